This is an optimization exercise on Yosys and OpenROAD, whose aim is small area, not a production implementation. At most, simulation tests tie the RTL to the original design; equivalence was not proved. Order is by start time. A run may have started before the one above it ended, and the first run may already hold edits. The series may have gaps, and a smaller design here may also do less where the tests do not look. For runs 3, 6 and 10, only the layout was checked, not whether the RTL still works. No activity file was given, so power comes from the tool's default toggle rates. The clock port is modelled as an ideal driver; clocking choices that lean on that would not hold on a real chip.

### flow/design.v
package sweep_pkg;
  localparam int IDX_W  = 5;
  localparam int DATA_W = 32;
  localparam int NREGS  = 32;
  localparam logic [IDX_W-1:0] CNT_MAX = 5'd31;
  typedef enum logic [2:0] {
    IDLE,
    SEEN1,
    UP,
    DOWN,
    REPORT
  } state_e;
  typedef struct packed {
    logic [IDX_W-1:0]  count;
    logic [IDX_W-1:0]  first;
    logic [IDX_W-1:0]  last;
    logic              dir;
    logic              err;
    logic [DATA_W-1:0] cks;
  } sweep_t;
endpackage
import sweep_pkg::*;
module regfile32
(
  input  logic              clock,
  input  logic              reset,
  input  logic [IDX_W-1:0]  waddr,
  input  logic [DATA_W-1:0] wdata,
  input  logic [IDX_W-1:0]  raddr,
  output logic [DATA_W-1:0] rdata
);
  logic [NREGS-1:0][DATA_W-1:0] mem_q;
  logic [NREGS-1:0][DATA_W-1:0] mem_d;
  always_comb begin
    mem_d = mem_q;
    if (waddr != '0) begin
      mem_d[waddr] = wdata;
    end
    mem_d[0] = '0;
  end
  always_ff @(posedge clock or negedge reset) begin
    if (!reset) begin
      mem_q <= '0;
    end else begin
      mem_q <= mem_d;
    end
  end
  assign rdata = (raddr == '0) ? '0 : mem_q[raddr];
endmodule
import sweep_pkg::*;
module sweep_recorder
(
  input  logic              clock,
  input  logic              reset,
  input  logic [IDX_W-1:0]  regnum,
  input  logic [DATA_W-1:0] wdata,
  input  logic              done,
  input  logic [IDX_W-1:0]  rsel,
  output logic [DATA_W-1:0] rdata,
  output logic              sweep_valid,
  output logic [IDX_W-1:0]  sweep_count,
  output logic [IDX_W-1:0]  sweep_first,
  output logic [IDX_W-1:0]  sweep_last,
  output logic              sweep_dir,
  output logic              sweep_err,
  output logic [DATA_W-1:0] checksum
);
  sweep_pkg::state_e state_q;
  sweep_pkg::state_e state_d;
  sweep_pkg::sweep_t sw_q;
  sweep_pkg::sweep_t sw_d;
  sweep_pkg::sweep_t rpt_q;
  sweep_pkg::sweep_t rpt_d;
  logic   done_prev_q;
  logic   done_prev_d;
  logic   rise;
  logic   is_new;
  logic   step_up;
  logic   step_dn;
  regfile32 u_rf (
    .clock (clock),
    .reset (reset),
    .waddr (regnum),
    .wdata (wdata),
    .raddr (rsel),
    .rdata (rdata)
  );
  assign rise    = done && !done_prev_q;
  assign is_new  = (regnum != '0) &&
                   (regnum != sw_q.last);
  assign step_up = (regnum == sw_q.last + 5'd1);
  assign step_dn = (regnum == sw_q.last - 5'd1);
  always_comb begin
    state_d     = state_q;
    sw_d        = sw_q;
    rpt_d       = rpt_q;
    done_prev_d = done;
    if (is_new && state_q != IDLE &&
        state_q != REPORT) begin
      sw_d.last = regnum;
      sw_d.cks  = sw_q.cks ^ wdata;
      if (sw_q.count != CNT_MAX) begin
        sw_d.count = sw_q.count + 5'd1;
      end
    end
    unique case (state_q)
      IDLE: begin
        if (regnum != '0) begin
          state_d    = SEEN1;
          sw_d.count = 5'd1;
          sw_d.first = regnum;
          sw_d.last  = regnum;
          sw_d.dir   = 1'b0;
          sw_d.err   = 1'b0;
          sw_d.cks   = wdata;
        end
      end
      SEEN1: begin
        if (is_new) begin
          if (step_up) begin
            state_d  = UP;
            sw_d.dir = 1'b1;
          end else if (step_dn) begin
            state_d = DOWN;
          end else begin
            sw_d.err = 1'b1;
          end
        end
      end
      UP: begin
        if (is_new && !step_up) begin
          sw_d.err = 1'b1;
        end
      end
      DOWN: begin
        if (is_new && !step_dn) begin
          sw_d.err = 1'b1;
        end
      end
      REPORT: begin
        state_d = IDLE;
        sw_d    = '0;
      end
      default: begin
        state_d = IDLE;
        sw_d    = '0;
      end
    endcase
    if (rise && state_q != REPORT) begin
      state_d = REPORT;
      rpt_d   = sw_d;
    end
  end
  always_ff @(posedge clock or negedge reset) begin
    if (!reset) begin
      state_q     <= IDLE;
      sw_q        <= '0;
      rpt_q       <= '0;
      done_prev_q <= 1'b0;
    end else begin
      state_q     <= state_d;
      sw_q        <= sw_d;
      rpt_q       <= rpt_d;
      done_prev_q <= done_prev_d;
    end
  end
  assign sweep_valid = (state_q == REPORT);
  assign sweep_count = rpt_q.count;
  assign sweep_first = rpt_q.first;
  assign sweep_last  = rpt_q.last;
  assign sweep_dir   = rpt_q.dir;
  assign sweep_err   = rpt_q.err;
  assign checksum    = rpt_q.cks;
endmodule
### flow/run.sh
#!/bin/bash
# synth_recipe.tcl (not shown) runs the flow's synth.tcl, then flattens the netlist and writes it again
# the make line also repeats each setting of config.mk as NAME=value (left out here)
make -C /OpenROAD-flow-scripts/flow DESIGN_CONFIG=/design/flow/config.mk WORK_HOME=/design/flow/orfs CLKGATE_MAP_FILE= SYNTH_SCRIPT=/design/flow/synth_recipe.tcl finish
### flow/config.mk
export PLATFORM = sky130hd
export DESIGN_NAME = sweep_recorder
export DESIGN_NICKNAME = sweep_recorder
export VERILOG_FILES = /design/flow/design.v
export SDC_FILE = /design/flow/constraint.sdc
export NUM_CORES = 4
export LEC_CHECK = 0
export CAP_MARGIN = 20
export CORE_MARGIN = 2
export CORE_UTILIZATION = 40
export SLEW_MARGIN = 20
### flow/constraint.sdc
create_clock -name core_clock -period 7.0 [get_ports {clock}]
set_input_delay 1.4000 -clock core_clock [delete_from_list [all_inputs] [get_ports {clock}]]
set_output_delay 1.4000 -clock core_clock [all_outputs]
set_load 0.01 [all_outputs]
==> impl_metrics.ini, run 1 <==
[outcome]
status = finished clean

[floorplanning]
fp.coreArea_sq_um = 124000
dieWidth_microns = 357
die-area_sq_um = 128000
start_util_pct = 40.4
chipHeight_microns = 357
io_pins = 127
fp-row-count = 129

[synth]
synth_top_flop_cell = dfrtp_1
synthArstFlopShare_pct = 100
yosysWarnings = 2
synth_edf_count = 0
synth_cells = 3236
synth_seq_cells = 1094
synth_area_sq_um = 50000
synth_area_per_cell_sq_um = 15.4
ys_types = 57
seq_area_frac_synth_pct = 54.8

[global_route]
grt_max_degree = 169
grt_pass1_wl_mm = 205
grt.total_usage_pct = 21.8
globalRoute.totalOverflow = 0
grt_pass1_vias = 30100
antenna_found_initial = 3

[detailed_routing]
ant_nets = 0
drc = 0
vias = 28500
dr.pass1.iters = 5
routedWlPerCell_microns = 27.1
wirelength_mm = 136
via_per_inst = 5.68
first_iter_violations = 2001

[timing]
rsz0062_at_grt = false
hold_viol = 0
fin_setup_tns_ns = 0
slew_headroom_pct = 26.9
worst_pin_slew_ns = 1.10
drv_slew = 0
finalCritPeriodShare_pct = 83.0
whs_ns = 0.471
final.setup_skew_ns = 0.0197
max_freq_mhz = 172
setup_violations = 0
fin_crit_ns = 5.81

[cells_and_area]
fin_nets = 3333
fill_cells = 10800
final_common_cell = dfrtp_1
layout_common_cells = 1,094 x dfrtp_1, 1,007 x mux2_2, 288 x mux4_2
drive_above_1_share_pct = 49.5
syn_to_final_growth_pct = 15.0

[placement]
io_buffers = 126
place_congestion = 0.738
dp_hpwl_mm = 78.0

[worst_setup_path]
crit_start = rsel[0]
critPathMostFrequentCell = mux4_2
r2r-end = rpt_q[46]$_DFFE_PN0P_
slowest_stage = mux4_2
slowest_delay_ns = 0.57
critical-path-top-delay-family = buffers and inverters
r2r_start = state_q[1]$_DFFE_PN0P_
start_kind = input pin
critPathRequiredTime_ns = 5.60
worstPathArrival_ns = 4.41
rrSetupSlack_ns = 3.90
crit_buf_inv = 3
path_max_fanout = 62
worst-setup-path-type = input pin to output port
cp_cell_sequence = buf_8 > buf_4 > mux4_2 > mux4_2 > mux2_2 > clkdlybuf4s50_1
cp.depth = 6
endpoint = rdata[23]
reg2reg_depth = 6
end_kind = output port

[clock_tree]
clk_pin_slew_ns = 0.06
htreeDepth = 3
cts_buffers = 117
cts-resized-gates = 0
root_buffer = clkbuf_16
cts_hold_buf = 0
clock-sinks = 1094
cts_buffer_depth = 3
clock_latency_ns = 0.75
cts_tree = built
post-cts-setup-buffers = 0

[run]
cap_violations = 0

[power_and_ir_drop]
finalPower_mw = 20.9
leakage_nw = 24.5
vdd_drop_max_mv = 0.246
power_density_nw_per_um2 = 364

[hold_path]
min_from = rpt_q[41]$_DFFE_PN0P_
worstHoldPathType = flip-flop to flip-flop
[worst min path at each step]
stage / endpoint / slack, ns / cells after the start
6_report: rpt_q[41]$_DFFE_PN0P_ / 0.47 / 2
5_1_grt: u_rf.mem_q[459]$_DFFE_PN0N_ / 0.49 / 1
4_1_cts: rpt_q[41]$_DFFE_PN0P_ / 0.48 / 2
3_5_place_dp: rpt_q[41]$_DFFE_PN0P_ / 0.46 / 2
3_3_place_gp: sw_q[32]$_DFF_PN0_ / 0.45 / 2
2_1_floorplan: sw_q[32]$_DFF_PN0_ / 0.44 / 2
[power breakdown]
part	switching (mW)	total, mW	internal, mW
Clock	2.70	6.77	4.07
Sequential	1.06	9.49	8.43
Combinational	1.72	4.68	2.96
Total	5.48	20.9	15.5
[sequential cells by signal, indices dropped and copies added (netlist names)]
register     flops
sw_q            49
rpt_q           49
u_rf.mem_q     992
state_q          3
done_prev_q      1
[worst register-to-register path: cells and delay by family, from the launching register on]
family	cells	cell delay, ns
flip-flops	1	0.42
AND/OR/NAND/NOR	4	1.71
AO/OA/AOI/OAI	1	0.12
buffers and inverters	1	0.71
[cell type report]
type,count,area [sq um],share of cell area [%]
Clock buffer,170,3500,6.09
Timing Repair Buffer,238,2410,4.20
Antenna cell,1,2.50,0.00435
Tap cell,1637,2050,3.56
Clock inverter,52,785,1.37
Sequential cell,1094,27400,47.6
Multi-Input combinational cell,1817,21300,37.0
Inverter,15,56.3,0.0980
[cell usage after synthesis (8+ instances only)]
cell type	count	area (sq um)
a21oi_1	32	160
clkbuf_1	168	631
buf_2	102	510
nor2_1	85	319
o21ai_0	70	350
nand3_1	8	40.0
mux2_2	1007	11300
buf_1	15	56.3
a22o_1	31	272
buf_4	20	150
nand2_1	105	394
a21o_1	19	143
a31oi_1	23	144
mux2_1	47	529
mux4_2	288	6490
dfrtp_1	1094	27400
inv_1	15	56.3
[stage by stage]
step	setup slack (ns)	instance area, sq um	utilization, %	instances
after global placement	1.06	53200	42.9	4800
after global routing	1.03	57500	46.4	5023
final	1.19	57500	46.4	5024
after detailed placement	1.03	53200	42.9	4800
after CTS	1.14	57400	46.4	5022
after floorplan	2.12	50000	-	3236
[cells by family (layout without fill, tap and decap cells)]
logic type | count (synthesis) | count (layout) | share of synthesized area, %
AO/OA/AOI/OAI | 207 | 207 | 2.80
AND/OR/NAND/NOR | 247 | 247 | 2.25
multiplexers | 1349 | 1349 | 36.9
other | 0 | 1 | 0
XOR/XNOR | 9 | 9 | 0.218
buffers and inverters | 325 | 475 | 2.92
adder cells (fa/ha/maj) | 5 | 5 | 0.125
flip-flops | 1094 | 1094 | 54.8
[per-layer routing]
| layer | up-vias | share of wire (%) | GRT usage (%) |
|---|---|---|---|
| li1 | 12100 | - | - |
| met1 | 15600 | 45 | 30.5 |
| met2 | 615 | 48 | 35.3 |
| met3 | 176 | 4.2 | 3.17 |
| met4 | 0 | 2.5 | 6.49 |
| met5 | - | 0 | 0 |
==> run 2: changes to the inputs <==
==> flow/design.v (replaced) <==
package sweep_pkg;
  localparam int IDX_W  = 5;
  localparam int DATA_W = 32;
  localparam int NREGS  = 32;
  localparam logic [IDX_W-1:0] CNT_MAX = 5'd31;
  typedef enum logic [2:0] {
    IDLE,
    SEEN1,
    UP,
    DOWN,
    REPORT
  } state_e;
  typedef struct packed {
    logic [IDX_W-1:0]  count;
    logic [IDX_W-1:0]  first;
    logic [IDX_W-1:0]  last;
    logic              dir;
    logic              err;
    logic [DATA_W-1:0] cks;
  } sweep_t;
endpackage
import sweep_pkg::*;
module regfile32
(
  input  logic              clock,
  input  logic              reset,
  input  logic [IDX_W-1:0]  waddr,
  input  logic [DATA_W-1:0] wdata,
  input  logic [IDX_W-1:0]  raddr,
  output logic [DATA_W-1:0] rdata
);
  logic [NREGS-1:1][DATA_W-1:0] mem_q;
  logic [NREGS-1:1]             vld_q;
  logic [NREGS-1:1]             we;
  logic [NREGS-1:1]             sel;
  for (genvar i = 1; i < NREGS; i++) begin : g_reg
    assign we[i]  = (waddr == IDX_W'(i));
    assign sel[i] = vld_q[i] && (raddr == IDX_W'(i));
    always_ff @(posedge clock) begin
      if (we[i]) begin
        mem_q[i] <= wdata;
      end
    end
    always_ff @(posedge clock or negedge reset) begin
      if (!reset) begin
        vld_q[i] <= 1'b0;
      end else if (we[i]) begin
        vld_q[i] <= 1'b1;
      end
    end
  end
  always_comb begin
    rdata = '0;
    for (int i = 1; i < NREGS; i++) begin
      rdata = rdata | ({DATA_W{sel[i]}} & mem_q[i]);
    end
  end
endmodule
import sweep_pkg::*;
module sweep_recorder
(
  input  logic              clock,
  input  logic              reset,
  input  logic [IDX_W-1:0]  regnum,
  input  logic [DATA_W-1:0] wdata,
  input  logic              done,
  input  logic [IDX_W-1:0]  rsel,
  output logic [DATA_W-1:0] rdata,
  output logic              sweep_valid,
  output logic [IDX_W-1:0]  sweep_count,
  output logic [IDX_W-1:0]  sweep_first,
  output logic [IDX_W-1:0]  sweep_last,
  output logic              sweep_dir,
  output logic              sweep_err,
  output logic [DATA_W-1:0] checksum
);
  logic act_q, rep_q, up_q, dn_q, done_prev_q;
  logic act_d, up_d, dn_d;
  logic [IDX_W-1:0]  cnt_q, first_q, last_q;
  logic              err_q;
  logic [DATA_W-1:0] cks_q;
  logic [IDX_W-1:0]  cnt_d, first_d, last_d;
  logic              err_d;
  logic [DATA_W-1:0] cks_d;
  sweep_pkg::sweep_t rpt_q;
  logic idle, wr, is_new, step_up, step_dn, seen1, bad, take, ld;
  regfile32 u_rf (
    .clock (clock),
    .reset (reset),
    .waddr (regnum),
    .wdata (wdata),
    .raddr (rsel),
    .rdata (rdata)
  );
  assign idle    = !act_q && !rep_q;
  assign wr      = (regnum != '0);
  assign is_new  = act_q && wr && (regnum != last_q);
  assign step_up = (regnum == last_q + 5'd1);
  assign step_dn = (regnum == last_q - 5'd1);
  assign seen1   = !up_q && !dn_q;
  assign bad     = seen1 ? !(step_up || step_dn) :
                   up_q  ? !step_up : !step_dn;
  assign ld      = idle || is_new;    
  assign take    = done && !done_prev_q && !rep_q;
  always_comb begin
    act_d   = idle ? wr : act_q;
    up_d    = act_q && (up_q || (seen1 && is_new && step_up));
    dn_d    = act_q && (dn_q || (seen1 && is_new && step_dn));
    first_d = idle ? regnum : first_q;
    last_d  = ld ? regnum : last_q;
    err_d   = act_q && (err_q || (is_new && bad));
    cks_d   = ({DATA_W{act_q}} & cks_q) ^ ({DATA_W{ld && wr}} & wdata);
    if (idle) begin
      cnt_d = {4'd0, wr};
    end else if (is_new && cnt_q != CNT_MAX) begin
      cnt_d = cnt_q + 5'd1;
    end else begin
      cnt_d = cnt_q;
    end
  end
  always_ff @(posedge clock) begin
    up_q    <= up_d;
    dn_q    <= dn_d;
    cnt_q   <= cnt_d;
    first_q <= first_d;
    last_q  <= last_d;
    err_q   <= err_d;
    cks_q   <= cks_d;
  end
  always_ff @(posedge clock or negedge reset) begin
    if (!reset) begin
      act_q       <= 1'b0;
      rep_q       <= 1'b0;
      done_prev_q <= 1'b0;
      rpt_q       <= '0;
    end else begin
      done_prev_q <= done;
      rep_q       <= take;
      act_q       <= act_d && !take && !rep_q;
      if (take) begin
        rpt_q.count <= cnt_d;
        rpt_q.first <= first_d;
        rpt_q.last  <= last_d;
        rpt_q.dir   <= up_d;
        rpt_q.err   <= err_d;
        rpt_q.cks   <= cks_d;
      end
    end
  end
  assign sweep_valid = rep_q;
  assign sweep_count = rpt_q.count;
  assign sweep_first = rpt_q.first;
  assign sweep_last  = rpt_q.last;
  assign sweep_dir   = rpt_q.dir;
  assign sweep_err   = rpt_q.err;
  assign checksum    = rpt_q.cks;
endmodule
==> run 2 against run 1 <==
Net effect: still clean; worst setup slack worse by 1.0 ns; sequential power is 18% lower; design area is 14% lower; sequential share of layout area is 19 points higher; hold slack worse by 0.014 ns; non-clock buffer count is 54 higher; critical path type unchanged; largest cell class unchanged.
==> impl_metrics.ini, run 2 <==
[worst_setup_path]
path_max_fanout = 20
crit_start = rsel[1]
r2r_start = last_q[2]$_DFF_P_
slowest_delay_ns = 0.95
worstPathArrival_ns = 5.42
cp_cell_sequence = clkdlybuf4s50_1 > buf_4 > and3_1 > and2_2 > a2111oi_0 > nand3_1 > or4_1 > clkdlybuf4s50_1
critPathMostFrequentCell = clkdlybuf4s50_1
slowest_stage = a2111oi_0
rrSetupSlack_ns = 4.22
worst-setup-path-type = input pin to output port
endpoint = rdata[4]
start_kind = input pin
critPathRequiredTime_ns = 5.60
end_kind = output port
r2r-end = rpt_q[35]$_DFFE_PN0P_
reg2reg_depth = 5

[timing]
max_freq_mhz = 147
worst_pin_slew_ns = 1.23
finalCritPeriodShare_pct = 97.4
hold_viol = 0
drv_slew = 0
final.setup_skew_ns = 0.0166
slew_headroom_pct = 18.1
fin_crit_ns = 6.82
fin_setup_tns_ns = 0
rsz0062_at_grt = false
worst_slack_ns = 0.179
setup_violations = 0

[clock_tree]
root_buffer = clkbuf_16
cts-resized-gates = 0
clk_pin_slew_ns = 0.07
post-cts-setup-buffers = 0
clock-sinks = 1125
cts_buffer_depth = 3
cts_buffers = 110
clock_latency_ns = 0.70
cts_hold_buf = 0
htreeDepth = 3
cts_tree = built

[power_and_ir_drop]
power_density_nw_per_um2 = 300
vdd_drop_max_mv = 0.238
p_int_mw = 11.4
p_sw_mw = 3.46
seqPwrFrac_pct = 52.5
power_frac_comb_pct = 8.8
switching_share_pct = 23.3
leakage_nw = 17.0
p_clk_share_pct = 38.7

[floorplanning]
chipHeight_microns = 327
io_pins = 127
die-area_sq_um = 107000
dieWidth_microns = 327
fp-row-count = 118
fp.coreArea_sq_um = 104000
start_util_pct = 40.4

[synth]
synthArstFlopShare_pct = 7.38
synth_cells = 2486
synth-simple-area-share_pct = 7.63
seq_area_frac_synth_pct = 78.5
synth_edf_count = 992
synth_area_sq_um = 41900
synth_area_leaders = edfxtp_1 71%, a22oi_1 6.1%, dfrtp_1 5.0%
synthAdderAreaFrac_pct = 0.120
muxShareOfSynthArea_pct = 1.34
yosysTopAreaCellShare_pct = 71.2
synth_seq_cells = 1125
synth_most_common_cell = edfxtp_1
synth_top_flop_cell = edfxtp_1
synth_xor_area_share_pct = 0.983
synth_area_per_cell_sq_um = 16.8
synth_top_area_cell = edfxtp_1
yosysWarnings = 2
ys_types = 51
ys_top_cells_by_count = 992 x edfxtp_1, 342 x a22oi_1, 168 x and3_1, 115 x clkbuf_1, 91 x nand3_1
synth_comb_area_leader = compound AO/OA/AOI/OAI gates
synth_compound_area_share_pct = 9.38

[placement]
dp_worst_setup_slack_ns = 0.224
dp_hpwl_mm = 84.2
place_area_sq_um = 45800
io_buffers = 126
dpl.cell_count = 3996
place_congestion = 0.883

[cells_and_area]
final_common_cell = edfxtp_1
largest-register = u_rf.mem_q
layout_common_cells = 992 x edfxtp_1, 342 x a22oi_1, 167 x and3_1
fin_area_sq_um = 49300
drive_above_1_share_pct = 16.9
fin_nets = 2780
fill_cells = 8767
fin_util_pct = 47.6
largest_reg_flops = 992
largest_registers = u_rf.mem_q: 992 flops, rpt_q: 49 flops, cks_q: 32 flops
fin_cells = 4200
syn_to_final_growth_pct = 17.8

[detailed_routing]
routedWlPerCell_microns = 34.9
wirelength_mm = 147
ant_nets = 0
vias = 26500
dr.pass1.iters = 9
via_per_inst = 6.32
drc = 0
first_iter_violations = 4436

[global_route]
globalRoute.totalOverflow = 0
grt_pass1_wl_mm = 202
grt.total_usage_pct = 26.9
grt_max_degree = 84
antenna_found_initial = 8
grt_pass1_vias = 25700

[outcome]
status = finished clean

[run]
cap_violations = 0

[hold_path]
worstHoldPathType = flip-flop to flip-flop
## run 2: cell types whose count changed in the layout (fill, tap and decap cells not counted), moves of 50 or more
cell | previous run | this run
dfrtp_1 | 1094 | 83
edfxtp_1 | 0 | 992
and3_1 | 2 | 167
nand3_1 | 7 | 91
mux4_2 | 288 | 0
nor2_1 | 80 | 13
buf_4 | 88 | 151
mux2_2 | 1007 | 47
dfxtp_1 | 0 | 50
a22oi_1 | 2 | 342
## run 2: final cells by class
cell class / instances / area, sq um / share of cell area, %
sequential: 1125 / 32900 / 66.6
multi-input combinational: 1164 / 8450 / 17.1
clock buffer: 145 / 3000 / 6.09
timing repair buffer: 292 / 2670 / 5.42
tap: 1380 / 1730 / 3.50
clock inverter: 53 / 459 / 0.931
inverter: 38 / 143 / 0.289
antenna: 3 / 7.51 / 0.0152
## run 2: critical path, delay by kind of cell
kind                   cells  cell delay (ns)
AOI/OAI and AO/OA          1             0.95
buffers and inverters      3             1.30
and+or+nand+nor            4             1.74
## run 2: metal layers
| layer | up-vias | track usage, % | wire length [microns] |
|---|---|---|---|
| li1 | 10500 | - | - |
| met1 | 13700 | 35.9 | 54400 |
| met2 | 2026 | 42.8 | 67900 |
| met3 | 315 | 5.90 | 17900 |
| met4 | 2 | 11.4 | 6380 |
| met5 | - | 0 | 13 |
## run 2: kinds of logic after synthesis
family,Yosys count
buffers and inverters,197
muxes,50
and+or+nand+nor,551
xor gates and xnor gates,47
AOI/OAI and AO/OA,512
adders and majority gates,4
DFF,1125
## run 2: power groups by stage
stage	Clock [mW]	Sequential, mW	Combinational [mW]
after floorplan	0	7.93	0.496
after global placement	0	7.90	1.27
after detailed placement	0	7.91	1.29
after CTS	5.75	7.78	1.30
after global routing	6.01	7.81	1.38
final	5.73	7.78	1.31
## run 2: through the flow
step | total power, mW | hold slack (ns)
after detailed placement | 9.21 | 0.444
final | 14.8 | 0.458
after floorplan | 8.43 | 0.424
after global routing | 15.2 | 0.473
after CTS | 14.8 | 0.459
after global placement | 9.17 | 0.439
## run 2: worst min path at each step
| stage | startpoint | to | slack [ns] | depth (start not counted) |
|---|---|---|---|---|
| after floorplan | err_q$_DFF_P_ | err_q$_DFF_P_ | 0.42 | 2 |
| after global placement | err_q$_DFF_P_ | err_q$_DFF_P_ | 0.44 | 2 |
| after detailed placement | err_q$_DFF_P_ | err_q$_DFF_P_ | 0.44 | 2 |
| after CTS | u_rf.vld_q[13]$_DFFE_PN0N_ | u_rf.vld_q[13]$_DFFE_PN0N_ | 0.46 | 1 |
| after global routing | u_rf.vld_q[26]$_DFFE_PN0N_ | u_rf.vld_q[26]$_DFFE_PN0N_ | 0.47 | 1 |
| final | err_q$_DFF_P_ | err_q$_DFF_P_ | 0.46 | 2 |
==> run 3: changes to the inputs <==
--- a/flow/design.v
+++ b/flow/design.v
@@ -49,12 +49,34 @@
       end
     end
   end
+  logic [DATA_W-1:0] grp_n [11];
+  logic [NREGS:1] sel_x;
+  logic [NREGS:1][DATA_W-1:0] mem_x;
+  assign sel_x = {1'b0, sel};
+  assign mem_x = {{DATA_W{1'b0}}, mem_q};
+  for (genvar g = 0; g < 11; g++) begin : g_grp
+    for (genvar b = 0; b < DATA_W; b++) begin : g_bit
+      aoi222 u_aoi (
+        .a0 (sel_x[3*g+1]), .a1 (mem_x[3*g+1][b]),
+        .b0 (sel_x[3*g+2]), .b1 (mem_x[3*g+2][b]),
+        .c0 (sel_x[3*g+3]), .c1 (mem_x[3*g+3][b]),
+        .y  (grp_n[g][b])
+      );
+    end
+  end
   always_comb begin
     rdata = '0;
-    for (int i = 1; i < NREGS; i++) begin
-      rdata = rdata | ({DATA_W{sel[i]}} & mem_q[i]);
+    for (int g = 0; g < 11; g++) begin
+      rdata = rdata | ~grp_n[g];
     end
   end
+endmodule
+module aoi222
+(
+  input  logic a0, a1, b0, b1, c0, c1,
+  output logic y
+);
+  assign y = !((a0 && a1) || (b0 && b1) || (c0 && c1));
 endmodule
 import sweep_pkg::*;
 module sweep_recorder
--- a/flow/config.mk
+++ b/flow/config.mk
@@ -7,5 +7,7 @@
 export LEC_CHECK = 0
 export CAP_MARGIN = 20
 export CORE_MARGIN = 2
-export CORE_UTILIZATION = 40
+export CORE_UTILIZATION = 60
+export CTS_BUF_LIST = sky130_fd_sc_hd__clkbuf_4 sky130_fd_sc_hd__clkbuf_8
 export SLEW_MARGIN = 20
+export SYNTH_HIERARCHICAL = 1
==> run 3 against run 2 <==
Net effect: still clean on timing, DRC and antenna; power is 5.2% lower; via count is 4.1% lower; global-route usage grew 8.2 points; non-clock buffer count decreased by 67; final cell count down 14%; combinational power decreased by about 20%; worst setup slack better by 0.40 ns; sequential power decreased by 1%; synthesized cell count shrank 15%.
==> impl_metrics.ini, run 3 <==
[worst_setup_path]
path_max_fanout = 13
start_kind = input pin
worst-setup-path-type = input pin to output port
worstPathArrival_ns = 5.03
end_kind = output port
critPathRequiredTime_ns = 5.60

[cells_and_area]
largest_reg_flops = 992
drive_above_1_share_pct = 17.5
fill_cells = 4329
final_common_cell = edfxtp_1
layout_common_cells = 992 x edfxtp_1, 352 x a222oi_1, 177 x clkbuf_8
largest-register = u_rf.mem_q
syn_to_final_growth_pct = 17.3
largest_registers = u_rf.mem_q: 992 flops, rpt_q: 49 flops, cks_q: 32 flops
fin_nets = 2646

[detailed_routing]
wirelength_mm = 121
dr.pass1.iters = 7
first_iter_violations = 5475
routedWlPerCell_microns = 33.6
vias = 25500
ant_nets = 0
drc = 0
via_per_inst = 7.05

[synth]
synth_seq_cells = 1125
yosysTopAreaCellShare_pct = 73.9
synth_area_leaders = edfxtp_1 74%, a222oi_1 8.7%, dfrtp_1 5.2%
synth_top_area_cell = edfxtp_1
synth_top_flop_cell = edfxtp_1
synth_edf_count = 992
ys_types = 61
seq_area_frac_synth_pct = 81.6
ys_top_cells_by_count = 992 x edfxtp_1, 352 x a222oi_1, 83 x dfrtp_1, 73 x nand2_1, 67 x a31oi_1
synth_cells = 2120
synth_area_per_cell_sq_um = 19.0
yosysWarnings = 137
synth_area_sq_um = 40300
synthArstFlopShare_pct = 7.38
synth_most_common_cell = edfxtp_1

[timing]
hold_viol = 0
slew_headroom_pct = 22.1
final.setup_skew_ns = 0.0312
fin_crit_ns = 6.43
worst_pin_slew_ns = 1.17
fin_setup_tns_ns = 0
finalCritPeriodShare_pct = 91.8
setup_violations = 0
drv_slew = 0
whs_ns = 0.456
rsz0062_at_grt = false
max_freq_mhz = 156

[run]
cap_violations = 0

[global_route]
grt.total_usage_pct = 35.1
grt_pass1_vias = 25300
grt_pass1_wl_mm = 173
globalRoute.totalOverflow = 0
grt_max_degree = 80
antenna_found_initial = 8

[placement]
place_congestion = 0.825
dp_hpwl_mm = 68.1
io_buffers = 126

[clock_tree]
clock_latency_ns = 0.83
root_buffer = clkbuf_8
clock-sinks = 1125
cts_hold_buf = 0
cts_buffer_depth = 3
cts-resized-gates = 0
clk_pin_slew_ns = 0.06
cts_buffers = 172
cts_tree = built
htreeDepth = 4
post-cts-setup-buffers = 0

[floorplanning]
fp.coreArea_sq_um = 66800
chipHeight_microns = 263
io_pins = 127
die-area_sq_um = 69200
start_util_pct = 60.3
dieWidth_microns = 263
fp-row-count = 95

[power_and_ir_drop]
vdd_drop_max_mv = 0.208
leakage_nw = 15.8
power_density_nw_per_um2 = 297
finalPower_mw = 14.1

[hold_path]
worstHoldPathType = input pin to async pin

[outcome]
status = finished clean
-- run 3: changes by cell type after synthesis, moves of 36 or more --
cell	before	now
a22oi_1	342	0
a222oi_1	32	352
and3_1	168	34
clkbuf_1	115	21
a31oi_1	0	67
nand3_1	91	36
a2111oi_0	47	0
mux2_2	47	1
xor2_1	38	2
-- run 3: where the power goes --
part	total (mW)	switching, mW	internal, mW	leakage [nW]
clock network	5.30	2.52	2.78	1.79
logic	1.05	0.640	0.408	3.67
registers	7.70	0.121	7.58	10.3
total	14.1	3.28	10.8	15.8
-- run 3: metrics by stage --
stage	utilization (%)	instance area (sq um)	worst slack [ns]	cells
after floorplan	-	40800	2.68	2247
after global placement	65.7	43900	0.848	3294
after detailed placement	65.7	43900	0.804	3294
after CTS	70.7	47200	0.799	3609
after global routing	70.7	47300	0.630	3612
final	70.7	47300	0.575	3613
-- run 3: cell families after synthesis --
logic type | synth area share, %
AO/OA/AOI/OAI | 12.2
XOR/XNOR | 0.255
adder cells (fa/ha/maj) | 0.124
buffers and inverters | 0.801
flip-flops | 81.6
multiplexers | 0.140
other | 0.00931
AND/OR/NAND/NOR | 4.85
-- run 3: final timing paths --
check / startpoint / end / slack [ns] / cells past startpoint
hold / removal: reset / rpt_q[2]$_DFFE_PN0P_ / 0.46 / 1
setup reg to reg: act_q$_DFF_PN0_ / cks_q[19]$_DFF_P_ / 4.30 / 6
min in group core_clock: first_q[0]$_DFF_P_ / first_q[0]$_DFF_P_ / 0.46 / 2
setup / recovery: rsel[0] / rdata[29] / 0.57 / 9
max in group asynchronous: reset / rpt_q[32]$_DFFE_PN0P_ / 5.38 / 2
hold reg to reg: first_q[0]$_DFF_P_ / first_q[0]$_DFF_P_ / 0.46 / 2
-- run 3: metal layers --
| layer | share of wire (%) | vias to the layer above | track usage (%) |
|---|---|---|---|
| li1 | - | 10300 | - |
| met4 | 3.0 | 4 | 11.0 |
| met3 | 14 | 237 | 10.0 |
| met2 | 46 | 1926 | 53.7 |
| met1 | 37 | 13000 | 49.7 |
| met5 | 0.020 | - | 0 |
-- run 3: cell type report --
cell class | instances | area (sq um) | share of cell area (%)
Sequential cell | 1125 | 32900 | 69.5
Clock buffer | 247 | 2960 | 6.27
Antenna cell | 2 | 5.00 | 0.0106
Clock inverter | 68 | 404 | 0.855
Inverter | 12 | 45.0 | 0.0953
Multi-Input combinational cell | 1061 | 7830 | 16.6
Timing Repair Buffer | 225 | 2060 | 4.36
Tap cell | 873 | 1090 | 2.31
-- run 3: critical path, cell delays in order --
cell             delay (ns)
clkdlybuf4s50_1        0.55
nor3b_1                0.21
buf_4                  0.15
and3_1                 0.46
buf_4                  0.38
a222oi_1               0.41
nand4_1                0.36
or3_1                  0.57
clkdlybuf4s50_1        0.53
-- run 3: per-module statistics from Yosys (local to each module, per instance) --
module	copies in the design	flip-flops and latches	cell area (sq um)
regfile32	1	1023	32200
sweep_recorder	1	102	4570
aoi222	352	0	10.0
==> run 4: changes to the inputs <==
--- a/flow/design.v
+++ b/flow/design.v
@@ -49,24 +49,20 @@
       end
     end
   end
-  logic [DATA_W-1:0] grp_n [11];
-  logic [NREGS:1] sel_x;
-  logic [NREGS:1][DATA_W-1:0] mem_x;
-  assign sel_x = {1'b0, sel};
-  assign mem_x = {{DATA_W{1'b0}}, mem_q};
-  for (genvar g = 0; g < 11; g++) begin : g_grp
+  logic [9:0][DATA_W-1:0] grp_n;
+  for (genvar g = 0; g < 10; g++) begin : g_grp
     for (genvar b = 0; b < DATA_W; b++) begin : g_bit
       aoi222 u_aoi (
-        .a0 (sel_x[3*g+1]), .a1 (mem_x[3*g+1][b]),
-        .b0 (sel_x[3*g+2]), .b1 (mem_x[3*g+2][b]),
-        .c0 (sel_x[3*g+3]), .c1 (mem_x[3*g+3][b]),
+        .a0 (sel[3*g+1]), .a1 (mem_q[3*g+1][b]),
+        .b0 (sel[3*g+2]), .b1 (mem_q[3*g+2][b]),
+        .c0 (sel[3*g+3]), .c1 (mem_q[3*g+3][b]),
         .y  (grp_n[g][b])
       );
     end
   end
   always_comb begin
-    rdata = '0;
-    for (int g = 0; g < 11; g++) begin
+    rdata = {DATA_W{sel[NREGS-1]}} & mem_q[NREGS-1];
+    for (int g = 0; g < 10; g++) begin
       rdata = rdata | ~grp_n[g];
     end
   end
@@ -104,7 +100,10 @@
   logic [IDX_W-1:0]  cnt_d, first_d, last_d;
   logic              err_d;
   logic [DATA_W-1:0] cks_d;
-  sweep_pkg::sweep_t rpt_q;
+  logic [IDX_W-1:0]  rpt_cnt_q, rpt_first_q, rpt_last_q;
+  logic              rpt_dir_q, rpt_err_q;
+  logic [DATA_W-1:0] rpt_cks_q;
+  logic [DATA_W-1:0] rpt_cks_d;
   logic idle, wr, is_new, step_up, step_dn, seen1, bad, take, ld;
   regfile32 u_rf (
     .clock (clock),
@@ -131,7 +130,6 @@
     first_d = idle ? regnum : first_q;
     last_d  = ld ? regnum : last_q;
     err_d   = act_q && (err_q || (is_new && bad));
-    cks_d   = ({DATA_W{act_q}} & cks_q) ^ ({DATA_W{ld && wr}} & wdata);
     if (idle) begin
       cnt_d = {4'd0, wr};
     end else if (is_new && cnt_q != CNT_MAX) begin
@@ -139,6 +137,18 @@
     end else begin
       cnt_d = cnt_q;
     end
+  end
+  for (genvar b = 0; b < DATA_W; b++) begin : g_cks
+    cks_bit u_cks (
+      .act  (act_q),
+      .en   (ld && wr),
+      .c    (cks_q[b]),
+      .w    (wdata[b]),
+      .take (take),
+      .r    (rpt_cks_q[b]),
+      .c_d  (cks_d[b]),
+      .r_d  (rpt_cks_d[b])
+    );
   end
   always_ff @(posedge clock) begin
     up_q    <= up_d;
@@ -154,26 +164,39 @@
       act_q       <= 1'b0;
       rep_q       <= 1'b0;
       done_prev_q <= 1'b0;
-      rpt_q       <= '0;
+      rpt_cnt_q   <= '0;
+      rpt_first_q <= '0;
+      rpt_last_q  <= '0;
+      rpt_dir_q   <= 1'b0;
+      rpt_err_q   <= 1'b0;
+      rpt_cks_q   <= '0;
     end else begin
       done_prev_q <= done;
       rep_q       <= take;
       act_q       <= act_d && !take && !rep_q;
+      rpt_cks_q   <= rpt_cks_d;
       if (take) begin
-        rpt_q.count <= cnt_d;
-        rpt_q.first <= first_d;
-        rpt_q.last  <= last_d;
-        rpt_q.dir   <= up_d;
-        rpt_q.err   <= err_d;
-        rpt_q.cks   <= cks_d;
+        rpt_cnt_q   <= cnt_d;
+        rpt_first_q <= first_d;
+        rpt_last_q  <= last_d;
+        rpt_dir_q   <= up_d;
+        rpt_err_q   <= err_d;
       end
     end
   end
   assign sweep_valid = rep_q;
-  assign sweep_count = rpt_q.count;
-  assign sweep_first = rpt_q.first;
-  assign sweep_last  = rpt_q.last;
-  assign sweep_dir   = rpt_q.dir;
-  assign sweep_err   = rpt_q.err;
-  assign checksum    = rpt_q.cks;
-endmodule
+  assign sweep_count = rpt_cnt_q;
+  assign sweep_first = rpt_first_q;
+  assign sweep_last  = rpt_last_q;
+  assign sweep_dir   = rpt_dir_q;
+  assign sweep_err   = rpt_err_q;
+  assign checksum    = rpt_cks_q;
+endmodule
+module cks_bit
+(
+  input  logic act, en, c, w, take, r,
+  output logic c_d, r_d
+);
+  assign c_d = (act && c) ^ (en && w);
+  assign r_d = take ? c_d : r;
+endmodule
--- a/flow/config.mk
+++ b/flow/config.mk
@@ -7,7 +7,8 @@
 export LEC_CHECK = 0
 export CAP_MARGIN = 20
 export CORE_MARGIN = 2
-export CORE_UTILIZATION = 60
-export CTS_BUF_LIST = sky130_fd_sc_hd__clkbuf_4 sky130_fd_sc_hd__clkbuf_8
+export CORE_UTILIZATION = 50
+export CTS_CLUSTER_DIAMETER = 80
+export CTS_CLUSTER_SIZE = 28
 export SLEW_MARGIN = 20
 export SYNTH_HIERARCHICAL = 1
==> run 4 against run 3 <==
Net effect: still clean; power shrank 12%; register-to-register slack lost 0.64 ns; die area grew 18%; global-route usage shrank 8.1 points; design area shrank 5.8%; largest power group unchanged; highest routed layer unchanged.
==> impl_metrics.ini, run 4 <==
[detailed_routing]
ant_nets = 0
routedWlPerCell_microns = 33.8
drc = 0
vias = 22300
wirelength_mm = 111
dr.pass1.iters = 9
first_iter_violations = 3982
via_per_inst = 6.78

[cells_and_area]
fill_cells = 5998
layout_common_cells = 992 x edfxtp_1, 320 x a222oi_1, 127 x nand2_1
fin_area_sq_um = 44500
largest_registers = u_rf.mem_q: 992 flops, cks_q: 32 flops, rpt_cks_q: 32 flops
final_common_cell = edfxtp_1
fin_nets = 2252
fin_cells = 3288
syn_to_final_growth_pct = 12.1
multi_input_area_sq_um = 6980
drive_above_1_share_pct = 13.7
regArea_sq_um = 32900
largest_reg_flops = 992
largest-register = u_rf.mem_q

[synth]
synth_top_flop_cell = edfxtp_1
synth_area_leaders = edfxtp_1 75%, a222oi_1 8.1%, dfrtp_1 5.2%
synth_area_per_cell_sq_um = 20.2
synthAdderAreaFrac_pct = 0.126
synth-simple-area-share_pct = 4.46
synth_seq_cells = 1125
ys_top_cells_by_count = 992 x edfxtp_1, 320 x a222oi_1, 127 x nand2_1, 83 x dfrtp_1, 65 x nand4_1
synth_xor_area_share_pct = 1.05
synth_edf_count = 992
yosysWarnings = 8
yosysTopAreaCellShare_pct = 75.0
synth_top_area_cell = edfxtp_1
synth_comb_area_leader = compound AO/OA/AOI/OAI gates
synth_cells = 1968
ys_types = 63
synthArstFlopShare_pct = 7.38
synth_compound_area_share_pct = 9.64
seq_area_frac_synth_pct = 82.8
muxShareOfSynthArea_pct = 1.63
synth_most_common_cell = edfxtp_1
synth_area_sq_um = 39700

[clock_tree]
clock-sinks = 1125
root_buffer = clkbuf_16
htreeDepth = 2
cts_buffer_depth = 3
clk_pin_slew_ns = 0.10
cts_tree = built
post-cts-setup-buffers = 0
clock_latency_ns = 0.65
cts_hold_buf = 0
cts_buffers = 48
cts-resized-gates = 0

[run]
cap_violations = 0

[power_and_ir_drop]
power_frac_comb_pct = 9.5
vdd_drop_max_mv = 0.220
power_density_nw_per_um2 = 279
leakage_nw = 14.4
seqPwrFrac_pct = 62.6
p_clk_share_pct = 27.9
switching_share_pct = 22.4
p_int_mw = 9.64
p_sw_mw = 2.78

[worst_setup_path]
worst-setup-path-type = input pin to output port
worstPathArrival_ns = 5.14
path_max_fanout = 12
start_kind = input pin
rrSetupSlack_ns = 3.66
end_kind = output port
critPathRequiredTime_ns = 5.60

[global_route]
grt.total_usage_pct = 27.0
grt_pass1_wl_mm = 157
grt_pass1_vias = 21800
globalRoute.totalOverflow = 0
grt_max_degree = 51
antenna_found_initial = 2

[timing]
slew_headroom_pct = 14.2
finalCritPeriodShare_pct = 93.4
drv_slew = 0
worst_pin_slew_ns = 1.29
fin_crit_ns = 6.54
hold_viol = 0
max_freq_mhz = 153
rsz0062_at_grt = false
fin_setup_tns_ns = 0
setup_violations = 0
final.setup_skew_ns = 0.0134

[placement]
place_area_sq_um = 43100
place_congestion = 0.817
dp_hpwl_mm = 64.4
io_buffers = 126
dpl.cell_count = 3203

[floorplanning]
chipHeight_microns = 286
fp.coreArea_sq_um = 78900
fp-row-count = 103
dieWidth_microns = 286
die-area_sq_um = 81700
start_util_pct = 50.4
io_pins = 127

[outcome]
status = finished clean

[hold_path]
worstHoldPathType = flip-flop to flip-flop
## run 4: layout make-up
type                    count  area share, %
well taps                1050           2.95
clock buffers              70           2.95
flip-flops and latches   1125           73.8
multi-input cells         822           15.7
inverters                   5         0.0422
clock inverters            14          0.416
repair buffers            201           4.15
diodes                      1        0.00562
## run 4: per-stage QoR
| stage | hold slack (ns) | util, % | power (mW) | worst slack, ns |
|---|---|---|---|---|
| CTS | 0.462 | 56.5 | 12.5 | 0.610 |
| detailed placement | 0.436 | 54.6 | 9.11 | 0.620 |
| global route | 0.489 | 56.5 | 12.8 | 0.453 |
| global placement | 0.435 | 54.6 | 9.09 | 0.719 |
| floorplan | 0.422 | - | 8.43 | 2.49 |
| finish | 0.460 | 56.5 | 12.4 | 0.460 |
## run 4: worst paths after layout
check / from / endpoint / cells after the start
min in group asynchronous: reset / done_prev_q$_DFF_PN0_ / 1
worst min register to register: err_q$_DFF_P_ / err_q$_DFF_P_ / 2
worst min-delay path: err_q$_DFF_P_ / err_q$_DFF_P_ / 2
worst max-delay path: rsel[2] / rdata[14] / 9
worst max register to register: act_q$_DFF_PN0_ / rpt_cks_q[30]$_DFF_PN0_ / 8
max in group asynchronous: reset / u_rf.vld_q[21]$_DFFE_PN0N_ / 2
## run 4: critical path, stage by stage
cell	delay, ns
clkdlybuf4s50_1	0.50
nor2b_1	0.22
and2_2	0.24
and3_1	0.50
buf_4	0.35
a222oi_1	0.48
nand4_1	0.42
a2111o_1	0.51
clkdlybuf4s50_1	0.50
## run 4: per-layer routing
metal  GRT usage (%)  routed length [microns]  share of wire, %
met4            6.99                     2870               2.6
met5               0                        7            0.0063
met3            5.19                    12400                11
met1            38.5                    43900                40
met2            43.2                    52000                47
## run 4: logic make-up (layout without fill, tap and decap cells)
kind of cell,count (synthesis),after routing
AND/OR/NAND/NOR,343,343
multiplexers,47,47
XOR/XNOR,46,46
AO/OA/AOI/OAI,382,382
other,0,1
flip-flops,1125,1125
adder cells (fa/ha/maj),4,4
buffers and inverters,21,290
## run 4: Yosys stat by module, one instance, submodules excluded
module          cells inside  cell area [sq um]
cks_bit                    4               31.3
sweep_recorder           240               3290
aoi222                     1               10.0
regfile32               1280              32200
## run 4: power by group through the flow
| stage | Clock, mW | Combinational [mW] | Sequential (mW) |
|---|---|---|---|
| 3_5_place_dp | 0 | 1.20 | 7.92 |
| 4_1_cts | 3.51 | 1.20 | 7.77 |
| 3_3_place_gp | 0 | 1.18 | 7.91 |
| 5_1_grt | 3.72 | 1.26 | 7.81 |
| 2_1_floorplan | 0 | 0.500 | 7.93 |
| 6_report | 3.47 | 1.18 | 7.77 |
==> run 5: changes to the inputs <==
==> flow/flow/run.sh (new file) <==
#!/bin/bash
# The standard layout (standard.sh, unchanged synthesis) with two changes:
#  - clock tree synthesis without dummy loads (sink clusters as in config.mk),
#  - port buffers of the smallest buffer cell (repair may still resize them).
# make's output goes to flow_make.log here; ORFS keeps each tool's own log under orfs/logs/.
set -euo pipefail
export CTS_ARGS="-sink_clustering_enable -repair_clock_nets -dont_use_dummy_load -sink_clustering_size 28 -sink_clustering_max_diameter 80"
export BUFFER_PORTS_ARGS="-buffer_cell sky130_fd_sc_hd__buf_1"
bash standard.sh > flow_make.log 2>&1
==> flow/standard.sh (new file) <==
#!/bin/bash
# synth_recipe.tcl (not shown) runs the flow's synth.tcl, then flattens the netlist and writes it again
# the make line also repeats each setting of config.mk as NAME=value (left out here)
make -C /OpenROAD-flow-scripts/flow DESIGN_CONFIG=/design/flow/config.mk WORK_HOME=/design/flow/orfs CLKGATE_MAP_FILE= SYNTH_SCRIPT=/design/flow/synth_recipe.tcl "${@:-finish}"
removed: flow/run.sh
==> run 5 against run 4 <==
Net effect: sequential share of layout area rose by 1.7 points; critical path depth did not move; sequential power barely moved; combinational power fell by 15%; hold slack improved by 0.0073 ns; area after synthesis did not move; die area did not move; global-route usage fell by 0.14 points; largest power group unchanged; worst setup slack improved by 0.73 ns; design area fell by 2.2%; still clean.
==> impl_metrics.ini, run 5 <==
[detailed_routing]
routedWlPerCell_microns = 34.0
via_per_inst = 6.75
dr.pass1.iters = 8
met2_length_mm = 51.2
first_iter_violations = 4056
ant_nets = 0
highest_layer = met5
wl_met3_mm = 12.8
wirelength_mm = 111
drt-met1-wl_mm = 43.1
drc = 0
vias = 22000

[synth]
ys_top_cells_by_count = 992 x edfxtp_1, 320 x a222oi_1, 127 x nand2_1, 83 x dfrtp_1, 65 x nand4_1
synth_area_leaders = edfxtp_1 75%, a222oi_1 8.1%, dfrtp_1 5.2%
ys_types = 63
seq_area_frac_synth_pct = 82.8
synth_seq_cells = 1125
yosysWarnings = 8
synth_cells = 1968
synth_area_sq_um = 39700
synth_most_common_cell = edfxtp_1
synth_top_area_cell = edfxtp_1
synth_edf_count = 992
yosysTopAreaCellShare_pct = 75.0
synth_area_per_cell_sq_um = 20.2
synthArstFlopShare_pct = 7.38
synth_top_flop_cell = edfxtp_1

[power_and_ir_drop]
seqPwrFrac_pct = 64.9
p_int_mw = 9.28
leakage_nw = 14.0
vdd_drop_max_mv = 0.223
finalPower_mw = 12.0
power_frac_comb_pct = 8.4
power_density_nw_per_um2 = 275
p_clk_share_pct = 26.7
p_sw_mw = 2.69
switching_share_pct = 22.5

[clock_tree]
cts-resized-gates = 0
post-cts-setup-buffers = 0
clock-sinks = 1125
clock_latency_ns = 0.64
clk_pin_slew_ns = 0.06
cts_hold_buf = 0
cts_tree = built
cts_buffers = 50
cts_buffer_depth = 3
htreeDepth = 2
root_buffer = clkbuf_16

[cells_and_area]
fin_nets = 2259
syn_to_final_growth_pct = 9.60
largest-register = u_rf.mem_q
largest_reg_flops = 992
final_common_cell = edfxtp_1
fin_util_pct = 55.2
antennaDiodeCount = 0
layout_common_cells = 992 x edfxtp_1, 320 x a222oi_1, 127 x nand2_1
drive_above_1_share_pct = 13.0
largest_registers = u_rf.mem_q: 992 flops, cks_q: 32 flops, rpt_cks_q: 32 flops

[hold_path]
worstHoldPathType = flip-flop to flip-flop
min_path_cells = 1
min_from = u_rf.vld_q[2]$_DFFE_PN0N_
hold_path_end = u_rf.vld_q[2]$_DFFE_PN0N_

[global_route]
grt.total_usage_pct = 26.9
globalRoute.totalOverflow = 0
grt_max_degree = 84
antenna_found_initial = 2
grt_pass1_wl_mm = 155
grt_pass1_vias = 21600

[floorplanning]
dieWidth_microns = 286
die-area_sq_um = 81700
fp.coreArea_sq_um = 78900
fp-row-count = 103
io_pins = 127
start_util_pct = 50.4
chipHeight_microns = 286

[placement]
io_buffers = 126
dp_worst_setup_slack_ns = 1.33
place_congestion = 0.807
dp_hpwl_mm = 60.7

[worst_setup_path]
start_kind = input pin
reg2reg_depth = 8
r2r_start = act_q$_DFF_PN0_
critPathRequiredTime_ns = 5.60
worstPathArrival_ns = 4.41
rrSetupSlack_ns = 3.38
worst-setup-path-type = input pin to output port
path_max_fanout = 18
r2r-end = rpt_cks_q[16]$_DFF_PN0_
end_kind = output port

[timing]
fin_crit_ns = 5.81
hold_viol = 0
worst_pin_slew_ns = 1.21
whs_ns = 0.467
rsz0062_at_grt = false
max_freq_mhz = 172
slew_headroom_pct = 19.1
fin_setup_tns_ns = 0
final.setup_skew_ns = 0.0366
worst_slack_ns = 1.19
setup_violations = 0
drv_slew = 0
finalCritPeriodShare_pct = 83.0

[outcome]
status = finished clean

[run]
cap_violations = 0
==> run 5: worst max-delay path by stage <==
stage / cells past startpoint / start / end
2_1_floorplan: 6 / rsel[0] / rdata[30]
3_3_place_gp: 9 / rsel[3] / rdata[30]
3_5_place_dp: 9 / rsel[2] / rdata[30]
4_1_cts: 9 / rsel[2] / rdata[30]
5_1_grt: 9 / rsel[2] / rdata[30]
6_report: 9 / rsel[3] / rdata[2]
==> run 5: power by group through the flow <==
stage,Sequential [mW],Combinational [mW],Clock (mW)
after detailed placement,7.92,1.01,0
after global placement,7.91,0.986,0
final,7.77,1.00,3.20
after floorplan,7.93,0.500,0
after global routing,7.81,1.08,3.47
after CTS,7.77,1.01,3.24
==> run 5: layout make-up <==
| type | count | area (sq um) |
|---|---|---|
| fill | 6112 | 35300 |
| tap | 1050 | 1310 |
| multi-input combinational | 822 | 6980 |
| sequential | 1125 | 32900 |
| timing repair buffer | 206 | 1090 |
| clock buffer | 50 | 1250 |
| inverter | 5 | 18.8 |
==> run 5: kinds of logic (layout without fill, tap and decap cells) <==
| group | count (synthesis) | count (layout) | synth area share, % |
|---|---|---|---|
| XOR/XNOR | 46 | 46 | 1.05 |
| AND/OR/NAND/NOR | 343 | 343 | 4.46 |
| flip-flops | 1125 | 1125 | 82.8 |
| buffers and inverters | 21 | 261 | 0.331 |
| AO/OA/AOI/OAI | 382 | 382 | 9.64 |
| multiplexers | 47 | 47 | 1.63 |
| adder cells (fa/ha/maj) | 4 | 4 | 0.126 |
==> run 5: worst max-delay path, stage by stage <==
cell      delay (ns)
buf_1           0.24
nor2b_1         0.33
and2_2          0.24
and3_1          0.92
buf_4           0.47
a222oi_1        0.17
nand4_1         0.13
a2111o_1        0.28
buf_1           0.19
==> run 5: per-stage QoR <==
stage	std cells	area, sq um
final	3258	43500
after global routing	3258	43500
after CTS	3257	43500
after detailed placement	3207	42300
after global placement	3207	42200
after floorplan	1968	39700
==> run 5: per-layer routing <==
layer  vias up  track usage [%]
li1       9079                -
met1     11400             37.4
met2      1373             42.6
met3       179             6.07
met4         4             8.43
met5         -                0
==> run 5: modules after synthesis, one instance, submodules excluded <==
| module | cell area [sq um] | flops+latches | cells inside | times used |
|---|---|---|---|---|
| aoi222 | 10.0 | 0 | 1 | 320 |
| cks_bit | 31.3 | 0 | 4 | 32 |
| sweep_recorder | 3290 | 102 | 240 | 1 |
| regfile32 | 32200 | 1023 | 1280 | 1 |
==> run 6: changes to the inputs <==
--- a/flow/design.v
+++ b/flow/design.v
@@ -197,6 +197,15 @@
   input  logic act, en, c, w, take, r,
   output logic c_d, r_d
 );
-  assign c_d = (act && c) ^ (en && w);
-  assign r_d = take ? c_d : r;
-endmodule
+  logic x;
+  assign x   = (act && c) ^ (en && w);
+  assign c_d = x;
+  mux2x u_mux (.s (take), .a (x), .b (r), .y (r_d));
+endmodule
+module mux2x
+(
+  input  logic s, a, b,
+  output logic y
+);
+  assign y = s ? a : b;
+endmodule
==> flow/flow/run.sh (replaced) <==
#!/bin/bash
# The standard layout (standard.sh) with these changes:
#  - synthesis maps with ABC's speed script minus its buffer and upsize passes
#    (a copy of ORFS's scripts folder, edited here, in ./scripts); the flip-flops
#    and the rest of synthesis are unchanged,
#  - clock tree synthesis without dummy loads (sink clusters as in config.mk),
#  - port buffers of the smallest buffer cell (repair may still resize them).
# make's output goes to flow_make.log here; ORFS keeps each tool's own log under orfs/logs/.
set -euo pipefail
rm -rf scripts
cp -r "$FLOW_HOME/scripts" scripts
sed -i -e '/^buffer -c$/d' -e '/^upsize -c$/d' scripts/abc_speed.script
export CTS_ARGS="-sink_clustering_enable -repair_clock_nets -dont_use_dummy_load -sink_clustering_size 28 -sink_clustering_max_diameter 80"
export BUFFER_PORTS_ARGS="-buffer_cell sky130_fd_sc_hd__buf_1"
bash standard.sh "SCRIPTS_DIR=$PWD/scripts" finish > flow_make.log 2>&1
==> run 6 against run 5 <==
Net effect: utilization is 0.67 points higher; critical endpoint is now rdata[22]; combinational power is 8% lower; still clean; power decreased by 1.2%; non-clock buffer count is 15 higher; first-iteration DRC count rose by 7.9%; design area fell by 0.26%; worst setup slack better by 0.22 ns.
==> impl_metrics.ini, run 6 <==
[cells_and_area]
largest_registers = u_rf.mem_q: 992 flops, cks_q: 32 flops, rpt_cks_q: 32 flops
largest_reg_flops = 992
largest-register = u_rf.mem_q
fin_cells = 3262
antennaDiodeCount = 0
fin_nets = 2273
syn_to_final_growth_pct = 10.3
drive_above_1_share_pct = 8.87
final_common_cell = edfxtp_1
layout_common_cells = 992 x edfxtp_1, 320 x a222oi_1, 127 x nand2_1
fill_cells = 5909

[timing]
setup_violations = 0
final.setup_skew_ns = 0.0361
finalCritPeriodShare_pct = 79.9
whs_ns = 0.467
drv_slew = 0
hold_viol = 0
worst_pin_slew_ns = 1.20
fin_crit_ns = 5.59
rsz0062_at_grt = false
fin_setup_tns_ns = 0
slew_headroom_pct = 20.3
max_freq_mhz = 179

[synth]
yosysTopAreaCellShare_pct = 75.7
seq_area_frac_synth_pct = 83.5
synth_most_common_cell = edfxtp_1
synthArstFlopShare_pct = 7.38
synth_top_area_cell = edfxtp_1
synth_area_sq_um = 39400
synth_area_per_cell_sq_um = 20.2
ys_types = 43
ys_top_cells_by_count = 992 x edfxtp_1, 320 x a222oi_1, 127 x nand2_1, 83 x dfrtp_1, 65 x nand4_1
synth_seq_cells = 1125
synth_area_leaders = edfxtp_1 76%, a222oi_1 8.1%, dfrtp_1 5.3%
yosysWarnings = 8
synth_top_flop_cell = edfxtp_1
synth_edf_count = 992
synth_cells = 1952

[worst_setup_path]
start_kind = input pin
worstPathArrival_ns = 4.19
worst-setup-path-type = input pin to output port
end_kind = output port
path_max_fanout = 14
critPathRequiredTime_ns = 5.60

[power_and_ir_drop]
vdd_drop_max_mv = 0.229
finalPower_mw = 11.8
power_density_nw_per_um2 = 272
leakage_nw = 13.9

[clock_tree]
post-cts-setup-buffers = 0
cts_buffers = 49
clock-sinks = 1125
root_buffer = clkbuf_16
cts_tree = built
htreeDepth = 2
clock_latency_ns = 0.62
clk_pin_slew_ns = 0.08
cts_hold_buf = 0
cts_buffer_depth = 3
cts-resized-gates = 0

[placement]
dpl.cell_count = 3213
place_congestion = 0.809
io_buffers = 126
dp_hpwl_mm = 63.6

[detailed_routing]
drc = 0
first_iter_violations = 4376
dr.pass1.iters = 11
vias = 22300
routedWlPerCell_microns = 34.5
via_per_inst = 6.84
wirelength_mm = 112
ant_nets = 0

[outcome]
status = finished clean

[floorplanning]
start_util_pct = 50.7
die-area_sq_um = 81000
fp-row-count = 102
chipHeight_microns = 285
dieWidth_microns = 285
io_pins = 127
fp.coreArea_sq_um = 77700

[global_route]
grt_pass1_wl_mm = 159
grt.total_usage_pct = 27.5
antenna_found_initial = 6
globalRoute.totalOverflow = 0
grt_pass1_vias = 22300
grt_max_degree = 47

[run]
cap_violations = 0

[hold_path]
worstHoldPathType = flip-flop to flip-flop
==> run 6: worst max-delay path, stage by stage <==
cell,delay (ns)
buf_1,0.21
nor2b_1,0.14
and2_0,0.25
and3_1,0.49
a222oi_1,0.55
nand4_1,0.50
a2111o_1,0.50
buf_1,0.14
==> run 6: final timing paths <==
| path | startpoint | endpoint | slack [ns] | depth (start not counted) |
|---|---|---|---|---|
| max | rsel[2] | rdata[22] | 1.41 | 8 |
| min | err_q$_DFF_P_ | err_q$_DFF_P_ | 0.47 | 2 |
| max reg2reg | last_q[2]$_DFF_P_ | rpt_cks_q[5]$_DFF_PN0_ | 3.60 | 7 |
| min reg2reg | err_q$_DFF_P_ | err_q$_DFF_P_ | 0.47 | 2 |
| max in group asynchronous | reset | rpt_cks_q[0]$_DFF_PN0_ | 5.07 | 2 |
| min in group asynchronous | reset | rpt_cks_q[9]$_DFF_PN0_ | 0.79 | 1 |
==> run 6: metrics by stage <==
stage,cell area [sq um],setup WS (ns),util [%]
after global routing,43400,1.32,55.9
after global placement,42100,1.55,54.1
after floorplan,39400,2.52,-
final,43400,1.41,55.9
after detailed placement,42200,1.50,54.3
after CTS,43400,1.50,55.9
==> run 6: per-layer routing <==
layer	vias up	GRT usage, %	wire length (microns)
met3	173	5.26	12700
met2	1439	43.4	52300
met1	11600	39.0	43700
met4	8	8.86	3720
li1	9108	-	-
met5	-	0	55
==> run 6: logic make-up after synthesis <==
kind of cell	share of synthesized area (%)
xor+xnor	1.02
fa+ha+maj	0.127
simple gates	4.41
compound gates	9.57
buf+inv	0.0477
mux	1.34
flops	83.5
==> run 6: cell type report <==
| class | count | area (sq um) | area share, % |
|---|---|---|---|
| Clock buffer | 49 | 1230 | 2.82 |
| Timing Repair Buffer | 221 | 1260 | 2.90 |
| Sequential cell | 1125 | 32900 | 75.7 |
| Multi-Input combinational cell | 822 | 6740 | 15.5 |
| Inverter | 5 | 18.8 | 0.0432 |
| Tap cell | 1040 | 1300 | 3.00 |
==> run 6: power breakdown <==
part,leakage [nW],internal [mW],switching [mW],total [mW]
registers,10.3,7.63,0.132,7.76
clock network,0.604,1.26,1.90,3.15
logic,2.98,0.291,0.625,0.917
==> run 6: modules after synthesis (local to each module, per instance) <==
module,cell area (sq um),flip-flops and latches
regfile32,32100,1023
sweep_recorder,3160,102
cks_bit,16.3,0
mux2x,11.3,0
aoi222,10.0,0
==> run 7: changes to the inputs <==
--- a/flow/design.v
+++ b/flow/design.v
@@ -197,15 +197,6 @@
   input  logic act, en, c, w, take, r,
   output logic c_d, r_d
 );
-  logic x;
-  assign x   = (act && c) ^ (en && w);
-  assign c_d = x;
-  mux2x u_mux (.s (take), .a (x), .b (r), .y (r_d));
-endmodule
-module mux2x
-(
-  input  logic s, a, b,
-  output logic y
-);
-  assign y = s ? a : b;
-endmodule
+  assign c_d = (act && c) ^ (en && w);
+  assign r_d = take ? c_d : r;
+endmodule
==> flow/flow/run.sh (replaced) <==
#!/bin/bash
# The standard layout (standard.sh, unchanged synthesis) with two changes:
#  - clock tree synthesis without dummy loads and larger sink clusters,
#  - port buffers of the smallest buffer cell (repair may still resize them).
# make's output goes to flow_make.log here; ORFS keeps each tool's own log under orfs/logs/.
set -euo pipefail
export CTS_ARGS="-sink_clustering_enable -repair_clock_nets -dont_use_dummy_load -sink_clustering_size 32 -sink_clustering_max_diameter 80"
export BUFFER_PORTS_ARGS="-buffer_cell sky130_fd_sc_hd__buf_1"
bash standard.sh > flow_make.log 2>&1
==> flow/config.mk (replaced) <==
export PLATFORM = sky130hd
export DESIGN_NAME = sweep_recorder
export DESIGN_NICKNAME = sweep_recorder
export VERILOG_FILES = /design/flow/design.v
export SDC_FILE = /design/flow/constraint.sdc
export NUM_CORES = 4
export LEC_CHECK = 0
export CAP_MARGIN = 5
export CORE_MARGIN = 2
export CORE_UTILIZATION = 60
export SLEW_MARGIN = 5
export SYNTH_HIERARCHICAL = 1
==> run 7 against run 6 <==
Net effect: critical path depth rose by 1; final cell count fell by 6.2%; still clean on timing, DRC and antenna; worst setup slack got worse by 0.13 ns; hold slack got worse by 0.0077 ns; combinational power is 7.6% higher; synthesized cell count increased by 0.82%; sequential share of layout area rose by 0.60 points; highest routed layer is now met4; non-clock buffer count down 23; sequential power is essentially flat.
==> impl_metrics.ini, run 7 <==
[clock_tree]
clock_latency_ns = 0.65
cts_buffer_depth = 3
cts_hold_buf = 0
htreeDepth = 2
cts-resized-gates = 0
clock-sinks = 1125
cts_tree = built
root_buffer = clkbuf_16
clk_pin_slew_ns = 0.09
cts_buffers = 44
post-cts-setup-buffers = 0

[worst_setup_path]
slowest_stage = and3_1
end_kind = output port
critPathMostFrequentCell = buf_1
slowest_delay_ns = 0.54
r2r-end = rpt_cks_q[19]$_DFF_PN0_
critical-path-top-delay-family = simple AND/OR/NAND/NOR gates
start_kind = input pin
r2r_start = act_q$_DFF_PN0_
reg2reg_depth = 6
crit_buf_inv = 3
worstPathArrival_ns = 4.32
worst-setup-path-type = input pin to output port
cp.depth = 9
critPathRequiredTime_ns = 5.60
crit_start = rsel[3]
path_max_fanout = 19
cp_cell_sequence = buf_1 > nor2_1 > and2_2 > and3_1 > buf_4 > a222oi_1 > nand4_1 > a2111o_1 > buf_1
rrSetupSlack_ns = 3.72

[placement]
place_congestion = 0.834
dp_hpwl_mm = 56.8
io_buffers = 126
dp_worst_setup_slack_ns = 1.32
place_area_sq_um = 42000

[cells_and_area]
largest-register = u_rf.mem_q
multi_input_area_sq_um = 6980
largest_reg_flops = 992
final_common_cell = edfxtp_1
fin_area_sq_um = 43100
drive_above_1_share_pct = 12.3
fin_util_pct = 65.6
syn_to_final_growth_pct = 8.44
largest_registers = u_rf.mem_q: 992 flops, cks_q: 32 flops, rpt_cks_q: 32 flops
fin_nets = 2245
layout_common_cells = 992 x edfxtp_1, 320 x a222oi_1, 127 x nand2_1
fill_cells = 4407
regArea_sq_um = 32900

[power_and_ir_drop]
power_density_nw_per_um2 = 273
finalPower_mw = 11.8
vdd_drop_max_mv = 0.257
leakage_nw = 13.9

[synth]
yosysWarnings = 8
synth_top_area_cell = edfxtp_1
synth_area_per_cell_sq_um = 20.2
synth_edf_count = 992
muxShareOfSynthArea_pct = 1.63
synth_seq_cells = 1125
synth_area_leaders = edfxtp_1 75%, a222oi_1 8.1%, dfrtp_1 5.2%
synth_top_flop_cell = edfxtp_1
synth_compound_area_share_pct = 9.64
yosysTopAreaCellShare_pct = 75.0
synth_most_common_cell = edfxtp_1
synth_xor_area_share_pct = 1.05
ys_top_cells_by_count = 992 x edfxtp_1, 320 x a222oi_1, 127 x nand2_1, 83 x dfrtp_1, 65 x nand4_1
seq_area_frac_synth_pct = 82.8
synth-simple-area-share_pct = 4.46
synth_area_sq_um = 39700
synth_comb_area_leader = compound AO/OA/AOI/OAI gates
synthArstFlopShare_pct = 7.38
ys_types = 63
synth_cells = 1968
synthAdderAreaFrac_pct = 0.126

[global_route]
antenna_found_initial = 2
met1_usage_pct = 43.3
grt_busiest_layer = met2
grt_max_degree = 61
grt_use_met3_pct = 4.24
grt_pass1_vias = 21400
grt_pass1_wl_mm = 147
use_met2_pct = 49.7
grt.total_usage_pct = 30.2
globalRoute.totalOverflow = 0

[hold_path]
min_from = err_q$_DFF_P_
min_path_cells = 2
hold_path_end = err_q$_DFF_P_
worstHoldPathType = flip-flop to flip-flop

[detailed_routing]
dr.pass1.iters = 7
drc = 0
vias = 21800
wirelength_mm = 103
routedWlPerCell_microns = 33.7
via_per_inst = 7.12
first_iter_violations = 3844
ant_nets = 0

[floorplanning]
chipHeight_microns = 261
dieWidth_microns = 261
fp-row-count = 94
fp.coreArea_sq_um = 65600
die-area_sq_um = 68300
io_pins = 127
start_util_pct = 60.5

[timing]
fin_setup_tns_ns = 0
worst_slack_ns = 1.28
hold_viol = 0
worst_pin_slew_ns = 1.24
max_freq_mhz = 175
rsz0062_at_grt = false
drv_slew = 0
fin_crit_ns = 5.72
slew_headroom_pct = 17.3
final.setup_skew_ns = 0.0474
finalCritPeriodShare_pct = 81.7
setup_violations = 0

[run]
cap_violations = 0

[outcome]
status = finished clean
==> run 7: cell types whose count changed in the layout (fill, tap and decap cells not counted), sizes merged <==
cell    change
diode       +1
and2b       +3
clkbuf      -4
buf        -24
nor2b       -3
clkinv      -4
inv         +4
==> run 7: cells by family after synthesis <==
group / Yosys count
buffers and inverters: 21
DFF: 1125
AOI/OAI and AO/OA: 382
adders and majority gates: 4
muxes: 47
and+or+nand+nor: 343
xor gates and xnor gates: 46
==> run 7: final cells by class <==
cell class / instances / area share (%)
Antenna cell: 1 / 0.00581
Clock buffer: 44 / 2.56
Inverter: 5 / 0.0436
Multi-Input combinational cell: 822 / 16.2
Sequential cell: 1125 / 76.3
Tap cell: 864 / 2.51
Timing Repair Buffer: 198 / 2.37
==> run 7: worst max-delay path by stage <==
stage	to
after floorplan	rdata[30]
after global placement	rdata[21]
after detailed placement	rdata[21]
after CTS	rdata[21]
after global routing	rdata[21]
final	rdata[21]
==> run 7: modules after synthesis (local to each module, per instance) <==
| module | copies in the design | cell area, sq um |
|---|---|---|
| regfile32 | 1 | 32200 |
| cks_bit | 32 | 31.3 |
| aoi222 | 320 | 10.0 |
| sweep_recorder | 1 | 3290 |
==> run 7: per-stage QoR <==
step                      cells  hold WS (ns)
after global placement     3014         0.433
after global routing       3058         0.490
after floorplan            1968         0.422
after detailed placement   3014         0.437
after CTS                  3058         0.460
final                      3059         0.459
==> run 7: per-layer routing <==
layer / up-vias / share of wire (%)
li1: 9046 / -
met3: 153 / 9.8
met5: - / 0
met4: 0 / 2.5
met1: 11300 / 39
met2: 1282 / 49
==> run 7: tightest hold or removal path: stages, from the launching register on <==
cell and delay (ns):
dfxtp_1 0.32, nand2_1 0.06, nand2_1 0.06
==> run 7: power breakdown <==
part	internal, mW	switching, mW	total [mW]
registers	7.63	0.145	7.77
clock network	1.14	1.86	2.99
logic	0.366	0.621	0.987
==> run 8: changes to the inputs <==
--- a/flow/design.v
+++ b/flow/design.v
@@ -33,13 +33,21 @@
   logic [NREGS-1:1]             vld_q;
   logic [NREGS-1:1]             we;
   logic [NREGS-1:1]             sel;
+  logic [NREGS-1:1]             we_n;
+  logic [NREGS-1:1][DATA_W-1:0] mem_d;
   for (genvar i = 1; i < NREGS; i++) begin : g_reg
-    assign we[i]  = (waddr == IDX_W'(i));
-    assign sel[i] = vld_q[i] && (raddr == IDX_W'(i));
+    assign we[i]   = (waddr == IDX_W'(i));
+    assign we_n[i] = !we[i];
+    assign sel[i]  = vld_q[i] && (raddr == IDX_W'(i));
+    for (genvar b = 0; b < DATA_W; b++) begin : g_bit
+      ao22 u_hold (
+        .a0 (we[i]),   .a1 (wdata[b]),
+        .b0 (we_n[i]), .b1 (mem_q[i][b]),
+        .y  (mem_d[i][b])
+      );
+    end
     always_ff @(posedge clock) begin
-      if (we[i]) begin
-        mem_q[i] <= wdata;
-      end
+      mem_q[i] <= mem_d[i];
     end
     always_ff @(posedge clock or negedge reset) begin
       if (!reset) begin
@@ -73,6 +81,13 @@
   output logic y
 );
   assign y = !((a0 && a1) || (b0 && b1) || (c0 && c1));
+endmodule
+module ao22
+(
+  input  logic a0, a1, b0, b1,
+  output logic y
+);
+  assign y = (a0 && a1) || (b0 && b1);
 endmodule
 import sweep_pkg::*;
 module sweep_recorder
@@ -197,6 +212,15 @@
   input  logic act, en, c, w, take, r,
   output logic c_d, r_d
 );
-  assign c_d = (act && c) ^ (en && w);
-  assign r_d = take ? c_d : r;
-endmodule
+  logic x;
+  assign x   = (act && c) ^ (en && w);
+  assign c_d = x;
+  mux2x u_mux (.s (take), .a (x), .b (r), .y (r_d));
+endmodule
+module mux2x
+(
+  input  logic s, a, b,
+  output logic y
+);
+  assign y = s ? a : b;
+endmodule
==> flow/run.sh (new file) <==
#!/bin/bash
# synth_recipe.tcl (not shown) runs the flow's synth.tcl, then flattens the netlist and writes it again
# the make line also repeats each setting of config.mk as NAME=value (left out here)
make -C /OpenROAD-flow-scripts/flow DESIGN_CONFIG=/design/flow/config.mk WORK_HOME=/design/flow/orfs CLKGATE_MAP_FILE= SYNTH_SCRIPT=/design/flow/synth_recipe.tcl finish
--- a/flow/config.mk
+++ b/flow/config.mk
@@ -8,5 +8,7 @@
 export CAP_MARGIN = 5
 export CORE_MARGIN = 2
 export CORE_UTILIZATION = 60
+export CTS_CLUSTER_DIAMETER = 80
+export CTS_CLUSTER_SIZE = 28
 export SLEW_MARGIN = 5
 export SYNTH_HIERARCHICAL = 1
removed: flow/flow/run.sh
removed: flow/standard.sh
==> run 8 against run 7 <==
Net effect: global-route usage rose by 11 points; utilization rose by 2.4 points; maximum frequency fell by 8.8%; non-clock buffer count rose by 62; sequential power rose by 12%; hold slack improved by 0.0070 ns; clock power rose by 12%; wire length rose by 39%; highest routed layer is now met5; register-to-register slack got worse by 0.17 ns; design area did not move; clock-buffer cell count rose by 16.
==> impl_metrics.ini, run 8 <==
[outcome]
status = finished clean

[clock_tree]
cts-resized-gates = 0
clock_latency_ns = 0.65
cts_buffer_depth = 3
post-cts-setup-buffers = 0
cts_buffers = 47
cts_tree = built
clk_pin_slew_ns = 0.10
htreeDepth = 2
clock-sinks = 1125
root_buffer = clkbuf_16
cts_hold_buf = 0

[detailed_routing]
dr.pass1.iters = 13
drc = 0
routedWlPerCell_microns = 34.3
first_iter_violations = 6896
wirelength_mm = 143
via_per_inst = 7.86
ant_nets = 0
vias = 32800

[cells_and_area]
largest-register = u_rf.mem_q
fin_nets = 3351
largest_reg_flops = 992
drive_above_1_share_pct = 7.35
fin_area_sq_um = 43100
syn_to_final_growth_pct = 11.8
final_common_cell = dfxtp_1
largest_registers = u_rf.mem_q: 992 flops, cks_q: 32 flops, rpt_cks_q: 32 flops
layout_common_cells = 1,042 x dfxtp_1, 992 x a22o_1, 320 x a222oi_1

[timing]
drv_slew = 0
rsz0062_at_grt = false
hold_viol = 0
final.setup_skew_ns = 0.0118
max_freq_mhz = 159
fin_setup_tns_ns = 0
worst_pin_slew_ns = 1.34
finalCritPeriodShare_pct = 89.6
slew_headroom_pct = 10.3
setup_violations = 0
fin_crit_ns = 6.27
worst_slack_ns = 0.727

[placement]
dp_worst_setup_slack_ns = 0.814
io_buffers = 126
place_area_sq_um = 41700
dp_hpwl_mm = 82.0
place_congestion = 0.918

[worst_setup_path]
critPathRequiredTime_ns = 5.60
worstPathArrival_ns = 4.87
path_max_fanout = 19
end_kind = output port
worst-setup-path-type = input pin to output port
start_kind = input pin

[synth]
synth_cells = 3009
synth_area_leaders = dfxtp_1 54%, a22o_1 23%, a222oi_1 8.3%
synth_area_sq_um = 38500
synth_edf_count = 0
synth_area_per_cell_sq_um = 12.8
seq_area_frac_synth_pct = 59.5
synthArstFlopShare_pct = 7.38
ys_top_cells_by_count = 1,042 x dfxtp_1, 992 x a22o_1, 320 x a222oi_1, 164 x nand2_1, 83 x dfrtp_1
synth_most_common_cell = dfxtp_1
yosysTopAreaCellShare_pct = 54.1
ys_types = 52
synth_seq_cells = 1125
synth_top_flop_cell = dfxtp_1
yosysWarnings = 8
synth_top_area_cell = dfxtp_1

[floorplanning]
dieWidth_microns = 257
io_pins = 127
die-area_sq_um = 66200
fp.coreArea_sq_um = 63300
start_util_pct = 60.8
chipHeight_microns = 257
fp-row-count = 92

[global_route]
grt_pass1_wl_mm = 208
grt.total_usage_pct = 41.3
grt_max_degree = 59
globalRoute.totalOverflow = 0
grt_pass1_vias = 32000
antenna_found_initial = 1

[power_and_ir_drop]
power_density_nw_per_um2 = 337
p_clk_share_pct = 23.0
leakage_nw = 18.8
switching_share_pct = 27.3
p_int_mw = 10.5
vdd_drop_max_mv = 0.227
finalPower_mw = 14.5
power_frac_comb_pct = 16.8
seqPwrFrac_pct = 60.2
p_sw_mw = 3.95

[run]
cap_violations = 0

[hold_path]
worstHoldPathType = flip-flop to flip-flop
run 8: layout make-up:
| cell class | count | area (sq um) |
|---|---|---|
| Clock inverter | 7 | 65.1 |
| Inverter | 36 | 135 |
| Sequential cell | 1125 | 22900 |
| Fill cell | 4659 | 20200 |
| Timing Repair Buffer | 260 | 2260 |
| Antenna cell | 2 | 5.00 |
| Clock buffer | 60 | 1280 |
| Tap cell | 846 | 1060 |
| Multi-Input combinational cell | 1832 | 15300 |
run 8: critical path, stage by stage:
cell and delay [ns]:
clkdlybuf4s50_1 0.48, nor2b_1 0.25, and2_2 0.24, and3_1 0.38
buf_4 0.34, a222oi_1 0.33, nand4_1 0.41, a2111o_1 0.52
clkdlybuf4s50_1 0.50
run 8: cells by family (layout without fill, tap and decap cells):
family          count (synthesis)  count (layout)  share of synthesized area, %
compound gates               1384            1384                          32.5
xor+xnor                       42              42                         0.955
fa+ha+maj                       4               4                         0.130
buf+inv                        52             363                         0.692
flops                        1125            1125                          59.5
mux                            37              37                          1.38
other cells                     0               2                             0
simple gates                  365             365                          4.81
run 8: per-layer routing:
metal  GRT usage [%]  part of all wire, %  vias to the layer above
li1                -                    -                    13300
met4            23.0                  5.9                        2
met2            59.9                   42                     2700
met5               0                0.072                        -
met3            11.4                   14                      430
met1            56.0                   38                    16300
run 8: Yosys stat by module (local to each module, per instance):
module / cells inside / area, sq um / times used
aoi222: 1 / 10.0 / 320
regfile32: 1310 / 22400 / 1
mux2x: 1 / 15.0 / 32
sweep_recorder: 259 / 3220 / 1
cks_bit: 3 / 16.3 / 32
ao22: 1 / 8.76 / 992
run 8: metrics by stage:
step,hold WS [ns],utilization (%),instances
after global routing,0.490,68.0,4166
after global placement,0.430,65.9,4099
after detailed placement,0.443,65.9,4099
after CTS,0.469,68.0,4166
after floorplan,0.417,-,3009
final,0.466,68.0,4168
run 8: power by group through the flow:
stage | combinational [mW] | clock, mW | sequential (mW)
2_1_floorplan | 1.46 | 0 | 8.59
3_3_place_gp | 2.27 | 0 | 8.74
3_5_place_dp | 2.37 | 0 | 8.78
4_1_cts | 2.38 | 3.34 | 8.67
5_1_grt | 2.57 | 3.55 | 8.83
6_report | 2.43 | 3.34 | 8.72
run 8: final timing paths:
check	startpoint	end	slack, ns	depth (start not counted)
max in group asynchronous	reset	u_rf.vld_q[25]$_DFFE_PN0P_	5.18	2
min in group asynchronous	reset	rpt_cnt_q[0]$_DFFE_PN0P_	0.65	1
hold reg to reg	u_rf.vld_q[30]$_DFFE_PN0P_	u_rf.vld_q[30]$_DFFE_PN0P_	0.47	1
setup / recovery	rsel[2]	rdata[31]	0.73	9
hold / removal	u_rf.vld_q[30]$_DFFE_PN0P_	u_rf.vld_q[30]$_DFFE_PN0P_	0.47	1
setup reg to reg	last_q[4]$_DFF_P_	rpt_cks_q[28]$_DFF_PN0_	3.55	7
==> run 9: changes to the inputs <==
==> flow/flow/run.sh (new file) <==
#!/bin/bash
# The standard layout (standard.sh) with these changes:
#  - synthesis maps with ABC's speed script minus its buffer and upsize passes
#    (a copy of ORFS's scripts folder, edited here, in ./scripts); the flip-flops
#    and the rest of synthesis are unchanged,
#  - clock tree synthesis without dummy loads and larger sink clusters,
#  - port buffers of the smallest buffer cell (repair may still resize them).
# make's output goes to flow_make.log here; ORFS keeps each tool's own log under orfs/logs/.
set -euo pipefail
rm -rf scripts
cp -r "$FLOW_HOME/scripts" scripts
sed -i -e '/^buffer -c$/d' -e '/^upsize -c$/d' scripts/abc_speed.script
export CTS_ARGS="-sink_clustering_enable -repair_clock_nets -dont_use_dummy_load -sink_clustering_size 32 -sink_clustering_max_diameter 80"
export BUFFER_PORTS_ARGS="-buffer_cell sky130_fd_sc_hd__buf_1"
bash standard.sh "SCRIPTS_DIR=$PWD/scripts" finish > flow_make.log 2>&1
==> flow/standard.sh (new file) <==
#!/bin/bash
# synth_recipe.tcl (not shown) runs the flow's synth.tcl, then flattens the netlist and writes it again
# the make line also repeats each setting of config.mk as NAME=value (left out here)
make -C /OpenROAD-flow-scripts/flow DESIGN_CONFIG=/design/flow/config.mk WORK_HOME=/design/flow/orfs CLKGATE_MAP_FILE= SYNTH_SCRIPT=/design/flow/synth_recipe.tcl "${@:-finish}"
--- a/flow/config.mk
+++ b/flow/config.mk
@@ -8,7 +8,5 @@
 export CAP_MARGIN = 5
 export CORE_MARGIN = 2
 export CORE_UTILIZATION = 60
-export CTS_CLUSTER_DIAMETER = 80
-export CTS_CLUSTER_SIZE = 28
 export SLEW_MARGIN = 5
 export SYNTH_HIERARCHICAL = 1
removed: flow/run.sh
==> run 9 against run 8 <==
Net effect: still clean on timing, DRC and antenna; critical path depth unchanged; sequential share of layout area up 1.8 points; wire length down 4.7%; clock-buffer cell count down 17; clock power down 9.0%; power down 4.3%; combinational power down 12%; design area down 3.2%; non-clock buffer count down 29; critical endpoint is now rdata[0]; highest routed layer unchanged.
==> impl_metrics.ini, run 9 <==
[outcome]
status = finished clean

[detailed_routing]
via_per_inst = 7.82
routedWlPerCell_microns = 33.1
dr.pass1.iters = 10
drc = 0
first_iter_violations = 6135
vias = 32200
ant_nets = 0
wirelength_mm = 136

[worst_setup_path]
slowest_delay_ns = 0.83
slowest_stage = and3_1
worst-setup-path-type = input pin to output port
reg2reg_depth = 8
rrSetupSlack_ns = 3.48
end_kind = output port
critical-path-top-delay-family = simple AND/OR/NAND/NOR gates
path_max_fanout = 17
start_kind = input pin
crit_buf_inv = 3
worstPathArrival_ns = 4.34
critPathRequiredTime_ns = 5.60
r2r-end = rpt_cks_q[23]$_DFF_PN0_
critPathMostFrequentCell = buf_1
cp_cell_sequence = buf_1 > nor2b_1 > and2_0 > and3_1 > buf_4 > a222oi_1 > nand4_1 > a2111o_1 > buf_1
r2r_start = act_q$_DFF_PN0_

[clock_tree]
clk_pin_slew_ns = 0.09
cts_buffers = 43
root_buffer = clkbuf_16
post-cts-setup-buffers = 0
htreeDepth = 2
cts_buffer_depth = 3
clock_latency_ns = 0.62
cts-resized-gates = 0
cts_hold_buf = 0
cts_tree = built
clock-sinks = 1125

[global_route]
grt_pass1_wl_mm = 200
grt_pass1_vias = 30900
grt.total_usage_pct = 39.6
antenna_found_initial = 4
grt_max_degree = 64
globalRoute.totalOverflow = 0

[hold_path]
min_path_cells = 2
worstHoldPathType = flip-flop to flip-flop
hold_path_end = first_q[1]$_DFF_P_
min_from = first_q[1]$_DFF_P_

[floorplanning]
die-area_sq_um = 65800
fp-row-count = 92
fp.coreArea_sq_um = 63100
io_pins = 127
start_util_pct = 60.6
chipHeight_microns = 256
dieWidth_microns = 256

[synth]
yosysTopAreaCellShare_pct = 54.6
synth_seq_cells = 1125
yosysWarnings = 8
synth_cells = 2993
synth_top_area_cell = dfxtp_1
seq_area_frac_synth_pct = 60.0
synth_area_leaders = dfxtp_1 55%, a22o_1 23%, a222oi_1 8.4%
synth_top_flop_cell = dfxtp_1
synth_area_sq_um = 38200
synth_most_common_cell = dfxtp_1
synth_area_per_cell_sq_um = 12.8
synth_edf_count = 0
synthArstFlopShare_pct = 7.38
ys_types = 38
ys_top_cells_by_count = 1,042 x dfxtp_1, 992 x a22o_1, 320 x a222oi_1, 164 x nand2_1, 83 x dfrtp_1

[placement]
place_congestion = 0.941
io_buffers = 126
dp_hpwl_mm = 77.7

[power_and_ir_drop]
leakage_nw = 18.0
power_density_nw_per_um2 = 333
vdd_drop_max_mv = 0.247

[cells_and_area]
layout_common_cells = 1,042 x dfxtp_1, 992 x a22o_1, 320 x a222oi_1
fin_nets = 3318
regArea_sq_um = 22900
multi_input_area_sq_um = 15200
largest-register = u_rf.mem_q
final_common_cell = dfxtp_1
largest_registers = u_rf.mem_q: 992 flops, cks_q: 32 flops, rpt_cks_q: 32 flops
syn_to_final_growth_pct = 9.00
fill_cells = 4837
largest_reg_flops = 992
drive_above_1_share_pct = 5.54

[timing]
finalCritPeriodShare_pct = 82.0
slew_headroom_pct = 11.5
fin_crit_ns = 5.74
max_freq_mhz = 174
final.setup_skew_ns = 0.0248
fin_setup_tns_ns = 0
whs_ns = 0.458
drv_slew = 0
hold_viol = 0
worst_pin_slew_ns = 1.32
setup_violations = 0
rsz0062_at_grt = false

[run]
cap_violations = 0
-- run 9: worst max path at each step --
stage / from / to / slack, ns / cells past startpoint
2_1_floorplan: rsel[1] / rdata[30] / 2.52 / 6
3_3_place_gp: rsel[2] / rdata[26] / 1.50 / 9
3_5_place_dp: rsel[2] / rdata[21] / 1.43 / 9
4_1_cts: rsel[2] / rdata[21] / 1.42 / 9
5_1_grt: rsel[2] / rdata[21] / 1.22 / 9
6_report: rsel[2] / rdata[0] / 1.26 / 9
-- run 9: cell type report --
| type | instances | share of cell area [%] |
|---|---|---|
| Timing Repair Buffer | 231 | 3.13 |
| Clock buffer | 43 | 2.58 |
| Tap cell | 846 | 2.54 |
| Inverter | 36 | 0.324 |
| Antenna cell | 2 | 0.0120 |
| Sequential cell | 1125 | 55.0 |
| Multi-Input combinational cell | 1832 | 36.4 |
-- run 9: worst reg2reg max path: stages (launching register included) --
cell and delay, ns:
dfrtp_1 0.67, buf_4 0.37, nor2_1 0.85, nand2_1 0.10, nand2_1 0.37, buf_4 0.37
nand2_1 0.14, xor2_1 0.24, mux2_1 0.31
-- run 9: modules after synthesis (local to each module, per instance) --
module          flip-flops and latches  area (sq um)  copies in the design  cells inside
ao22                                 0          8.76                   992             1
aoi222                               0          10.0                   320             1
cks_bit                              0          16.3                    32             3
regfile32                         1023         22300                     1          1303
sweep_recorder                     102          3150                     1           250
mux2x                                0          11.3                    32             1
-- run 9: logic make-up after synthesis --
logic type,Yosys count,share of synthesized area [%]
AO/OA/AOI/OAI,1384,32.7
multiplexers,37,1.08
flip-flops,1125,60.0
buffers and inverters,36,0.353
AND/OR/NAND/NOR,365,4.77
XOR/XNOR,42,0.962
adder cells (fa/ha/maj),4,0.131
-- run 9: per-layer routing --
metal,global-route usage (%),wire length (microns),vias up
li1,-,-,13300
met1,52.9,52300,16100
met2,59.5,59700,2407
met3,9.65,16700,397
met4,20.9,7640,8
met5,0,49,-
-- run 9: per-stage QoR --
step	instances	worst slack [ns]	util, %	total power, mW	instance area [sq um]
final	4115	1.26	66.1	13.9	41700
after global routing	4113	1.22	66.1	14.3	41700
after CTS	4113	1.42	66.1	13.8	41700
after detailed placement	4070	1.43	64.4	10.8	40600
after global placement	4070	1.50	64.4	10.7	40600
after floorplan	2993	2.52	-	9.96	38200
-- run 9: power breakdown --
| part | internal (mW) | switching (mW) |
|---|---|---|
| registers | 7.86 | 0.828 |
| logic | 1.09 | 1.05 |
| clock network | 1.12 | 1.93 |
==> run 10: changes to the inputs <==
--- a/flow/design.v
+++ b/flow/design.v
@@ -119,6 +119,8 @@
   logic              rpt_dir_q, rpt_err_q;
   logic [DATA_W-1:0] rpt_cks_q;
   logic [DATA_W-1:0] rpt_cks_d;
+  logic [IDX_W-1:0]  rpt_cnt_d, rpt_first_d, rpt_last_d;
+  logic              rpt_dir_d, rpt_err_d;
   logic idle, wr, is_new, step_up, step_dn, seen1, bad, take, ld;
   regfile32 u_rf (
     .clock (clock),
@@ -165,6 +167,17 @@
       .r_d  (rpt_cks_d[b])
     );
   end
+  logic [3*IDX_W+1:0] rpt_new, rpt_old, rpt_nxt;
+  assign rpt_new = {cnt_d, first_d, last_d, up_d, err_d};
+  assign rpt_old = {rpt_cnt_q, rpt_first_q, rpt_last_q, rpt_dir_q, rpt_err_q};
+  assign {rpt_cnt_d, rpt_first_d, rpt_last_d, rpt_dir_d, rpt_err_d} = rpt_nxt;
+  for (genvar b = 0; b < 3*IDX_W+2; b++) begin : g_rpt
+    ao22 u_hold (
+      .a0 (take),  .a1 (rpt_new[b]),
+      .b0 (!take), .b1 (rpt_old[b]),
+      .y  (rpt_nxt[b])
+    );
+  end
   always_ff @(posedge clock) begin
     up_q    <= up_d;
     dn_q    <= dn_d;
@@ -190,13 +203,11 @@
       rep_q       <= take;
       act_q       <= act_d && !take && !rep_q;
       rpt_cks_q   <= rpt_cks_d;
-      if (take) begin
-        rpt_cnt_q   <= cnt_d;
-        rpt_first_q <= first_d;
-        rpt_last_q  <= last_d;
-        rpt_dir_q   <= up_d;
-        rpt_err_q   <= err_d;
-      end
+      rpt_cnt_q   <= rpt_cnt_d;
+      rpt_first_q <= rpt_first_d;
+      rpt_last_q  <= rpt_last_d;
+      rpt_dir_q   <= rpt_dir_d;
+      rpt_err_q   <= rpt_err_d;
     end
   end
   assign sweep_valid = rep_q;
@@ -215,12 +226,5 @@
   logic x;
   assign x   = (act && c) ^ (en && w);
   assign c_d = x;
-  mux2x u_mux (.s (take), .a (x), .b (r), .y (r_d));
-endmodule
-module mux2x
-(
-  input  logic s, a, b,
-  output logic y
-);
-  assign y = s ? a : b;
-endmodule
+  ao22 u_hold (.a0 (take), .a1 (x), .b0 (!take), .b1 (r), .y (r_d));
+endmodule
--- a/flow/config.mk
+++ b/flow/config.mk
@@ -5,8 +5,8 @@
 export SDC_FILE = /design/flow/constraint.sdc
 export NUM_CORES = 4
 export LEC_CHECK = 0
-export CAP_MARGIN = 5
+export CAP_MARGIN = 15
 export CORE_MARGIN = 2
-export CORE_UTILIZATION = 60
-export SLEW_MARGIN = 5
+export CORE_UTILIZATION = 70
+export SLEW_MARGIN = 15
 export SYNTH_HIERARCHICAL = 1
==> run 10 against run 9 <==
Net effect: die area decreased by 14%; utilization rose by 11 points; still clean on timing, DRC and antenna; area after synthesis decreased by 0.23%; largest cell class unchanged; critical path depth stayed put; register-to-register slack improved by 0.65 ns; clock power down 3%; final cell count down 3.9%; global-route usage up 6.0 points; sequential share of layout area is 0.10 points higher; hold slack improved by 0.014 ns; worst setup slack got worse by 0.062 ns; combinational power about the same.
==> impl_metrics.ini, run 10 <==
[cells_and_area]
largest_registers = u_rf.mem_q: 992 flops, cks_q: 32 flops, rpt_cks_q: 32 flops
drive_above_1_share_pct = 5.68
regArea_sq_um = 22900
final_common_cell = dfxtp_1
fin_cells = 3954
multi_input_area_sq_um = 15000
largest_reg_flops = 992
layout_common_cells = 1,042 x dfxtp_1, 1,041 x a22o_1, 320 x a222oi_1
fill_cells = 3522
largest-register = u_rf.mem_q
fin_area_sq_um = 41600
fin_nets = 3306
syn_to_final_growth_pct = 9.05

[detailed_routing]
first_iter_violations = 7038
wirelength_mm = 134
vias = 32600
dr.pass1.iters = 8
ant_nets = 0
via_per_inst = 8.25
routedWlPerCell_microns = 33.9
drc = 0

[power_and_ir_drop]
power_density_nw_per_um2 = 330
seqPwrFrac_pct = 63.2
power_frac_comb_pct = 15.4
switching_share_pct = 27.2
p_int_mw = 9.99
p_sw_mw = 3.72
vdd_drop_max_mv = 0.300
p_clk_share_pct = 21.4
finalPower_mw = 13.7
leakage_nw = 18.1

[outcome]
status = finished clean

[placement]
place_congestion = 0.932
dpl.cell_count = 3910
place_area_sq_um = 40600
dp_hpwl_mm = 75.5
io_buffers = 126

[worst_setup_path]
start_kind = input pin
slowest_stage = and3_1
critical-path-top-delay-family = simple AND/OR/NAND/NOR gates
worst-setup-path-type = input pin to output port
end_kind = output port
worstPathArrival_ns = 4.40
slowest_delay_ns = 0.73
path_max_fanout = 21
endpoint = rdata[23]
rrSetupSlack_ns = 4.13
critPathRequiredTime_ns = 5.60
crit_start = rsel[0]
r2r-end = rpt_cks_q[31]$_DFF_PN0_
r2r_start = act_q$_DFF_PN0_
cp_cell_sequence = buf_1 > nor2b_1 > nor2b_1 > and3_1 > buf_4 > a222oi_1 > nand4_1 > a2111o_1 > buf_1
reg2reg_depth = 7
cp.depth = 9
crit_buf_inv = 3

[synth]
synth_area_leaders = dfxtp_1 55%, a22o_1 24%, a222oi_1 8.4%
synth_top_area_cell = dfxtp_1
yosysWarnings = 8
synth_most_common_cell = dfxtp_1
synth_cells = 2975
yosysTopAreaCellShare_pct = 54.7
ys_types = 33
synthArstFlopShare_pct = 7.38
synth_edf_count = 0
synth_seq_cells = 1125
ys_top_cells_by_count = 1,042 x dfxtp_1, 1,041 x a22o_1, 320 x a222oi_1, 134 x nand2_1, 83 x dfrtp_1
synth_top_flop_cell = dfxtp_1
seq_area_frac_synth_pct = 60.1
synth_area_sq_um = 38200
synth_area_per_cell_sq_um = 12.8

[timing]
worst_pin_slew_ns = 1.31
drv_slew = 0
finalCritPeriodShare_pct = 82.9
fin_crit_ns = 5.80
hold_viol = 0
max_freq_mhz = 172
rsz0062_at_grt = false
setup_violations = 0
fin_setup_tns_ns = 0
slew_headroom_pct = 12.7
final.setup_skew_ns = 0.0265

[floorplanning]
start_util_pct = 70.9
fp.coreArea_sq_um = 53800
dieWidth_microns = 237
die-area_sq_um = 56400
chipHeight_microns = 237
fp-row-count = 85
io_pins = 127

[global_route]
grt_pass1_vias = 31400
antenna_found_initial = 6
grt_pass1_wl_mm = 196
grt.total_usage_pct = 45.6
globalRoute.totalOverflow = 0
grt_max_degree = 53

[clock_tree]
clock_latency_ns = 0.62
htreeDepth = 2
cts_hold_buf = 0
cts_buffer_depth = 3
post-cts-setup-buffers = 0
cts-resized-gates = 0
root_buffer = clkbuf_16
clock-sinks = 1125
clk_pin_slew_ns = 0.11
cts_buffers = 41
cts_tree = built

[run]
cap_violations = 0

[hold_path]
min_path_cells = 1
worstHoldPathType = flip-flop to flip-flop
-- run 10: power groups by stage --
stage	sequential [mW]	clock, mW	combinational, mW
floorplan	8.54	0	1.36
global placement	8.65	0	1.91
detailed placement	8.72	0	2.03
CTS	8.60	2.93	2.04
global route	8.76	3.14	2.22
finish	8.66	2.94	2.11
-- run 10: how the worst min path moves through the flow --
stage,start,to,slack [ns]
floorplan,u_rf.vld_q[10]$_DFFE_PN0P_,u_rf.vld_q[10]$_DFFE_PN0P_,0.43
global placement,u_rf.vld_q[15]$_DFFE_PN0P_,u_rf.vld_q[15]$_DFFE_PN0P_,0.44
detailed placement,u_rf.vld_q[26]$_DFFE_PN0P_,u_rf.vld_q[26]$_DFFE_PN0P_,0.45
CTS,first_q[4]$_DFF_P_,first_q[4]$_DFF_P_,0.47
global route,first_q[4]$_DFF_P_,first_q[4]$_DFF_P_,0.48
finish,u_rf.vld_q[5]$_DFFE_PN0P_,u_rf.vld_q[5]$_DFFE_PN0P_,0.47
-- run 10: logic make-up (layout without fill, tap and decap cells) --
group / count (synthesis) / after routing / share of synthesized area (%)
AO/OA/AOI/OAI: 1412 / 1412 / 33.6
XOR/XNOR: 44 / 44 / 1.01
adder cells (fa/ha/maj): 4 / 4 / 0.131
buffers and inverters: 69 / 349 / 0.679
flip-flops: 1125 / 1125 / 60.1
multiplexers: 12 / 12 / 0.348
other: 0 / 3 / 0
AND/OR/NAND/NOR: 309 / 309 / 4.15
-- run 10: cell type report --
class	instances	share of cell area, %
timing repair buffer	239	3.71
clock buffer	41	2.47
sequential	1125	55.1
antenna	3	0.0180
tap	696	2.09
inverter	69	0.626
multi-input combinational	1781	36.0
-- run 10: per-module statistics from Yosys, one instance, submodules excluded --
module	flops+latches	times used
sweep_recorder	102	1
ao22	0	1041
cks_bit	0	32
regfile32	1023	1
aoi222	0	320
-- run 10: metrics by stage --
| step | setup slack [ns] | hold slack, ns | util, % |
|---|---|---|---|
| detailed placement | 1.49 | 0.446 | 75.4 |
| floorplan | 2.52 | 0.425 | - |
| CTS | 1.48 | 0.473 | 77.3 |
| global route | 1.30 | 0.479 | 77.3 |
| global placement | 1.66 | 0.441 | 74.9 |
| finish | 1.20 | 0.472 | 77.3 |
-- run 10: layer usage --
metal | routed length [microns] | track usage, %
met2 | 56000 | 65.3
met5 | 154 | 0
met1 | 49200 | 60.7
met4 | 8470 | 27.0
met3 | 20300 | 14.6
==> run 11: changes to the inputs <==
--- a/flow/design.v
+++ b/flow/design.v
@@ -35,14 +35,25 @@
   logic [NREGS-1:1]             sel;
   logic [NREGS-1:1]             we_n;
   logic [NREGS-1:1][DATA_W-1:0] mem_d;
+  logic                         ph_q;
+  logic [DATA_W-1:0]            wx_n;
+  logic [DATA_W-1:0]            raw;
+  always_ff @(posedge clock or negedge reset) begin
+    if (!reset) begin
+      ph_q <= 1'b0;
+    end else begin
+      ph_q <= !ph_q;
+    end
+  end
+  assign wx_n = wdata ^ {DATA_W{ph_q}};
   for (genvar i = 1; i < NREGS; i++) begin : g_reg
     assign we[i]   = (waddr == IDX_W'(i));
     assign we_n[i] = !we[i];
     assign sel[i]  = vld_q[i] && (raddr == IDX_W'(i));
     for (genvar b = 0; b < DATA_W; b++) begin : g_bit
-      ao22 u_hold (
-        .a0 (we[i]),   .a1 (wdata[b]),
-        .b0 (we_n[i]), .b1 (mem_q[i][b]),
+      oai22 u_hold (
+        .a0 (mem_q[i][b]), .a1 (we[i]),
+        .b0 (we_n[i]),     .b1 (wx_n[b]),
         .y  (mem_d[i][b])
       );
     end
@@ -69,11 +80,12 @@
     end
   end
   always_comb begin
-    rdata = {DATA_W{sel[NREGS-1]}} & mem_q[NREGS-1];
+    raw = {DATA_W{sel[NREGS-1]}} & mem_q[NREGS-1];
     for (int g = 0; g < 10; g++) begin
-      rdata = rdata | ~grp_n[g];
-    end
-  end
+      raw = raw | ~grp_n[g];
+    end
+  end
+  assign rdata = raw ^ {DATA_W{ph_q && (sel != '0)}};
 endmodule
 module aoi222
 (
@@ -82,12 +94,12 @@
 );
   assign y = !((a0 && a1) || (b0 && b1) || (c0 && c1));
 endmodule
-module ao22
+module oai22
 (
   input  logic a0, a1, b0, b1,
   output logic y
 );
-  assign y = (a0 && a1) || (b0 && b1);
+  assign y = !((a0 || a1) && (b0 || b1));
 endmodule
 import sweep_pkg::*;
 module sweep_recorder
@@ -228,3 +240,10 @@
   assign c_d = x;
   ao22 u_hold (.a0 (take), .a1 (x), .b0 (!take), .b1 (r), .y (r_d));
 endmodule
+module ao22
+(
+  input  logic a0, a1, b0, b1,
+  output logic y
+);
+  assign y = (a0 && a1) || (b0 && b1);
+endmodule
--- a/flow/config.mk
+++ b/flow/config.mk
@@ -5,8 +5,8 @@
 export SDC_FILE = /design/flow/constraint.sdc
 export NUM_CORES = 4
 export LEC_CHECK = 0
-export CAP_MARGIN = 15
+export CAP_MARGIN = 10
 export CORE_MARGIN = 2
-export CORE_UTILIZATION = 70
-export SLEW_MARGIN = 15
+export CORE_UTILIZATION = 60
+export SLEW_MARGIN = 10
 export SYNTH_HIERARCHICAL = 1
==> run 11 against run 10 <==
Net effect: largest cell class unchanged; still clean; area after synthesis decreased by 4.4%; highest routed layer unchanged; utilization shrank 10 points; critical path type unchanged; worst setup slack got worse by 1.1 ns.
==> impl_metrics.ini, run 11 <==
[outcome]
status = finished clean

[detailed_routing]
vias = 32600
first_iter_violations = 6082
ant_nets = 0
routedWlPerCell_microns = 32.0
via_per_inst = 7.87
drc = 0
wirelength_mm = 133
dr.pass1.iters = 10

[global_route]
grt_pass1_vias = 30500
antenna_found_initial = 5
globalRoute.totalOverflow = 0
grt_max_degree = 70
grt.total_usage_pct = 40.5
grt_pass1_wl_mm = 195

[cells_and_area]
fill_cells = 4660
largest-register = u_rf.mem_q
fin_nets = 3416
largest_reg_flops = 992
largest_registers = u_rf.mem_q: 992 flops, cks_q: 32 flops, rpt_cks_q: 32 flops
drive_above_1_share_pct = 6.15
final_common_cell = dfxtp_1
fin_util_pct = 67.4
syn_to_final_growth_pct = 11.3
layout_common_cells = 1,042 x dfxtp_1, 993 x o22ai_1, 320 x a222oi_1

[worst_setup_path]
start_kind = input pin
end_kind = output port
reg2reg_depth = 3
rrSetupSlack_ns = 3.44
critPathRequiredTime_ns = 5.60
path_max_fanout = 20
cp_cell_sequence = buf_1 > and2_0 > nor2b_1 > and3_1 > buf_4 > a222oi_1 > nand4_1 > a2111oi_1 > buf_4 > xor2_1 > buf_1
worstPathArrival_ns = 5.52
r2r_start = u_rf.ph_q$_DFF_PN0_
slowest_delay_ns = 0.67
r2r-end = u_rf.mem_q[28]$_DFF_P_
slowest_stage = a2111oi_1
worst-setup-path-type = input pin to output port

[floorplanning]
io_pins = 127
fp.coreArea_sq_um = 60200
die-area_sq_um = 62800
chipHeight_microns = 251
dieWidth_microns = 251
start_util_pct = 60.5
fp-row-count = 90

[run]
cap_violations = 0

[timing]
slew_headroom_pct = 7.86
rsz0062_at_grt = false
worst_pin_slew_ns = 1.38
finalCritPeriodShare_pct = 98.9
fin_crit_ns = 6.92
hold_viol = 0
drv_slew = 0
max_freq_mhz = 144
setup_violations = 0
final.setup_skew_ns = 0.0567
worst_slack_ns = 0.0784
fin_setup_tns_ns = 0
whs_ns = 0.445

[clock_tree]
clock_latency_ns = 0.63
clock-sinks = 1126
htreeDepth = 2
clk_pin_slew_ns = 0.04
cts_buffers = 43
cts_buffer_depth = 3
cts_tree = built
cts_hold_buf = 0
root_buffer = clkbuf_16

[synth]
synth_top_flop_cell = dfxtp_1
synth_area_leaders = dfxtp_1 57%, o22ai_1 17%, a222oi_1 8.8%
synth_seq_cells = 1126
synth_edf_count = 0
yosysWarnings = 8
ys_types = 38
synth_most_common_cell = dfxtp_1
synth_area_per_cell_sq_um = 11.8
synth_top_area_cell = dfxtp_1
seq_area_frac_synth_pct = 63.0
ys_top_cells_by_count = 1,042 x dfxtp_1, 993 x o22ai_1, 320 x a222oi_1, 130 x nand2_1, 100 x xor2_1
synth_area_sq_um = 36500
synth_cells = 3079
synthArstFlopShare_pct = 7.46
yosysTopAreaCellShare_pct = 57.2

[hold_path]
min_path_cells = 1
worstHoldPathType = flip-flop to flip-flop
hold_path_end = u_rf.mem_q[310]$_DFF_P_
min_from = u_rf.mem_q[310]$_DFF_P_

[power_and_ir_drop]
power_density_nw_per_um2 = 355
leakage_nw = 14.8
vdd_drop_max_mv = 0.259

[placement]
dp_hpwl_mm = 81.2
io_buffers = 126
place_congestion = 0.982
dp_worst_setup_slack_ns = 0.224
==> run 11: cell count changes in the layout (fill, tap and decap cells not counted), moves of 5 or more <==
| cell | delta |
|---|---|
| xor2_4 | +30 |
| clkbuf_2 | -26 |
| buf_16 | -6 |
| a2111o_1 | -32 |
| nand3_1 | +9 |
| mux2_1 | +5 |
| buf_1 | +26 |
| xor2_1 | +32 |
| o22ai_1 | +993 |
| nand2b_1 | -9 |
| a2111oi_0 | +31 |
| a22o_1 | -990 |
| or2_0 | +11 |
| buf_4 | +10 |
==> run 11: worst max-delay path by stage <==
| stage | from | end | depth (start not counted) |
|---|---|---|---|
| after floorplan | rsel[3] | rdata[0] | 6 |
| after global placement | rsel[0] | rdata[22] | 11 |
| after detailed placement | rsel[0] | rdata[22] | 11 |
| after CTS | rsel[0] | rdata[22] | 11 |
| after global routing | rsel[3] | rdata[28] | 11 |
| final | rsel[0] | rdata[22] | 11 |
==> run 11: worst max-delay path, delay by kind of cell <==
kind	cells	cell delay [ns]
buf+inv	4	1.04
compound gates	2	1.32
simple gates	4	1.60
xor+xnor	1	0.14
==> run 11: metrics by stage <==
step                      instances  power, mW  area [sq um]
after floorplan                3079       10.4         36500
after global placement         4100       11.2         39400
after detailed placement       4100       11.4         39400
after CTS                      4143       14.3         40500
after global routing           4147       14.9         40600
final                          4149       14.4         40600
==> run 11: cell families after synthesis <==
family	synth area share [%]
AOI/OAI and AO/OA	28.3
muxes	0.662
DFF	63.0
buffers and inverters	0.721
xor gates and xnor gates	2.59
adders and majority gates	0.137
and+or+nand+nor	4.59
==> run 11: timing repair <==
item / in CTS / in global routing
setup buffers: 0 / 0
gates resized for setup: 0 / 1
setup endpoints to repair: 0 / 1
==> run 11: where the power goes <==
group | leakage [nW] | switching, mW | total, mW | internal [mW]
clock | 0.530 | 1.89 | 3.00 | 1.11
combinational | 4.41 | 1.28 | 2.34 | 1.06
sequential | 9.81 | 0.935 | 9.07 | 8.13
==> run 11: per-module statistics from Yosys, one instance, submodules excluded <==
module	flops+latches	copies in the design	area (sq um)
regfile32	1024	1	23100
sweep_recorder	102	1	2880
aoi222	0	320	10.0
cks_bit	0	32	20.0
ao22	0	49	8.76
oai22	0	992	6.26
==> run 11: area by class of cell <==
| class | instances | area, sq um | area share (%) |
|---|---|---|---|
| diodes | 2 | 5.00 | 0.0123 |
| repair buffers | 243 | 1420 | 3.51 |
| multi-input cells | 1883 | 13900 | 34.2 |
| well taps | 782 | 978 | 2.41 |
| clock buffers | 43 | 1080 | 2.65 |
| inverters | 70 | 263 | 0.648 |
| flip-flops and latches | 1126 | 23000 | 56.6 |
==> run 11: routing by layer <==
layer | vias up | GRT usage, % | part of all wire, %
li1 | 13700 | - | -
met1 | 16200 | 54.5 | 38
met2 | 2382 | 60.0 | 43
met3 | 404 | 11.1 | 13
met4 | 8 | 21.1 | 6.1
met5 | - | 0 | 0.069
==> run 12: changes to the inputs <==
--- a/flow/config.mk
+++ b/flow/config.mk
@@ -5,8 +5,9 @@
 export SDC_FILE = /design/flow/constraint.sdc
 export NUM_CORES = 4
 export LEC_CHECK = 0
-export CAP_MARGIN = 10
+export CAP_MARGIN = 20
 export CORE_MARGIN = 2
 export CORE_UTILIZATION = 60
+export SETUP_SLACK_MARGIN = 0.2
 export SLEW_MARGIN = 10
 export SYNTH_HIERARCHICAL = 1
==> run 12 against run 11 <==
Net effect: sequential share of layout area decreased by 1.4 points; register-to-register slack improved by 0.23 ns; sequential power about the same; maximum frequency increased by 1.7%; critical path depth unchanged; highest routed layer unchanged.
==> impl_metrics.ini, run 12 <==
[outcome]
status = finished clean

[power_and_ir_drop]
leakage_nw = 15.2
seqPwrFrac_pct = 62.6
p_sw_mw = 4.13
vdd_drop_max_mv = 0.226
switching_share_pct = 28.5
power_density_nw_per_um2 = 348
p_clk_share_pct = 20.9
power_frac_comb_pct = 16.5
p_int_mw = 10.4

[timing]
fin_crit_ns = 6.81
rsz0062_at_grt = true
max_freq_mhz = 147
worst_slack_ns = 0.192
drv_slew = 0
finalCritPeriodShare_pct = 97.3
setup_violations = 0
worst_pin_slew_ns = 1.20
final.setup_skew_ns = 0.0593
slew_headroom_pct = 17.7
hold_viol = 0
fin_setup_tns_ns = 0

[cells_and_area]
regArea_sq_um = 23000
drive_above_1_share_pct = 7.16
fin_cells = 4190
largest_reg_flops = 992
final_common_cell = dfxtp_1
syn_to_final_growth_pct = 14.2
fill_cells = 4509
multi_input_area_sq_um = 13900
largest-register = u_rf.mem_q
fin_nets = 3457
layout_common_cells = 1,042 x dfxtp_1, 993 x o22ai_1, 320 x a222oi_1
largest_registers = u_rf.mem_q: 992 flops, cks_q: 32 flops, rpt_cks_q: 32 flops

[global_route]
grt_pass1_wl_mm = 196
antenna_found_initial = 4
globalRoute.totalOverflow = 0
grt_max_degree = 70
grt.total_usage_pct = 40.7
grt_pass1_vias = 30900

[worst_setup_path]
worst-setup-path-type = input pin to output port
rrSetupSlack_ns = 3.67
r2r-end = u_rf.mem_q[455]$_DFF_P_
path_max_fanout = 18
start_kind = input pin
crit_start = rsel[3]
end_kind = output port
worstPathArrival_ns = 5.41
reg2reg_depth = 3
critPathRequiredTime_ns = 5.60
r2r_start = u_rf.ph_q$_DFF_PN0_
endpoint = rdata[4]

[floorplanning]
fp.coreArea_sq_um = 60200
io_pins = 127
chipHeight_microns = 251
fp-row-count = 90
start_util_pct = 60.5
dieWidth_microns = 251
die-area_sq_um = 62800

[detailed_routing]
dr.pass1.iters = 13
via_per_inst = 7.82
vias = 32700
drc = 0
met2_length_mm = 58.0
wl_met3_mm = 16.7
drt-met1-wl_mm = 50.9
highest_layer = met5
routedWlPerCell_microns = 31.8
first_iter_violations = 6290
ant_nets = 0
wirelength_mm = 133

[synth]
synth_area_leaders = dfxtp_1 57%, o22ai_1 17%, a222oi_1 8.8%
yosysWarnings = 8
yosysTopAreaCellShare_pct = 57.2
ys_types = 38
synth_xor_area_share_pct = 2.59
synth_top_area_cell = dfxtp_1
synth_top_flop_cell = dfxtp_1
synthArstFlopShare_pct = 7.46
synth_most_common_cell = dfxtp_1
muxShareOfSynthArea_pct = 0.662
synth_comb_area_leader = compound AO/OA/AOI/OAI gates
synth_edf_count = 0
synth_cells = 3079
seq_area_frac_synth_pct = 63.0
synthAdderAreaFrac_pct = 0.137
synth-simple-area-share_pct = 4.59
synth_area_per_cell_sq_um = 11.8
synth_compound_area_share_pct = 28.3
synth_seq_cells = 1126
synth_area_sq_um = 36500
ys_top_cells_by_count = 1,042 x dfxtp_1, 993 x o22ai_1, 320 x a222oi_1, 130 x nand2_1, 100 x xor2_1

[clock_tree]
clk_pin_slew_ns = 0.09
root_buffer = clkbuf_16
clock_latency_ns = 0.63
cts_buffer_depth = 3
cts_tree = built
clock-sinks = 1126
post-cts-setup-buffers = 0
htreeDepth = 2
cts_buffers = 44

[placement]
dp_worst_setup_slack_ns = 0.378
io_buffers = 126
dpl.cell_count = 4122
dp_hpwl_mm = 83.7
place_congestion = 0.982

[hold_path]
worstHoldPathType = flip-flop to flip-flop

[run]
cap_violations = 0
run 12: worst min path at each step:
stage                            start                 endpoint  slack [ns]  cells after the start
6_report       u_rf.mem_q[416]$_DFF_P_  u_rf.mem_q[416]$_DFF_P_        0.45                      1
5_1_grt        u_rf.mem_q[598]$_DFF_P_  u_rf.mem_q[598]$_DFF_P_        0.46                      1
4_1_cts        u_rf.mem_q[971]$_DFF_P_  u_rf.mem_q[971]$_DFF_P_        0.45                      1
3_5_place_dp   u_rf.mem_q[971]$_DFF_P_  u_rf.mem_q[971]$_DFF_P_        0.43                      1
3_3_place_gp   u_rf.mem_q[971]$_DFF_P_  u_rf.mem_q[971]$_DFF_P_        0.42                      1
2_1_floorplan  u_rf.mem_q[960]$_DFF_P_  u_rf.mem_q[960]$_DFF_P_        0.42                      1
run 12: power by group through the flow:
stage	Clock [mW]	Combinational, mW	Sequential, mW
after floorplan	0	1.48	8.94
after global placement	0	2.16	9.06
after detailed placement	0	2.30	9.15
after CTS	3.04	2.29	9.02
after global routing	3.25	2.54	9.23
final	3.04	2.39	9.07
run 12: cell type report:
type,instances,area share (%)
flip-flops and latches,1126,55.2
well taps,782,2.35
inverters,70,0.631
repair buffers,283,5.93
diodes,2,0.0120
multi-input cells,1883,33.3
clock buffers,44,2.64
run 12: logic make-up (layout without fill, tap and decap cells):
logic type / after synthesis / in the layout
AO/OA/AOI/OAI: 1423 / 1423
flip-flops: 1126 / 1126
AND/OR/NAND/NOR: 327 / 327
XOR/XNOR: 108 / 108
buffers and inverters: 70 / 397
multiplexers: 21 / 21
adder cells (fa/ha/maj): 4 / 4
other: 0 / 2
run 12: stage by stage:
stage | hold slack [ns] | utilization [%] | cell area, sq um | power (mW)
floorplan | 0.418 | - | 36500 | 10.4
global placement | 0.425 | 65.4 | 39400 | 11.2
detailed placement | 0.433 | 66.3 | 40000 | 11.4
CTS | 0.446 | 68.2 | 41100 | 14.4
global route | 0.459 | 69.1 | 41600 | 15.0
finish | 0.449 | 69.1 | 41600 | 14.5
run 12: critical path: stages:
cell and delay (ns):
buf_1 0.42, nor2_1 0.17, and2_0 0.26, and3_1 0.51
buf_4 0.35, a222oi_1 0.70, nand4_1 0.49, a2111oi_0 0.55
buf_4 0.21, xor2_1 0.14, buf_1 0.18
run 12: per-layer routing:
layer  track usage [%]  vias up
met5                 0        -
met4              24.1        4
met3              10.6      334
met2              58.9     2355
met1              55.0    16300
li1                  -    13700
run 12: what timing repair did:
item	CTS	global route
hold buffers	0	0
endpoints found under the setup margin	0	3
resized for setup	0	1
run 12: per-module statistics from Yosys, one instance, submodules excluded:
| module | copies in the design | flip-flops and latches |
|---|---|---|
| oai22 | 992 | 0 |
| regfile32 | 1 | 1024 |
| cks_bit | 32 | 0 |
| ao22 | 49 | 0 |
| sweep_recorder | 1 | 102 |
| aoi222 | 320 | 0 |
==> run 13: changes to the inputs <==
--- a/flow/flow/run.sh
+++ b/flow/flow/run.sh
@@ -10,6 +10,6 @@
 rm -rf scripts
 cp -r "$FLOW_HOME/scripts" scripts
 sed -i -e '/^buffer -c$/d' -e '/^upsize -c$/d' scripts/abc_speed.script
-export CTS_ARGS="-sink_clustering_enable -repair_clock_nets -dont_use_dummy_load -sink_clustering_size 32 -sink_clustering_max_diameter 80"
+export CTS_ARGS="-sink_clustering_enable -repair_clock_nets -dont_use_dummy_load -sink_clustering_size 31 -sink_clustering_max_diameter 80"
 export BUFFER_PORTS_ARGS="-buffer_cell sky130_fd_sc_hd__buf_1"
 bash standard.sh "SCRIPTS_DIR=$PWD/scripts" finish > flow_make.log 2>&1
==> flow/config.mk (replaced) <==
export PLATFORM = sky130hd
export DESIGN_NAME = sweep_recorder
export DESIGN_NICKNAME = sweep_recorder
export VERILOG_FILES = /design/flow/design.v
export SDC_FILE = /design/flow/constraint.sdc
export NUM_CORES = 4
export LEC_CHECK = 0
export CAP_MARGIN = 14
export CORE_MARGIN = 2
export CORE_UTILIZATION = 62
export SLEW_MARGIN = 10
export SYNTH_HIERARCHICAL = 1
==> run 13 against run 12 <==
Net effect: non-clock buffer count shrank 11; critical path depth down 2; hold slack lost 0.0017 ns; die area is 3.2% lower; global-route usage is 2.4 points higher.
==> impl_metrics.ini, run 13 <==
[outcome]
status = finished clean

[timing]
rsz0062_at_grt = false
fin_crit_ns = 6.47
slew_headroom_pct = 10.9
drv_slew = 0
final.setup_skew_ns = 0.0403
fin_setup_tns_ns = 0
whs_ns = 0.448
hold_viol = 0
finalCritPeriodShare_pct = 92.4
setup_violations = 0
max_freq_mhz = 155
worst_pin_slew_ns = 1.34

[synth]
yosysTopAreaCellShare_pct = 57.2
synth_top_flop_cell = dfxtp_1
synth_edf_count = 0
synth_area_per_cell_sq_um = 11.8
ys_top_cells_by_count = 1,042 x dfxtp_1, 993 x o22ai_1, 320 x a222oi_1, 130 x nand2_1, 100 x xor2_1
synth_most_common_cell = dfxtp_1
synth_area_sq_um = 36500
synth_top_area_cell = dfxtp_1
synthArstFlopShare_pct = 7.46
yosysWarnings = 8
seq_area_frac_synth_pct = 63.0
synth_area_leaders = dfxtp_1 57%, o22ai_1 17%, a222oi_1 8.8%
ys_types = 38
synth_seq_cells = 1126
synth_cells = 3079

[global_route]
grt.total_usage_pct = 43.0
grt_pass1_wl_mm = 197
globalRoute.totalOverflow = 0
grt_pass1_vias = 31200
grt_max_degree = 58
antenna_found_initial = 8

[worst_setup_path]
worst-setup-path-type = input pin to output port
start_kind = input pin
slowest_stage = a2111oi_0
slowest_delay_ns = 0.73
end_kind = output port
critPathMostFrequentCell = buf_1
cp_cell_sequence = buf_1 > and2_0 > and3_1 > buf_4 > a222oi_1 > nand4_1 > a2111oi_0 > xor2_1 > buf_1
worstPathArrival_ns = 5.07
path_max_fanout = 17
crit_buf_inv = 3
critical-path-top-delay-family = simple AND/OR/NAND/NOR gates
critPathRequiredTime_ns = 5.60

[detailed_routing]
first_iter_violations = 6656
wirelength_mm = 135
drc = 0
dr.pass1.iters = 10
via_per_inst = 7.93
routedWlPerCell_microns = 32.5
vias = 33000
ant_nets = 0

[clock_tree]
cts_buffers = 43
cts_tree = built
cts-resized-gates = 0
clock_latency_ns = 0.64
clock-sinks = 1126
post-cts-setup-buffers = 0
htreeDepth = 2
root_buffer = clkbuf_16
cts_buffer_depth = 3
clk_pin_slew_ns = 0.11
cts_hold_buf = 0

[cells_and_area]
drive_above_1_share_pct = 6.98
largest_reg_flops = 992
final_common_cell = dfxtp_1
syn_to_final_growth_pct = 12.6
largest-register = u_rf.mem_q
fin_area_sq_um = 41000
fin_nets = 3445
largest_registers = u_rf.mem_q: 992 flops, cks_q: 32 flops, rpt_cks_q: 32 flops
layout_common_cells = 1,042 x dfxtp_1, 993 x o22ai_1, 320 x a222oi_1

[placement]
dp_hpwl_mm = 82.1
place_area_sq_um = 39600
place_congestion = 0.955
io_buffers = 126

[floorplanning]
io_pins = 127
start_util_pct = 62.9
fp-row-count = 88
chipHeight_microns = 246
die-area_sq_um = 60800
fp.coreArea_sq_um = 57900
dieWidth_microns = 246

[power_and_ir_drop]
vdd_drop_max_mv = 0.315
leakage_nw = 15.0
power_density_nw_per_um2 = 353

[run]
cap_violations = 0

[hold_path]
worstHoldPathType = flip-flop to flip-flop
## run 13: cell counts after synthesis
No cell type changed its count.
## run 13: worst paths after layout
path / end / startpoint / slack (ns) / depth (start not counted)
hold reg to reg: u_rf.mem_q[966]$_DFF_P_ / u_rf.mem_q[966]$_DFF_P_ / 0.45 / 1
min in group asynchronous: rpt_cks_q[12]$_DFF_PN0_ / reset / 0.71 / 1
hold / removal: u_rf.mem_q[966]$_DFF_P_ / u_rf.mem_q[966]$_DFF_P_ / 0.45 / 1
setup / recovery: rdata[12] / rsel[0] / 0.53 / 9
setup reg to reg: u_rf.mem_q[568]$_DFF_P_ / u_rf.ph_q$_DFF_PN0_ / 3.57 / 3
max in group asynchronous: u_rf.vld_q[31]$_DFFE_PN0P_ / reset / 5.08 / 2
## run 13: logic make-up after synthesis
kind of cell    synth area share, %
buf+inv                       0.721
mux                           0.662
fa+ha+maj                     0.137
xor+xnor                       2.59
simple gates                   4.59
flops                          63.0
compound gates                 28.3
## run 13: layer usage
| layer | track usage [%] | vias up | wire [microns] |
|---|---|---|---|
| li1 | - | 13700 | - |
| met1 | 58.0 | 16300 | 50700 |
| met2 | 62.9 | 2577 | 58300 |
| met3 | 11.5 | 418 | 18000 |
| met4 | 24.2 | 14 | 8040 |
| met5 | 0 | - | 96 |
## run 13: layout make-up
| class | count | area, sq um |
|---|---|---|
| multi-input cells | 1883 | 13900 |
| fillers | 4206 | 16900 |
| diodes | 2 | 5.00 |
| repair buffers | 272 | 1910 |
| well taps | 765 | 957 |
| clock buffers | 43 | 1080 |
| inverters | 70 | 264 |
| flip-flops and latches | 1126 | 23000 |
## run 13: through the flow
stage	setup slack [ns]	cells	util, %	power [mW]
floorplan	0.450	3079	-	10.4
global placement	0.680	4098	68.2	11.2
detailed placement	0.759	4102	68.4	11.4
CTS	0.740	4145	70.2	14.3
global route	0.399	4159	70.9	15.0
finish	0.534	4161	70.9	14.5
## run 13: Yosys stat by module (local to each module, per instance)
| module | copies in the design | flip-flops and latches |
|---|---|---|
| cks_bit | 32 | 0 |
| sweep_recorder | 1 | 102 |
| ao22 | 49 | 0 |
| regfile32 | 1 | 1024 |
| aoi222 | 320 | 0 |
| oai22 | 992 | 0 |
## run 13: report_power, final
part,switching (mW),total [mW],internal (mW)
combinational,1.28,2.35,1.07
sequential,0.975,9.11,8.13
clock,1.90,3.01,1.12
## run 13: worst register-to-register path, stage by stage (launching register included)
cell and delay, ns:
dfrtp_4 1.09, buf_4 0.80, xor2_4 1.10, o22ai_1 0.28
==> run 14: changes to the inputs <==
--- a/flow/config.mk
+++ b/flow/config.mk
@@ -5,8 +5,8 @@
 export SDC_FILE = /design/flow/constraint.sdc
 export NUM_CORES = 4
 export LEC_CHECK = 0
-export CAP_MARGIN = 14
+export CAP_MARGIN = 12
 export CORE_MARGIN = 2
-export CORE_UTILIZATION = 62
+export CORE_UTILIZATION = 64
 export SLEW_MARGIN = 10
 export SYNTH_HIERARCHICAL = 1
==> run 14 against run 13 <==
Net effect: hold slack hardly changed; power decreased by 0.76%; critical path depth increased by 1; design area shrank 1.3%; worst setup slack got worse by 0.16 ns.
==> impl_metrics.ini, run 14 <==
[global_route]
antenna_found_initial = 11
grt_pass1_wl_mm = 196
grt.total_usage_pct = 43.4
grt_max_degree = 54
globalRoute.totalOverflow = 0
grt_pass1_vias = 31600

[cells_and_area]
layout_common_cells = 1,042 x dfxtp_1, 993 x o22ai_1, 320 x a222oi_1
largest_registers = u_rf.mem_q: 992 flops, cks_q: 32 flops, rpt_cks_q: 32 flops
fin_nets = 3419
final_common_cell = dfxtp_1
fin_util_pct = 71.8
syn_to_final_growth_pct = 11.1
fin_area_sq_um = 40500
fin_cells = 4128
largest_reg_flops = 992
drive_above_1_share_pct = 6.29
largest-register = u_rf.mem_q
fill_cells = 4149

[detailed_routing]
ant_nets = 0
routedWlPerCell_microns = 32.4
first_iter_violations = 6757
dr.pass1.iters = 10
wirelength_mm = 134
drc = 0
via_per_inst = 8.00
vias = 33000

[floorplanning]
start_util_pct = 64.7
chipHeight_microns = 243
io_pins = 127
fp-row-count = 87
dieWidth_microns = 243
fp.coreArea_sq_um = 56400
die-area_sq_um = 58900

[synth]
synth_edf_count = 0
synth_seq_cells = 1126
synth_area_leaders = dfxtp_1 57%, o22ai_1 17%, a222oi_1 8.8%
ys_types = 38
synth_most_common_cell = dfxtp_1
synth_top_flop_cell = dfxtp_1
synth_area_sq_um = 36500
ys_top_cells_by_count = 1,042 x dfxtp_1, 993 x o22ai_1, 320 x a222oi_1, 130 x nand2_1, 100 x xor2_1
yosysWarnings = 8
synth_cells = 3079
synth_area_per_cell_sq_um = 11.8
seq_area_frac_synth_pct = 63.0
synthArstFlopShare_pct = 7.46
synth_top_area_cell = dfxtp_1
yosysTopAreaCellShare_pct = 57.2

[timing]
worst_pin_slew_ns = 1.40
rsz0062_at_grt = false
setup_violations = 0
fin_crit_ns = 6.62
worst_slack_ns = 0.378
whs_ns = 0.448
finalCritPeriodShare_pct = 94.6
hold_viol = 0
final.setup_skew_ns = 0.0220
drv_slew = 0
fin_setup_tns_ns = 0
max_freq_mhz = 151
slew_headroom_pct = 6.94

[clock_tree]
cts_buffers = 42
post-cts-setup-buffers = 0
cts_tree = built
cts_hold_buf = 0
cts-resized-gates = 0
clock-sinks = 1126
cts_buffer_depth = 3
root_buffer = clkbuf_16
htreeDepth = 2
clk_pin_slew_ns = 0.09
clock_latency_ns = 0.62

[power_and_ir_drop]
p_int_mw = 10.3
switching_share_pct = 28.6
seqPwrFrac_pct = 63.2
leakage_nw = 14.8
power_density_nw_per_um2 = 355
p_clk_share_pct = 20.7
p_sw_mw = 4.10
finalPower_mw = 14.4
vdd_drop_max_mv = 0.306
power_frac_comb_pct = 16.2

[placement]
io_buffers = 126
dp_hpwl_mm = 79.5
dp_worst_setup_slack_ns = 0.606
place_congestion = 0.949
dpl.cell_count = 4076
place_area_sq_um = 39300

[worst_setup_path]
worstPathArrival_ns = 5.22
end_kind = output port
critPathRequiredTime_ns = 5.60
worst-setup-path-type = input pin to output port
path_max_fanout = 23
start_kind = input pin

[outcome]
status = finished clean

[hold_path]
worstHoldPathType = flip-flop to flip-flop

[run]
cap_violations = 0
==> run 14: worst paths after layout <==
kind	from	to	slack, ns	cells past startpoint
worst max-delay path	rsel[1]	rdata[26]	0.38	10
worst min-delay path	u_rf.mem_q[303]$_DFF_P_	u_rf.mem_q[303]$_DFF_P_	0.45	1
worst max register to register	u_rf.ph_q$_DFF_PN0_	u_rf.mem_q[851]$_DFF_P_	3.76	3
worst min register to register	u_rf.mem_q[303]$_DFF_P_	u_rf.mem_q[303]$_DFF_P_	0.45	1
max in group asynchronous	reset	u_rf.ph_q$_DFF_PN0_	5.09	2
min in group asynchronous	reset	u_rf.vld_q[7]$_DFFE_PN0P_	0.78	1
==> run 14: routing by layer <==
| layer | routed length [microns] | global-route usage (%) |
|---|---|---|
| met5 | 123 | 1.23 |
| met4 | 8420 | 25.6 |
| met3 | 18900 | 12.6 |
| met2 | 57400 | 63.5 |
| met1 | 48800 | 57.3 |
==> run 14: power by group through the flow <==
stage | Sequential, mW | Clock (mW) | Combinational (mW)
after floorplan | 8.94 | 0 | 1.48
after detailed placement | 9.15 | 0 | 2.24
after global routing | 9.22 | 3.17 | 2.46
final | 9.07 | 2.97 | 2.32
after global placement | 9.06 | 0 | 2.13
after CTS | 9.02 | 2.95 | 2.24
==> run 14: kinds of logic after synthesis <==
family,after synthesis,synth area share (%)
AOI/OAI and AO/OA,1423,28.3
xor gates and xnor gates,108,2.59
adders and majority gates,4,0.137
buffers and inverters,70,0.721
DFF,1126,63.0
muxes,21,0.662
and+or+nand+nor,327,4.59
==> run 14: worst max-delay path, stage by stage <==
cell and delay [ns]:
buf_1 0.34, nor2b_1 0.23, nor2b_1 0.22, and3_1 0.59
buf_4 0.37, a222oi_1 0.36, nand4_1 0.28, a2111oi_0 1.04
xor2_1 0.19, buf_1 0.18
==> run 14: layout make-up <==
| cell class | count | area (sq um) | area share [%] |
|---|---|---|---|
| Sequential cell | 1126 | 23000 | 56.7 |
| Multi-Input combinational cell | 1883 | 13700 | 33.9 |
| Timing Repair Buffer | 247 | 1530 | 3.77 |
| Clock buffer | 42 | 1050 | 2.59 |
| Tap cell | 756 | 946 | 2.34 |
| Inverter | 70 | 264 | 0.652 |
| Antenna cell | 4 | 10.0 | 0.0247 |
==> run 14: modules after synthesis (local to each module, per instance) <==
module          times used  cell area, sq um  cells  flops+latches
regfile32                1             23100   1407           1024
oai22                  992              6.26      1              0
ao22                    49              8.76      1              0
cks_bit                 32              20.0      4              0
aoi222                 320              10.0      1              0
sweep_recorder           1              2880    183            102

## what the ideal ports hide
How much do the figures lean on ideal ports? The routed layouts below were timed once more, with nothing changed but the port constraints. Step 1: set_driving_cell puts a clkbuf_16 on clock and a buf_2 on each other input, an assumption about the parent block. Step 2 also shifts input and output timing later by t, the mid clock arrival at the registers, as if the neighbouring blocks saw the same clock. Three values: no drivers, after step 1, after step 2; two values: the first two.
run | t, ns | slack for setup (ns) | clock arrival spread, ns
run 1 | 0.790 | 1.192 / 1.146 / 0.952 | 0.059 / 0.059
run 2 | 0.753 | 0.179 / 0.135 / 0.135 | 0.072 / 0.072
run 3 | 0.882 | 0.575 / 0.533 / 0.533 | 0.039 / 0.038
run 4 | 0.707 | 0.460 / 0.427 / 0.427 | 0.040 / 0.041
run 5 | 0.692 | 1.191 / 1.162 / 1.162 | 0.066 / 0.066
run 6 | 0.680 | 1.407 / 1.348 / 1.348 | 0.060 / 0.060
run 7 | 0.688 | 1.278 / 1.224 / 1.224 | 0.059 / 0.059
run 8 | 0.716 | 0.727 / 0.682 / 0.682 | 0.020 / 0.020
run 9 | 0.697 | 1.258 / 1.146 / 1.146 | 0.061 / 0.062
run 10 | 0.674 | 1.196 / 1.102 / 1.102 | 0.036 / 0.036
run 11 | 0.679 | 0.078 / 0.013 / 0.013 | 0.073 / 0.073
run 12 | 0.672 | 0.192 / 0.091 / 0.091 | 0.075 / 0.075
run 13 | 0.686 | 0.534 / 0.461 / 0.461 | 0.048 / 0.048
run 14 | 0.681 | 0.378 / 0.281 / 0.281 | 0.041 / 0.042
After both steps setup and hold are still met in every run listed. For run 1, which loses most, drivers alone change the setup slack by -0.046 ns; drivers and shift together by -0.240 ns.
